This design comes from an exercise in tuning for small area on the open sky130 flow, not from production work.
The RTL was checked by simulation tests, not by an equivalence proof against the original design.
Order is by start time. A run may have started before the one above it ended, and the first run may already hold edits.
The series may have gaps, and a smaller design here may also do less where the tests do not look.
Power and IR drop assume default switching activity.

File: flow/config.mk
export PLATFORM = sky130hd
export DESIGN_NAME = alu_issue_stage
export DESIGN_NICKNAME = alu_issue_stage
export VERILOG_FILES = /design/flow/design.v
export SDC_FILE = /design/flow/constraint.sdc
export NUM_CORES = 4
export LEC_CHECK = 0
export CAP_MARGIN = 20
export CORE_MARGIN = 2
export CORE_UTILIZATION = 30
export SLEW_MARGIN = 20
File: flow/constraint.sdc
create_clock -name core_clock -period 5.0 [get_ports {clk}]
set_input_delay 1.0000 -clock core_clock [delete_from_list [all_inputs] [get_ports {clk}]]
set_output_delay 1.0000 -clock core_clock [all_outputs]
set_load 0.01 [all_outputs]
File: flow/design.v
module alu_issue_stage #(
    parameter int XLEN  = 32,
    parameter int NREGS = 32
) (
    input  logic            clk,
    input  logic            rst,
    input  logic            instr_valid,
    input  logic [31:0]     instr,
    output logic            instr_ready,
    input  logic            flush,
    output logic            ex_valid,
    input  logic            ex_ready,
    output logic [XLEN-1:0] op1,
    output logic [XLEN-1:0] op2,
    output logic [XLEN-1:0] imm,
    output logic [6:0]      opcode,
    output logic [2:0]      func3,
    output logic [6:0]      func7,
    output logic [4:0]      rd,
    output logic            rd_we,
    output logic            illegal_instr,
    input  logic            wb_en,
    input  logic [4:0]      wb_rd,
    input  logic [XLEN-1:0] wb_data
);
    localparam logic [6:0] OPC_OP    = 7'b0110011;
    localparam logic [6:0] OPC_OPIMM = 7'b0010011;
    logic [XLEN-1:0] rf_q [NREGS];
    logic            valid_q, valid_d;
    logic            rdWe_q, rdWe_d;
    logic            illegal_q, illegal_d;
    logic [XLEN-1:0] op1_q, op1_d;
    logic [XLEN-1:0] op2_q, op2_d;
    logic [XLEN-1:0] imm_q, imm_d;
    logic [6:0]      opcode_q, opcode_d;
    logic [2:0]      func3_q, func3_d;
    logic [6:0]      func7_q, func7_d;
    logic [4:0]      rd_q, rd_d;
    logic [4:0]      rs1Addr, rs2Addr, rdAddr;
    logic [6:0]      opc;
    logic [2:0]      f3;
    logic            isOp, isOpImm, accept;
    logic [XLEN-1:0] rs1Val, rs2Val, immExt;
    logic [6:0]      f7;
    assign instr_ready = !valid_q || ex_ready;
    assign accept      = instr_valid && instr_ready;
    assign opc     = instr[6:0];
    assign rdAddr  = instr[11:7];
    assign f3      = instr[14:12];
    assign rs1Addr = instr[19:15];
    assign rs2Addr = instr[24:20];
    assign isOp    = (opc == OPC_OP);
    assign isOpImm = (opc == OPC_OPIMM);
    always_comb begin
        rs1Val = (rs1Addr == 5'd0) ? '0 : rf_q[rs1Addr];
        rs2Val = (rs2Addr == 5'd0) ? '0 : rf_q[rs2Addr];
        if (wb_en && (wb_rd != 5'd0) && (wb_rd == rs1Addr)) rs1Val = wb_data;
        if (wb_en && (wb_rd != 5'd0) && (wb_rd == rs2Addr)) rs2Val = wb_data;
    end
    always_comb begin
        immExt = isOpImm ? {{(XLEN-12){instr[31]}}, instr[31:20]} : '0;
        f7     = '0;
        if (isOp || (isOpImm && (f3 == 3'b001 || f3 == 3'b101))) f7 = instr[31:25];
    end
    always_comb begin
        valid_d   = valid_q;
        rdWe_d    = rdWe_q;
        illegal_d = 1'b0;
        op1_d     = op1_q;
        op2_d     = op2_q;
        imm_d     = imm_q;
        opcode_d  = opcode_q;
        func3_d   = func3_q;
        func7_d   = func7_q;
        rd_d      = rd_q;
        if (flush) begin
            valid_d = 1'b0;
            rdWe_d  = 1'b0;
        end else if (accept && (isOp || isOpImm)) begin
            valid_d  = 1'b1;
            rdWe_d   = (rdAddr != 5'd0);
            op1_d    = rs1Val;
            op2_d    = isOp ? rs2Val : immExt;
            imm_d    = immExt;
            opcode_d = opc;
            func3_d  = f3;
            func7_d  = f7;
            rd_d     = rdAddr;
        end else begin
            illegal_d = accept;
            if (ex_ready) begin
                valid_d = 1'b0;
                rdWe_d  = 1'b0;
            end
        end
    end
    always_ff @(posedge clk) begin
        if (rst) begin
            valid_q   <= 1'b0;
            rdWe_q    <= 1'b0;
            illegal_q <= 1'b0;
            op1_q     <= '0;
            op2_q     <= '0;
            imm_q     <= '0;
            opcode_q  <= '0;
            func3_q   <= '0;
            func7_q   <= '0;
            rd_q      <= '0;
        end else begin
            valid_q   <= valid_d;
            rdWe_q    <= rdWe_d;
            illegal_q <= illegal_d;
            op1_q     <= op1_d;
            op2_q     <= op2_d;
            imm_q     <= imm_d;
            opcode_q  <= opcode_d;
            func3_q   <= func3_d;
            func7_q   <= func7_d;
            rd_q      <= rd_d;
        end
    end
    always_ff @(posedge clk) begin
        if (rst) begin
            for (int i = 0; i < NREGS; i++) rf_q[i] <= '0;
        end else if (wb_en && (wb_rd != 5'd0)) begin
            rf_q[wb_rd] <= wb_data;
        end
    end
    assign ex_valid      = valid_q;
    assign rd_we         = rdWe_q;
    assign illegal_instr = illegal_q;
    assign op1           = op1_q;
    assign op2           = op2_q;
    assign imm           = imm_q;
    assign opcode        = opcode_q;
    assign func3         = func3_q;
    assign func7         = func7_q;
    assign rd            = rd_q;
endmodule
File: flow/run.sh
#!/bin/bash
# synth_recipe.tcl (not shown) runs the flow's synth.tcl, then flattens the netlist and writes it again
# the make line also repeats each setting of config.mk as NAME=value (left out here)
make -C /OpenROAD-flow-scripts/flow DESIGN_CONFIG=/design/flow/config.mk WORK_HOME=/design/flow/orfs CLKGATE_MAP_FILE= SYNTH_SCRIPT=/design/flow/synth_recipe.tcl finish
==> reports/qor.csv, run 1 <==
stage;metric;value;unit
run_status;status;no timing/DRC/antenna violations;
timing;final worst slack;1.46;ns
pwr;Power Density;331;nW/µm²
timing;Setup violations, final;0;
timing;Final Skew;0.0645;ns
timing;setup TNS;0;ns
floorplanning;Core ar.;192000;µm²
cells_and_area;post-route insts no fill;6643;
timing;crit path time final;3.54;ns
synth;Yosys top cell area share;53.1;%
cts;setup repair bufs after CTS;0;
placement;placed instance count;6426;
cells_and_area;area grow syn2layout;15.9;%
placement;routability cong.;0.884;
floorplanning;die height;444;µm
cells_and_area;share of cells above drive strength 1;23.5;%
setup_path;Setup crit start kind;input pin;
pwr;clock share of power;39.7;%
cts;clk slew on worst S/H paths;0.06;ns
detailed_routing;Residual DRC;0;
grt;antenna violations before repair;13;
timing;max-slew violations;0;
detailed_routing;Pre-antenna DRT Iters;6;
grt;Total GRT Usage;20.1;%
placement;PortBufs;196;
floorplanning;Rows;161;
detailed_routing;Via density;5.59;
synth;Top FF cell, synth;edfxtp_1;
pwr;Pint;16.7;mW
timing;Hold Slack;0.455;ns
grt;total grt overflow;0;
worst_hold_path;Hold Path Class;register to register;
synth;post-synthesis cell type count;57;
cts;clock net sink count;1125;
timing;Max Clk Rate;283;MHz
floorplanning;Initial Util;30.2;%
floorplanning;die area;197000;µm²
synth;Async SR Flop Fraction;0;%
placement;placed inst area;63400;µm²
synth;mapped cell area;58000;µm²
pwr;VDD IR max;0.304;mV
cts;CTS tree;built;
setup_path;Crit Path Max Fanout;31;
setup_path;kind of critical path;input pin to register;
detailed_routing;antenna viol nets, final;0;
setup_path;Worst Path Arrival;4.21;ns
pwr;Pleak;22.5;nW
grt;GRT met2 Usage;33.4;%
pwr;Comb pwr share;11.1;%
cells_and_area;nets@finish;4094;
pwr;Sw Pwr;5.55;mW
timing;Slew Limit Headroom;21.6;%
cts;Num CTS Buffers;116;
cts;latest clock arrival within the worst-skew pair;0.77;ns
setup_path;worst path required time;5.67;ns
synth;Syn. warnings;1;
detailed_routing;wire length per cell;30.5;µm
synth;most frequent cell after synthesis;edfxtp_1;
grt;first-pass GRT wire length;283;mm
detailed_routing;final WL;202;mm
grt;pin count of the biggest net entering global routing;62;
synth;Gate Count Post-Synth;3934;
grt;GR Util met3;3.42;%
grt;vias in the first global route;37300;
synth;synth cell count leaders;edfxtp_1, and2_1, mux4_2;
pwr;Sw Ratio;24.9;%
timing;actual slew at the worst max-slew pin;1.17;ns
synth;EDFF count, synth;1024;
placement;placed wire-length estimate;125;mm
cts;worst-case clock buffer depth;3;
setup_path;CP endpoint kind;register;
cts;depth of the CTS H-tree;3;
synth;synth top area cells;edfxtp_1, mux4_2, and2_1, dfxtp_1, mux2i_1;
cells_and_area;final instance area;67200;µm²
synth;register area share after synthesis;56.5;%
cts;CTS Root Cell;clkbuf_16;
timing;Final Cycle Share;70.8;%
detailed_routing;Vias;37100;
grt;GR peak layer;met2;
flow_run;Maximum Capacitance Violations;0;
synth;Synth area leader;edfxtp_1;
pwr;proportion of power drawn by flip-flops and latches;49.3;%
synth;Synth Register Bits;1125;
detailed_routing;drt first-iter violations;4464;
cts;CTS resizes;0;
floorplanning;# IOs;197;
grt;met1 usage in global routing;25.9;%
placement;worst slack at placement;0.701;ns
timing;Fin. Hold Viols;0;
floorplanning;chip width;444;µm
synth;Mapped Avg Cell Area;14.7;µm²
cells_and_area;fill cell count;18300;
cts;Hold-fix buffers, CTS;0;
timing;RSZ-0062 raised after global routing;false;
metrics by stage:
step	total power [mW]	util, %
after floorplan	12.5	-
after global placement	13.5	33.0
after detailed placement	13.6	33.0
after CTS	22.3	34.9
after global routing	22.8	34.9
final	22.3	35.0
cell type report:
| type | count | area, µm² | area share (%) |
|---|---|---|---|
| clock buffers | 148 | 3060 | 4.56 |
| repair buffers | 376 | 3700 | 5.51 |
| multi-input cells | 2396 | 23700 | 35.3 |
| well taps | 2526 | 3160 | 4.71 |
| flip-flops and latches | 1125 | 32800 | 48.8 |
| clock inverters | 63 | 718 | 1.07 |
| diodes | 5 | 12.5 | 0.0186 |
| inverters | 4 | 15.0 | 0.0224 |
path summary, 6_finish.rpt:
path / slack (ns) / cells after the start / end / from
setup / recovery: 1.46 / 7 / op2_q[21]$_SDFFE_PP0P_ / wb_rd[3]
hold / removal: 0.46 / 2 / imm_q[5]$_SDFFE_PP0P_ / imm_q[5]$_SDFFE_PP0P_
setup reg to reg: 2.06 / 6 / op2_q[21]$_SDFFE_PP0P_ / valid_q$_SDFFE_PP0P_
hold reg to reg: 0.46 / 2 / imm_q[5]$_SDFFE_PP0P_ / imm_q[5]$_SDFFE_PP0P_
logic make-up (layout without fill, tap and decap cells):
kind of cell    count (synthesis)  in the layout  synth area share [%]
compound gates                460            460                  5.93
flops                        1125           1125                  56.5
simple gates                 1267           1267                  13.0
other cells                     1             37               0.00647
mux                           627            627                  21.2
xor+xnor                       10             10                 0.151
buf+inv                       444            591                  3.16
worst max-delay path, stage by stage:
cell             delay, ns
clkdlybuf4s50_1       0.58
or3_4                 0.52
o31a_1                0.27
and4_4                0.18
or4_2                 1.15
o22ai_2               0.29
a221o_1               0.16
power groups by stage:
stage / sequential, mW / clock (mW) / combinational, mW
after floorplan: 11.1 / 0 / 1.48
after detailed placement: 11.1 / 0 / 2.44
final: 11.0 / 8.83 / 2.47
after global placement: 11.1 / 0 / 2.42
after global routing: 11.0 / 9.25 / 2.55
after CTS: 11.0 / 8.90 / 2.44
registers in the layout (all words and copies together) (netlist names), 3 cells and up:
signal	cells
func3_q	3
func7_q	7
imm_q	12
op1_q	32
op2_q	32
opcode_q	7
rd_q	5
rf_q	1024
metal layers:
layer | vias to the layer above | wire (µm)
li1 | 15200 | -
met1 | 19500 | 77100
met5 | - | 13
met3 | 363 | 17700
met4 | 2 | 8990
met2 | 1989 | 98600
placed cells by master (no fill, tap or decap), types with 6 or more instances in the layout:
master / count
a2111o_1: 12
a21boi_0: 10
a21oi_1: 55
a221o_1: 31
a221oi_1: 19
a22o_1: 12
a22oi_1: 121
and2_1: 996
buf_12: 33
buf_2: 9
buf_4: 149
bufinv_16: 12
clkbuf_1: 29
clkbuf_16: 117
clkdlybuf4s50_1: 179
clkinv_1: 24
clkinv_2: 16
conb_1: 32
dfxtp_1: 101
edfxtp_1: 1024
mux2_2: 19
mux2i_1: 129
mux4_2: 479
nand2_1: 91
nand2b_1: 6
nand3_1: 30
nor2_1: 32
nor2_2: 8
nor2_4: 26
nor3_1: 8
o21a_1: 31
o21ai_0: 40
o21ai_1: 19
o221ai_1: 19
o22ai_1: 52
o22ai_2: 30
or2_2: 32
xor2_1: 6
==> run 2, diff against run 1 <==
==> flow/design.v (replaced) <==
module alu_issue_stage #(
    parameter int XLEN  = 32,
    parameter int NREGS = 32
) (
    input  logic            clk,
    input  logic            rst,
    input  logic            instr_valid,
    input  logic [31:0]     instr,
    output logic            instr_ready,
    input  logic            flush,
    output logic            ex_valid,
    input  logic            ex_ready,
    output logic [XLEN-1:0] op1,
    output logic [XLEN-1:0] op2,
    output logic [XLEN-1:0] imm,
    output logic [6:0]      opcode,
    output logic [2:0]      func3,
    output logic [6:0]      func7,
    output logic [4:0]      rd,
    output logic            rd_we,
    output logic            illegal_instr,
    input  logic            wb_en,
    input  logic [4:0]      wb_rd,
    input  logic [XLEN-1:0] wb_data
);
    localparam logic [6:0] OPC_OP    = 7'b0110011;
    localparam logic [6:0] OPC_OPIMM = 7'b0010011;
    logic [XLEN-1:0] rf_q [1:NREGS-1];
    logic            valid_q, illegal_q;
    logic            nz_q;       
    logic            isOp_q;     
    logic [XLEN-1:0] op1_q, op2_q;
    logic [2:0]      func3_q;
    logic [6:0]      func7_q;
    logic [4:0]      rd_q;
    logic [4:0]      rs1Addr, rs2Addr, rdAddr;
    logic [2:0]      f3;
    logic            isOp, isOpImm, accept, take, hold;
    logic            wbAny, byp1, byp2;
    logic [XLEN-1:0] immExt, wd;
    logic [6:0]      f7;
    assign instr_ready = !valid_q || ex_ready;
    assign accept      = instr_valid && instr_ready;
    assign rdAddr  = instr[11:7];
    assign f3      = instr[14:12];
    assign rs1Addr = instr[19:15];
    assign rs2Addr = instr[24:20];
    assign isOp    = (instr[6:0] == OPC_OP);
    assign isOpImm = (instr[6:0] == OPC_OPIMM);
    assign take = !rst && !flush && accept && (isOp || isOpImm);
    assign hold = !rst && !take;
    assign immExt = {{(XLEN-12){instr[31]}}, instr[31:20]};
    assign f7     = (isOp || (f3[1:0] == 2'b01)) ? instr[31:25] : 7'd0;
    assign wbAny = wb_en && (wb_rd != 5'd0);
    assign wd    = rst ? '0 : wb_data;
    for (genvar i = 1; i < NREGS; i++) begin : g_rf
        logic            we;
        logic [XLEN-1:0] d;
        assign we = rst || (wbAny && (wb_rd == i));
        issue_rf_wsel #(.W(XLEN)) u_wsel (.we(we), .hold(!we), .wd(wd), .q(rf_q[i]), .d(d));
        always_ff @(posedge clk) rf_q[i] <= d;
    end
    assign byp1 = wbAny && (wb_rd == rs1Addr);
    assign byp2 = wbAny && (wb_rd == rs2Addr);
    logic [XLEN-1:0]   op1_d, op2_d;
    logic [NREGS:0]    sel1;
    logic [NREGS+1:0]  sel2;
    logic [(NREGS+1)*XLEN-1:0] din1;
    logic [(NREGS+2)*XLEN-1:0] din2;
    always_comb begin
        for (int i = 1; i < NREGS; i++) begin
            sel1[i-1] = take && !byp1 && (rs1Addr == i);
            sel2[i-1] = take && isOp && !byp2 && (rs2Addr == i);
            din1[(i-1)*XLEN +: XLEN] = rf_q[i];
            din2[(i-1)*XLEN +: XLEN] = rf_q[i];
        end
        sel1[NREGS-1] = take && byp1;
        sel1[NREGS]   = hold;
        din1[(NREGS-1)*XLEN +: XLEN] = wb_data;
        din1[NREGS*XLEN +: XLEN]     = op1_q;
        sel2[NREGS-1] = take && isOp && byp2;
        sel2[NREGS]   = hold;
        sel2[NREGS+1] = take && isOpImm;
        din2[(NREGS-1)*XLEN +: XLEN] = wb_data;
        din2[NREGS*XLEN +: XLEN]     = op2_q;
        din2[(NREGS+1)*XLEN +: XLEN] = immExt;
    end
    issue_sel_or #(.N(NREGS+1), .W(XLEN)) u_rd1 (.sel(sel1), .din(din1), .dout(op1_d));
    issue_sel_or #(.N(NREGS+2), .W(XLEN)) u_rd2 (.sel(sel2), .din(din2), .dout(op2_d));
    always_ff @(posedge clk) begin
        op1_q     <= op1_d;
        op2_q     <= op2_d;
        func3_q   <= ({3{hold}} & func3_q) | ({3{take}} & f3);
        func7_q   <= ({7{hold}} & func7_q) | ({7{take}} & f7);
        rd_q      <= ({5{hold}} & rd_q)    | ({5{take}} & rdAddr);
        nz_q      <= (hold && nz_q)   || take;
        isOp_q    <= (hold && isOp_q) || (take && isOp);
        valid_q   <= take || (!rst && !flush && valid_q && !ex_ready);
        illegal_q <= !rst && !flush && accept && !(isOp || isOpImm);
    end
    logic isOpImm_q;
    assign isOpImm_q = nz_q && !isOp_q;
    assign ex_valid      = valid_q;
    assign rd_we         = valid_q && (rd_q != 5'd0);
    assign illegal_instr = illegal_q;
    assign op1           = op1_q;
    assign op2           = op2_q;
    assign imm           = {{(XLEN-12){op2_q[11] && isOpImm_q}}, op2_q[11:0] & {12{isOpImm_q}}};
    assign opcode        = {1'b0, isOp_q, nz_q, 2'b00, nz_q, nz_q};
    assign func3         = func3_q;
    assign func7         = func7_q;
    assign rd            = rd_q;
endmodule
module issue_sel_or #(
    parameter int N = 2,
    parameter int W = 32
) (
    input  logic [N-1:0]       sel,
    input  logic [N*W-1:0]     din,
    output logic [W-1:0]       dout
);
    localparam int G = (N + 2) / 3;    
    for (genvar b = 0; b < W; b++) begin : g_bit
        logic [G-1:0] grpN;            
        for (genvar g = 0; g < G; g++) begin : g_grp
            if (3*g + 2 < N) begin : g_3
                issue_aoi222 u_aoi (
                    .a0(sel[3*g]),   .b0(din[(3*g)*W + b]),
                    .a1(sel[3*g+1]), .b1(din[(3*g+1)*W + b]),
                    .a2(sel[3*g+2]), .b2(din[(3*g+2)*W + b]),
                    .y(grpN[g]));
            end else if (3*g + 1 < N) begin : g_2
                issue_aoi22 u_aoi (
                    .a0(sel[3*g]),   .b0(din[(3*g)*W + b]),
                    .a1(sel[3*g+1]), .b1(din[(3*g+1)*W + b]),
                    .y(grpN[g]));
            end else begin : g_1
                issue_nand2 u_aoi (.a(sel[3*g]), .b(din[(3*g)*W + b]), .y(grpN[g]));
            end
        end
        issue_nand_n #(.N(G)) u_or (.a(grpN), .y(dout[b]));
    end
endmodule
module issue_aoi222 (
    input  logic a0, b0, a1, b1, a2, b2,
    output logic y
);
    assign y = !((a0 && b0) || (a1 && b1) || (a2 && b2));
endmodule
module issue_aoi22 (
    input  logic a0, b0, a1, b1,
    output logic y
);
    assign y = !((a0 && b0) || (a1 && b1));
endmodule
module issue_nand2 (
    input  logic a, b,
    output logic y
);
    assign y = !(a && b);
endmodule
module issue_nand_n #(
    parameter int N = 2
) (
    input  logic [N-1:0] a,
    output logic         y
);
    assign y = !(&a);
endmodule
module issue_rf_wsel #(
    parameter int W = 32
) (
    input  logic         we,
    input  logic         hold,
    input  logic [W-1:0] wd,
    input  logic [W-1:0] q,
    output logic [W-1:0] d
);
    assign d = ({W{we}} & wd) | ({W{hold}} & q);
endmodule
--- a/flow/config.mk
+++ b/flow/config.mk
@@ -9,3 +9,4 @@
 export CORE_MARGIN = 2
-export CORE_UTILIZATION = 30
+export CORE_UTILIZATION = 55
 export SLEW_MARGIN = 20
+export SYNTH_HIERARCHICAL = 1
==> run 2 against run 1 <==
  * Flip-flop and latch count decreased by 50
  * Maximum frequency decreased by 21%
  * Via count increased by 19%
  * Final cell count decreased by 24%
  * Sequential power decreased by 11%
  * Critical path depth increased by 2
  * Register-to-register slack got worse by 0.83 ns
  * Synthesized area decreased by 25%
  * Worst hold slack improved by 0.026 ns
  * Count of clock-buffer cells in the layout increased by 7
  * Critical endpoint is now op1_q[15]$_DFF_P_
  * Largest power group unchanged
==> reports/qor.csv, run 2 <==
stage;metric;value;unit
synth;synth top area cells;dfxtp_1, a22o_1, a222oi_1, buf_6, nand4_1;
pwr;Power Total;20.4;mW
setup_path;Slowest-stage cell, CP;nor4_4;
setup_path;worst path required time;5.64;ns
timing;Slew Limit Headroom;9.63;%
floorplanning;die height;285;µm
placement;placed inst area;47700;µm²
timing;Fin. Hold Viols;0;
floorplanning;die area;81400;µm²
timing;crit path time final;4.48;ns
cts;CTS Root Cell;clkbuf_16;
setup_path;crit path cell chain;clkdlybuf4s50_1, or4bb_1, or4b_4, buf_12, nor4_4, buf_4, a222oi_1, nand3_1, or3_1;
timing;final worst slack;0.521;ns
grt;total grt overflow;0;
placement;worst slack at placement;0.0307;ns
timing;max-slew violations;0;
cells_and_area;area grow syn2layout;18.6;%
synth;Syn. warnings;9;
cells_and_area;Final Util;65.6;%
timing;Final Cycle Share;89.6;%
pwr;VDD IR max;0.322;mV
setup_path;CP endpoint kind;register;
cts;setup repair bufs after CTS;0;
timing;RSZ-0062 raised after global routing;false;
timing;Max Clk Rate;223;MHz
cells_and_area;biggest regs;rf_q x992, op1_q x32, op2_q x32;
synth;Mapped Avg Cell Area;12.0;µm²
setup_path;slowest stage delay, CP;1.07;ns
detailed_routing;Vias;44100;
detailed_routing;Residual DRC;0;
placement;routability cong.;0.990;
cells_and_area;final instance area;51600;µm²
cells_and_area;nets@finish;3997;
synth;Top FF cell, synth;dfxtp_1;
synth;Yosys top cell area share;49.4;%
floorplanning;chip width;285;µm
timing;Setup violations, final;0;
synth;mapped cell area;43500;µm²
cells_and_area;fill cell count;6075;
cells_and_area;commonest non-fill, non-tap cell in the layout;dfxtp_1;
pwr;Pleak;19.7;nW
cells_and_area;Reg area;21500;µm²
worst_hold_path;Hold Path Class;register to register;
setup_path;Worst Path Arrival;5.12;ns
synth;EDFF count, synth;0;
synth;synth cell count leaders;dfxtp_1, a22o_1, a222oi_1;
floorplanning;Initial Util;55.4;%
synth;post-synthesis cell type count;40;
detailed_routing;antenna viol nets, final;0;
detailed_routing;Via density;8.71;
timing;actual slew at the worst max-slew pin;1.35;ns
cts;clock net sink count;1075;
cts;Num CTS Buffers;111;
flow_run;Maximum Capacitance Violations;0;
grt;pin count of the biggest net entering global routing;55;
synth;register area share after synthesis;49.4;%
run_status;status;no timing/DRC/antenna violations;
cells_and_area;share of cells above drive strength 1;15.8;%
setup_path;Setup crit start kind;input pin;
cts;CTS resizes;0;
cts;CTS tree;built;
floorplanning;Core ar.;78600;µm²
cts;Hold-fix buffers, CTS;0;
placement;placed wire-length estimate;132;mm
detailed_routing;wire length per cell;42.2;µm
cells_and_area;Multi-input gate area;20300;µm²
timing;Final Skew;0.0346;ns
grt;Total GRT Usage;50.0;%
cells_and_area;most frequent cells in the layout;dfxtp_1, a22o_1, a222oi_1;
synth;Gate Count Post-Synth;3633;
cts;depth of the CTS H-tree;3;
detailed_routing;final WL;214;mm
synth;most frequent cell after synthesis;dfxtp_1;
synth;Synth Register Bits;1075;
placement;PortBufs;193;
grt;first-pass GRT wire length;301;mm
setup_path;Crit Path Max Fanout;20;
cts;worst-case clock buffer depth;3;
pwr;Power Density;394;nW/µm²
detailed_routing;Pre-antenna DRT Iters;15;
floorplanning;Rows;103;
synth;Synth area leader;dfxtp_1;
synth;Async SR Flop Fraction;0;%
floorplanning;# IOs;197;
cts;clk slew on worst S/H paths;0.06;ns
detailed_routing;drt first-iter violations;10500;
cells_and_area;most flop-heavy register;rf_q;
cells_and_area;max FFs per register;992;
setup_path;kind of critical path;input pin to register;
grt;vias in the first global route;43000;
grt;antenna violations before repair;19;
cts;latest clock arrival within the worst-skew pair;0.71;ns
timing;setup TNS;0;ns
==> run 2: cell families (layout without fill, tap and decap cells) <==
group                     count (synthesis)  in the layout  share of synthesized area [%]
AOI/OAI and AO/OA                      1744           1744                           37.2
DFF                                    1075           1075                           49.4
and+or+nand+nor                         487            487                           6.63
buffers and inverters                   316            691                           6.55
xor gates and xnor gates                 10             10                          0.201
other                                     1              8                        0.00862
==> run 2: path summary, 6_finish.rpt <==
path                            from                  to  slack, ns  cells after the start
setup / recovery            instr[0]   op1_q[15]$_DFF_P_       0.52                      9
hold / removal    func3_q[2]$_DFF_P_  func3_q[2]$_DFF_P_       0.48                      2
setup reg to reg     valid_q$_DFF_P_    op1_q[8]$_DFF_P_       1.23                     10
hold reg to reg   func3_q[2]$_DFF_P_  func3_q[2]$_DFF_P_       0.48                      2
==> run 2: metrics by stage <==
stage / hold WS [ns] / cells
final: 0.482 / 5065
after global routing: 0.503 / 5063
after CTS: 0.481 / 5060
after detailed placement: 0.467 / 4859
after global placement: 0.459 / 4858
after floorplan: 0.460 / 3635
==> run 2: worst max-delay path: cells and delay by family <==
kind | cells | cell delay [ns]
AND/OR/NAND/NOR | 5 | 2.54
buffers and inverters | 3 | 1.31
AO/OA/AOI/OAI | 1 | 0.22
==> run 2: cell type report <==
cell class	count	area share, %
well taps	1050	2.55
diodes	5	0.0242
clock inverters	46	1.34
clock buffers	155	6.21
multi-input cells	2244	39.3
repair buffers	461	8.62
inverters	29	0.211
flip-flops and latches	1075	41.7
==> run 2: power by group <==
part / switching, mW / total [mW] / leakage (nW) / internal [mW]
logic: 1.02 / 1.68 / 8.89 / 0.664
clock network: 3.60 / 8.84 / 1.91 / 5.24
registers: 0.577 / 9.83 / 8.91 / 9.25
==> run 2: per-module statistics from Yosys, one instance, submodules excluded, a selection <==
module | copies in the design | cells inside | cell area (µm²)
issue_nand2 | 32 | 1 | 3.75
issue_aoi222 | 704 | 1 | 10.0
alu_issue_stage | 1 | 1463 | 23900
==> run 2: layer usage <==
layer,GRT usage (%),vias up,share of wire (%)
met1,59.1,21000,33
met2,72.4,4879,41
li1,-,16800,-
met4,42.0,18,10
met3,18.2,1381,16
met5,0,-,0.071
==> run 3, diff against run 2 <==
==> flow/flow/run.sh (new file) <==
#!/bin/bash
# Standard ORFS layout with two changes: ports buffered with the smallest buffer,
# and a clock tree of larger sink clusters without dummy loads.
set -euo pipefail
export BUFFER_PORTS_ARGS="-buffer_cell sky130_fd_sc_hd__buf_1"
export CTS_ARGS="-sink_clustering_enable -repair_clock_nets -dont_use_dummy_load -buf_list sky130_fd_sc_hd__clkbuf_8 -sink_clustering_buffer sky130_fd_sc_hd__clkbuf_16 -sink_clustering_size 20 -sink_clustering_max_diameter 100"
bash standard.sh > flow_make.log 2>&1
==> flow/standard.sh (new file) <==
#!/bin/bash
# synth_recipe.tcl (not shown) runs the flow's synth.tcl, then flattens the netlist and writes it again
# the make line also repeats each setting of config.mk as NAME=value (left out here)
make -C /OpenROAD-flow-scripts/flow DESIGN_CONFIG=/design/flow/config.mk WORK_HOME=/design/flow/orfs CLKGATE_MAP_FILE= SYNTH_SCRIPT=/design/flow/synth_recipe.tcl "${@:-finish}"
removed: flow/run.sh
==> run 3 against run 2 <==
  * Routed wire length increased by 0.49%
  * Clock power down 45%
  * Setup slack improved by 0.43 ns
  * Via count shrank 1.2%
  * Total power is 20% lower
  * Register-to-register slack got worse by 0.13 ns
  * Critical endpoint is now op2_q[24]$_DFF_P_
  * Highest routed layer unchanged
==> reports/qor.csv, run 3 <==
stage;metric;value;unit
run_status;status;no timing/DRC/antenna violations;
timing;max-slew violations;0;
setup_path;cell count of the worst reg-to-reg path;9;
cells_and_area;biggest regs;rf_q x992, op1_q x32, op2_q x32;
cts;CTS Root Cell;clkbuf_8;
pwr;Power Density;342;nW/µm²
setup_path;crit path to;op2_q[24]$_DFF_P_;
cts;depth of the CTS H-tree;2;
grt;Total GRT Usage;50.4;%
flow_run;Maximum Capacitance Violations;0;
synth;Async SR Flop Fraction;0;%
detailed_routing;drt first-iter violations;10800;
cells_and_area;fill cell count;6354;
grt;vias in the first global route;41900;
synth;Synth Register Bits;1075;
synth;most frequent cell after synthesis;dfxtp_1;
timing;Slew Limit Headroom;16.7;%
placement;PortBufs;193;
synth;synth top area cells;dfxtp_1, a22o_1, a222oi_1, buf_6, nand4_1;
synth;mapped cell area;43500;µm²
detailed_routing;final WL;215;mm
cts;clock net sink count;1075;
cells_and_area;nets@finish;3927;
cts;Hold-fix buffers, CTS;0;
detailed_routing;antenna viol nets, final;0;
cells_and_area;most flop-heavy register;rf_q;
setup_path;worst r2r dst;op2_q[24]$_DFF_P_;
cells_and_area;share of cells above drive strength 1;12.8;%
synth;Top FF cell, synth;dfxtp_1;
synth;Mapped Avg Cell Area;12.0;µm²
timing;Final Cycle Share;81.0;%
grt;pin count of the biggest net entering global routing;54;
cells_and_area;commonest non-fill, non-tap cell in the layout;dfxtp_1;
detailed_routing;Vias;43600;
detailed_routing;Via density;8.88;
cts;latest clock arrival within the worst-skew pair;0.87;ns
placement;routability cong.;0.973;
cts;CTS resizes;0;
setup_path;Crit Path Max Fanout;19;
worst_hold_path;Hold Path Class;input pin to register;
setup_path;Setup crit start;wb_rd[4];
cells_and_area;Final Util;60.5;%
floorplanning;chip width;285;µm
synth;EDFF count, synth;0;
floorplanning;Rows;103;
detailed_routing;Pre-antenna DRT Iters;13;
grt;total grt overflow;0;
timing;Max Clk Rate;247;MHz
floorplanning;# IOs;197;
floorplanning;die height;285;µm
setup_path;Setup crit start kind;input pin;
placement;placed instance count;4840;
cells_and_area;area grow syn2layout;9.36;%
cts;Num CTS Buffers;59;
synth;synth cell count leaders;dfxtp_1, a22o_1, a222oi_1;
setup_path;reg2reg start;valid_q$_DFF_P_;
floorplanning;Core ar.;78600;µm²
timing;Fin. Hold Viols;0;
setup_path;Worst Path Arrival;4.71;ns
cts;worst-case clock buffer depth;3;
detailed_routing;Residual DRC;0;
setup_path;kind of critical path;input pin to register;
floorplanning;Initial Util;55.4;%
synth;Synth area leader;dfxtp_1;
grt;first-pass GRT wire length;302;mm
cells_and_area;post-route insts no fill;4909;
synth;register area share after synthesis;49.4;%
placement;placed wire-length estimate;130;mm
cts;CTS tree;built;
timing;setup TNS;0;ns
pwr;Pleak;17.9;nW
synth;Gate Count Post-Synth;3633;
setup_path;worst path required time;5.66;ns
pwr;VDD IR max;0.257;mV
cts;clk slew on worst S/H paths;0.09;ns
timing;actual slew at the worst max-slew pin;1.25;ns
synth;Syn. warnings;9;
cells_and_area;most frequent cells in the layout;dfxtp_1, a22o_1, a222oi_1;
setup_path;r2r setup slk;1.10;ns
cts;setup repair bufs after CTS;0;
floorplanning;die area;81400;µm²
cells_and_area;max FFs per register;992;
detailed_routing;wire length per cell;43.8;µm
synth;Yosys top cell area share;49.4;%
timing;Setup violations, final;0;
timing;crit path time final;4.05;ns
timing;RSZ-0062 raised after global routing;false;
timing;Final Skew;0.114;ns
synth;post-synthesis cell type count;40;
grt;antenna violations before repair;13;
setup_path;CP endpoint kind;register;
## run 3: cell counts after synthesis
No cell type changed its count.
## run 3: cells by family (layout without fill, tap and decap cells)
logic type | Yosys count | in the layout | synth area share [%]
other cells | 1 | 12 | 0.00862
flops | 1075 | 1075 | 49.4
simple gates | 487 | 487 | 6.63
compound gates | 1744 | 1744 | 37.2
xor+xnor | 10 | 10 | 0.201
buf+inv | 316 | 531 | 6.55
## run 3: how the worst min path moves through the flow
stage | startpoint | endpoint | slack [ns] | depth (start not counted)
detailed placement | func3_q[2]$_DFF_P_ | func3_q[2]$_DFF_P_ | 0.46 | 2
finish | instr[10] | rd_q[3]$_DFF_P_ | 0.34 | 3
global route | instr[10] | rd_q[3]$_DFF_P_ | 0.36 | 3
floorplan | rf_q[10][10]$_DFF_P_ | rf_q[10][10]$_DFF_P_ | 0.46 | 1
global placement | func3_q[2]$_DFF_P_ | func3_q[2]$_DFF_P_ | 0.46 | 2
CTS | instr[11] | rd_q[4]$_DFF_P_ | 0.33 | 3
## run 3: per-module statistics from Yosys (local to each module, per instance), a selection
module | flops+latches | area [µm²] | copies in the design | cells inside
issue_aoi222 | 0 | 10.0 | 704 | 1
issue_nand2 | 0 | 3.75 | 32 | 1
alu_issue_stage | 1075 | 23900 | 1 | 1463
## run 3: stage by stage
step	instance area (µm²)	total power, mW	hold slack, ns	setup WS [ns]
finish	47600	16.3	0.339	0.948
global route	47600	16.6	0.364	0.998
CTS	47500	16.1	0.330	0.931
detailed placement	46100	11.5	0.464	0.421
global placement	46100	11.4	0.460	0.405
floorplan	43900	10.9	0.460	0.521
## run 3: layer usage
layer	track usage, %	wire length (µm)	up-vias
met4	40.8	21400	12
met5	1.69	148	-
met2	70.3	86100	4659
met3	19.6	35700	1269
li1	-	-	16600
met1	61.4	71600	21100
## run 3: final cells by class
cell class              instances  area (µm²)  area share [%]
inverters                      29         109           0.229
repair buffers                443        2910            6.11
flip-flops and latches       1075       21500            45.2
multi-input cells            2244       20300            42.6
clock buffers                  59        1420            2.98
diodes                          9        22.5          0.0473
well taps                    1050        1310            2.76
## run 3: power breakdown
part | leakage [nW] | switching, mW | total (mW) | internal, mW
clock network | 0.701 | 2.87 | 4.85 | 1.98
logic | 8.29 | 1.02 | 1.64 | 0.621
registers | 8.91 | 0.558 | 9.80 | 9.24
total | 17.9 | 4.45 | 16.3 | 11.8
## run 3: critical path: stages
cell and delay, ns:
buf_1 0.35, or3_1 0.22, o31ai_1 0.12, nor4_2 0.41, buf_12 0.27, buf_4 0.33
nor4_4 0.10, buf_4 0.25, a222oi_1 1.07, nand4_1 0.17, or3_1 0.40
==> run 4, diff against run 3 <==
--- a/flow/design.v
+++ b/flow/design.v
@@ -55,7 +55,7 @@
     assign wd    = rst ? '0 : wb_data;
+    logic [NREGS-1:1] wsel, wholdN, rsel1, rsel2;
+    issue_dec #(.N(NREGS)) u_wdec (.force_on(rst), .en(wb_en), .a(wb_rd), .y(wsel), .yn(wholdN));
     for (genvar i = 1; i < NREGS; i++) begin : g_rf
-        logic            we;
         logic [XLEN-1:0] d;
-        assign we = rst || (wbAny && (wb_rd == i));
-        issue_rf_wsel #(.W(XLEN)) u_wsel (.we(we), .hold(!we), .wd(wd), .q(rf_q[i]), .d(d));
+        issue_rf_wsel #(.W(XLEN)) u_wsel (.we(wsel[i]), .hold(wholdN[i]), .wd(wd), .q(rf_q[i]), .d(d));
         always_ff @(posedge clk) rf_q[i] <= d;
@@ -69,6 +69,8 @@
     logic [(NREGS+2)*XLEN-1:0] din2;
+    issue_rdec #(.N(NREGS)) u_rdec1 (.en(take && !byp1), .a(rs1Addr), .y(rsel1));
+    issue_rdec #(.N(NREGS)) u_rdec2 (.en(take && isOp && !byp2), .a(rs2Addr), .y(rsel2));
     always_comb begin
         for (int i = 1; i < NREGS; i++) begin
-            sel1[i-1] = take && !byp1 && (rs1Addr == i);
-            sel2[i-1] = take && isOp && !byp2 && (rs2Addr == i);
+            sel1[i-1] = rsel1[i];
+            sel2[i-1] = rsel2[i];
             din1[(i-1)*XLEN +: XLEN] = rf_q[i];
@@ -178,3 +180,42 @@
 );
-    assign d = ({W{we}} & wd) | ({W{hold}} & q);
-endmodule
+    for (genvar b = 0; b < W; b++) begin : g_bit
+        issue_ao22 u_ao (.a0(we), .b0(wd[b]), .a1(hold), .b1(q[b]), .y(d[b]));
+    end
+endmodule
+module issue_ao22 (
+    input  logic a0, b0, a1, b1,
+    output logic y
+);
+    assign y = (a0 && b0) || (a1 && b1);
+endmodule
+module issue_dec #(
+    parameter int N = 32
+) (
+    input  logic         force_on,
+    input  logic         en,
+    input  logic [4:0]   a,
+    output logic [N-1:1] y,
+    output logic [N-1:1] yn
+);
+    logic [3:0] lo;
+    logic [7:0] hi;
+    always_comb begin
+        for (int j = 0; j < 4; j++) lo[j] = force_on || (en && (a[1:0] == j));
+        for (int k = 0; k < 8; k++) hi[k] = force_on || (a[4:2] == k);
+        for (int i = 1; i < N; i++) begin
+            y[i]  = lo[i % 4] && hi[i / 4];
+            yn[i] = !(lo[i % 4] && hi[i / 4]);
+        end
+    end
+endmodule
+module issue_rdec #(
+    parameter int N = 32
+) (
+    input  logic         en,
+    input  logic [4:0]   a,
+    output logic [N-1:1] y
+);
+    always_comb begin
+        for (int i = 1; i < N; i++) y[i] = en && (a == i);
+    end
+endmodule
==> run 4 against run 3 <==
  * Via count shrank 0.99%
  * Critical path depth is the same
  * Die area shrank 4.8%
  * Flip-flop and latch count is the same
  * Final cell count shrank 2.3%
  * Maximum frequency shrank 1.6%
  * Worst hold slack gained 0.084 ns
  * Routed wire length shrank 4.7%
  * First-iteration DRC count grew 9.4%
==> reports/qor.csv, run 4 <==
stage;metric;value;unit
setup_path;CP endpoint kind;register;
synth;post-synthesis cell type count;45;
synth;EDFF count, synth;0;
floorplanning;die area;77500;µm²
cts;worst-case clock buffer depth;3;
cts;Num CTS Buffers;59;
detailed_routing;wire length per cell;42.7;µm
pwr;VDD IR max;0.287;mV
timing;crit path time final;4.12;ns
synth;mapped cell area;41400;µm²
cells_and_area;nets@finish;3892;
synth;register area share after synthesis;52.0;%
cells_and_area;most flop-heavy register;rf_q;
timing;final worst slack;0.884;ns
synth;Gate Count Post-Synth;3432;
floorplanning;# IOs;197;
synth;Top FF cell, synth;dfxtp_1;
timing;Slew Limit Headroom;19.0;%
floorplanning;Initial Util;55.6;%
synth;synth cell count leaders;dfxtp_1, a22o_1, a222oi_1;
synth;XOR/XNOR share of the synthesized area;0.211;%
cts;clk slew on worst S/H paths;0.09;ns
synth;most frequent cell after synthesis;dfxtp_1;
grt;vias in the first global route;40500;
floorplanning;chip width;278;µm
pwr;Power Total;16.6;mW
detailed_routing;drt first-iter violations;11800;
synth;post-synthesis simple-gate area fraction;6.70;%
timing;Max Clk Rate;243;MHz
cells_and_area;commonest non-fill, non-tap cell in the layout;dfxtp_1;
setup_path;Slowest-stage cell, CP;nor2_2;
cells_and_area;max FFs per register;992;
cells_and_area;area grow syn2layout;13.7;%
placement;routability cong.;1.04;
cells_and_area;Final Util;63.2;%
floorplanning;die height;278;µm
synth;Mapped Avg Cell Area;12.1;µm²
setup_path;kind of critical path;input pin to register;
flow_run;Maximum Capacitance Violations;0;
synth;largest family of logic cells by synthesized area;compound AO/OA/AOI/OAI gates;
synth;Synth Register Bits;1075;
detailed_routing;Residual DRC;0;
placement;worst slack at placement;0.430;ns
placement;placed wire-length estimate;125;mm
setup_path;most frequent CP cell;buf_4;
pwr;Power Density;352;nW/µm²
worst_hold_path;Hold Path Class;input pin to register;
cells_and_area;post-route insts no fill;4796;
synth;Async SR Flop Fraction;0;%
setup_path;crit path cell chain;buf_1, or4_4, o2111a_1, a21oi_1, buf_4, nand4bb_1, nor2_2, buf_4, a222oi_1, nand4_1, or3_1;
timing;Final Cycle Share;82.3;%
detailed_routing;Pre-antenna DRT Iters;14;
cells_and_area;Reg area;21500;µm²
grt;antenna violations before repair;17;
synth;Synth area leader;dfxtp_1;
timing;actual slew at the worst max-slew pin;1.21;ns
grt;Total GRT Usage;50.7;%
cts;CTS resizes;0;
placement;PortBufs;193;
cells_and_area;most frequent cells in the layout;dfxtp_1, a22o_1, a222oi_1;
run_status;status;no timing/DRC/antenna violations;
setup_path;Worst Path Arrival;4.94;ns
synth;Compound-Gate Fraction of Synth Area;39.2;%
detailed_routing;antenna viol nets, final;0;
timing;Final Skew;0.0793;ns
pwr;Pleak;17.9;nW
cts;Hold-fix buffers, CTS;0;
grt;first-pass GRT wire length;291;mm
floorplanning;Rows;100;
synth;Syn. warnings;11;
setup_path;Crit Path Max Fanout;16;
grt;pin count of the biggest net entering global routing;114;
synth;Yosys top cell area share;52.0;%
cts;depth of the CTS H-tree;2;
cts;setup repair bufs after CTS;0;
timing;Setup violations, final;0;
setup_path;Setup crit start kind;input pin;
cts;latest clock arrival within the worst-skew pair;0.88;ns
cells_and_area;Multi-input gate area;19800;µm²
setup_path;slowest stage delay, CP;0.93;ns
synth;post-synthesis mux area share;0.456;%
setup_path;worst path required time;5.82;ns
cells_and_area;fill cell count;5933;
grt;total grt overflow;0;
detailed_routing;Vias;43200;
detailed_routing;final WL;205;mm
floorplanning;Core ar.;74400;µm²
cts;CTS Root Cell;clkbuf_8;
timing;Fin. Hold Viols;0;
cts;clock net sink count;1075;
timing;setup TNS;0;ns
synth;synth top area cells;dfxtp_1, a22o_1, a222oi_1, nand4_1, buf_4;
synth;fraction of the mapped netlist area in adder cells;0;%
timing;max-slew violations;0;
cts;CTS tree;built;
cells_and_area;share of cells above drive strength 1;11.6;%
timing;RSZ-0062 raised after global routing;false;
detailed_routing;Via density;9.00;
placement;placed instance count;4723;
cells_and_area;biggest regs;rf_q x992, op1_q x32, op2_q x32;
==> run 4: kinds of logic (layout without fill, tap and decap cells) <==
| kind of cell | count (synthesis) | after routing |
|---|---|---|
| buffers and inverters | 94 | 475 |
| multiplexers | 16 | 16 |
| other | 1 | 15 |
| AO/OA/AOI/OAI | 1773 | 1773 |
| flip-flops | 1075 | 1075 |
| XOR/XNOR | 10 | 10 |
| AND/OR/NAND/NOR | 463 | 463 |
==> run 4: worst paths after layout <==
check,from,cells after the start,endpoint,slack (ns)
setup reg to reg,valid_q$_DFF_P_,10,op1_q[23]$_DFF_P_,1.40
hold / removal,instr[9],2,rd_q[2]$_DFF_P_,0.42
setup / recovery,wb_rd[2],11,op1_q[23]$_DFF_P_,0.88
hold reg to reg,func7_q[2]$_DFF_P_,2,func7_q[2]$_DFF_P_,0.49
==> run 4: critical path: cells and delay by family <==
family / cells / cell delay (ns)
and+or+nand+nor: 5 / 2.31
buffers and inverters: 3 / 0.94
AOI/OAI and AO/OA: 3 / 0.68
==> run 4: per-layer routing <==
layer	vias up	GRT usage, %	part of all wire [%]
li1	16500	-	-
met1	20700	61.4	33
met2	4695	72.1	40
met3	1252	17.7	16
met4	16	42.4	11
met5	-	0.563	0.051
==> run 4: final cells by class <==
cell class                      count  share of cell area [%]
Sequential cell                  1075                    45.7
Timing Repair Buffer              414                    6.48
Antenna cell                       12                  0.0638
Multi-Input combinational cell   2265                    42.1
Inverter                            2                  0.0159
Clock buffer                       59                    3.02
Tap cell                          969                    2.58
==> run 4: metrics by stage <==
stage / area, µm² / hold WS, ns
after floorplan: 41400 / 0.460
after global placement: 45500 / 0.461
after detailed placement: 45600 / 0.472
after CTS: 47000 / 0.420
after global routing: 47100 / 0.446
final: 47100 / 0.423
==> run 4: Yosys stat by module, one instance, submodules excluded, a selection <==
module	times used	cells
alu_issue_stage	1	1263
issue_aoi222	704	1
issue_ao22	992	1
issue_nand2	32	1
==> run 4: power breakdown <==
| group | leakage [nW] | switching [mW] | internal [mW] |
|---|---|---|---|
| combinational | 8.29 | 1.02 | 0.685 |
| sequential | 8.91 | 0.682 | 9.34 |
| clock | 0.701 | 2.87 | 1.98 |
| total | 17.9 | 4.57 | 12.0 |
==> run 5, diff against run 4 <==
--- a/flow/design.v
+++ b/flow/design.v
@@ -39,3 +39,4 @@
     logic            wbAny, byp1, byp2;
-    logic [XLEN-1:0] immExt, wd;
+    logic [XLEN-1:0] immExt, wd, wz;
+    logic            phase_q, phase_d;
     logic [6:0]      f7;
@@ -55,2 +56,5 @@
     assign wd    = rst ? '0 : wb_data;
+    assign phase_d = !rst && !phase_q;
+    assign wz      = ~(wd ^ {XLEN{phase_d}});    
+    always_ff @(posedge clk) phase_q <= phase_d;
     logic [NREGS-1:1] wsel, wholdN, rsel1, rsel2;
@@ -59,3 +63,3 @@
         logic [XLEN-1:0] d;
-        issue_rf_wsel #(.W(XLEN)) u_wsel (.we(wsel[i]), .hold(wholdN[i]), .wd(wd), .q(rf_q[i]), .d(d));
+        issue_rf_wsel #(.W(XLEN)) u_wsel (.we(wsel[i]), .hold(wholdN[i]), .wz(wz), .q(rf_q[i]), .d(d));
         always_ff @(posedge clk) rf_q[i] <= d;
@@ -89,4 +93,7 @@
     end
-    issue_sel_or #(.N(NREGS+1), .W(XLEN)) u_rd1 (.sel(sel1), .din(din1), .dout(op1_d));
-    issue_sel_or #(.N(NREGS+2), .W(XLEN)) u_rd2 (.sel(sel2), .din(din2), .dout(op2_d));
+    logic flip1, flip2;
+    assign flip1 = phase_q && take && !byp1 && (rs1Addr != 5'd0);
+    assign flip2 = phase_q && take && isOp && !byp2 && (rs2Addr != 5'd0);
+    issue_sel_or #(.N(NREGS+1), .W(XLEN)) u_rd1 (.sel(sel1), .din(din1), .flip(flip1), .dout(op1_d));
+    issue_sel_or #(.N(NREGS+2), .W(XLEN)) u_rd2 (.sel(sel2), .din(din2), .flip(flip2), .dout(op2_d));
     always_ff @(posedge clk) begin
@@ -121,2 +128,3 @@
     input  logic [N*W-1:0]     din,
+    input  logic               flip,
     output logic [W-1:0]       dout
@@ -142,3 +150,3 @@
         end
-        issue_nand_n #(.N(G)) u_or (.a(grpN), .y(dout[b]));
+        issue_nand_x #(.N(G)) u_or (.a(grpN), .f(flip), .y(dout[b]));
     end
@@ -163,2 +171,20 @@
 endmodule
+module issue_nand_x #(
+    parameter int N = 2
+) (
+    input  logic [N-1:0] a,
+    input  logic         f,
+    output logic         y
+);
+    localparam int M = (N + 3) / 4;
+    logic [M-1:0] part;
+    for (genvar m = 0; m < M; m++) begin : g_part
+        localparam int LO = 4 * m;
+        localparam int HI = (4 * m + 3 < N) ? 4 * m + 3 : N - 1;
+        issue_nand_n #(.N(HI - LO + 1)) u_nand (.a(a[HI:LO]), .y(part[m]));
+    end
+    logic any;
+    issue_or_n #(.N(M)) u_or (.a(part), .y(any));
+    issue_xor2 u_x (.a(any), .b(f), .y(y));
+endmodule
 module issue_nand_n #(
@@ -171,2 +197,16 @@
 endmodule
+module issue_or_n #(
+    parameter int N = 2
+) (
+    input  logic [N-1:0] a,
+    output logic         y
+);
+    assign y = |a;
+endmodule
+module issue_xor2 (
+    input  logic a, b,
+    output logic y
+);
+    assign y = a ^ b;
+endmodule
 module issue_rf_wsel #(
@@ -176,3 +216,3 @@
     input  logic         hold,
-    input  logic [W-1:0] wd,
+    input  logic [W-1:0] wz,
     input  logic [W-1:0] q,
@@ -181,10 +221,10 @@
     for (genvar b = 0; b < W; b++) begin : g_bit
-        issue_ao22 u_ao (.a0(we), .b0(wd[b]), .a1(hold), .b1(q[b]), .y(d[b]));
-    end
-endmodule
-module issue_ao22 (
-    input  logic a0, b0, a1, b1,
-    output logic y
-);
-    assign y = (a0 && b0) || (a1 && b1);
+        issue_oai22 u_oa (.a0(q[b]), .a1(we), .b0(hold), .b1(wz[b]), .y(d[b]));
+    end
+endmodule
+module issue_oai22 (
+    input  logic a0, a1, b0, b1,
+    output logic y
+);
+    assign y = !((a0 || a1) && (b0 || b1));
 endmodule
==> run 5 against run 4 <==
  * Now fails the layout checks on setup timing
  * Sequential power is 7% higher
  * Sequential share of layout area is 2.3 points higher
  * Global-route usage is 0.18 points lower
  * Count of clock-buffer cells in the layout stayed put
  * Flip-flop and latch count is 1 higher
  * Combinational power is 17% higher
  * Worst hold slack worse by 0.056 ns
  * Clock power is 1% lower
  * Critical path type unchanged
  * Largest cell class unchanged
  * Largest power group unchanged
==> reports/qor.csv, run 5 <==
stage;metric;value;unit
run_status;status;finished with violations;
run_status;Fail Reasons;setup timing;
cts;latest clock arrival within the worst-skew pair;0.87;ns
pwr;Pleak;16.2;nW
detailed_routing;drt first-iter violations;11800;
floorplanning;Core ar.;71400;µm²
grt;pin count of the biggest net entering global routing;46;
synth;most frequent cell after synthesis;dfxtp_1;
cts;CTS tree;built;
detailed_routing;Residual DRC;0;
floorplanning;die area;74200;µm²
timing;Fin. Hold Viols;0;
worst_hold_path;worst hold start;instr[14];
synth;synth top area cells;dfxtp_1, a222oi_1, o22ai_1, nand4_1, xor2_1;
pwr;VDD IR max;0.288;mV
synth;Yosys top cell area share;54.4;%
cells_and_area;fill cell count;5797;
cells_and_area;commonest non-fill, non-tap cell in the layout;dfxtp_1;
synth;EDFF count, synth;0;
setup_path;reg2reg start;valid_q$_DFF_P_;
worst_hold_path;WHS Path Cells;3;
detailed_routing;Via density;8.88;
timing;RSZ-0062 raised after global routing;false;
setup_path;r2r setup slk;0.24;ns
cells_and_area;area grow syn2layout;13.3;%
setup_path;Top Family by Delay on Critical Path;simple AND/OR/NAND/NOR gates;
floorplanning;# IOs;197;
detailed_routing;Pre-antenna DRT Iters;15;
timing;Setup violations, final;4;
grt;total grt overflow;0;
placement;routability cong.;0.987;
cells_and_area;nets@finish;3998;
synth;Mapped Avg Cell Area;11.2;µm²
timing;max-slew violations;0;
timing;Final Cycle Share;102;%
floorplanning;Rows;98;
synth;Gate Count Post-Synth;3534;
cells_and_area;max FFs per register;992;
grt;vias in the first global route;40200;
synth;Synth Register Bits;1076;
cells_and_area;most flop-heavy register;rf_q;
setup_path;Setup crit start kind;input pin;
detailed_routing;Vias;43400;
timing;Final Skew;0.0734;ns
synth;post-synthesis cell type count;46;
cells_and_area;most frequent cells in the layout;dfxtp_1, o22ai_1, a222oi_1;
synth;mapped cell area;39600;µm²
timing;final worst slack;-0.0866;ns
timing;Max Clk Rate;197;MHz
setup_path;slowest stage delay, CP;1.01;ns
cts;CTS Root Cell;clkbuf_8;
cts;worst-case clock buffer depth;3;
setup_path;cell count of the worst reg-to-reg path;11;
setup_path;Crit Path Max Fanout;18;
synth;Top FF cell, synth;dfxtp_1;
grt;antenna violations before repair;24;
setup_path;Worst Path Arrival;5.75;ns
grt;first-pass GRT wire length;276;mm
detailed_routing;wire length per cell;40.6;µm
setup_path;worst r2r dst;op1_q[20]$_DFF_P_;
worst_hold_path;Hold Path Class;input pin to register;
placement;PortBufs;193;
detailed_routing;antenna viol nets, final;0;
synth;register area share after synthesis;54.4;%
grt;Total GRT Usage;50.5;%
cts;clock net sink count;1076;
floorplanning;Initial Util;55.5;%
synth;Async SR Flop Fraction;0;%
timing;actual slew at the worst max-slew pin;1.33;ns
cts;Num CTS Buffers;59;
setup_path;CP endpoint kind;register;
setup_path;kind of critical path;input pin to register;
synth;synth cell count leaders;dfxtp_1, o22ai_1, a222oi_1;
cells_and_area;share of cells above drive strength 1;10.3;%
placement;worst slack at placement;-0.645;ns
synth;Syn. warnings;11;
synth;Synth area leader;dfxtp_1;
cts;clk slew on worst S/H paths;0.09;ns
placement;placed wire-length estimate;124;mm
worst_hold_path;hold path endpoint;func3_q[2]$_DFF_P_;
setup_path;most frequent CP cell;nor2_1;
floorplanning;die height;272;µm
timing;Slew Limit Headroom;11.1;%
cts;depth of the CTS H-tree;2;
detailed_routing;final WL;198;mm
pwr;Power Density;390;nW/µm²
setup_path;Slowest-stage cell, CP;nor2_2;
flow_run;Maximum Capacitance Violations;0;
cells_and_area;biggest regs;rf_q x992, op1_q x32, op2_q x32;
floorplanning;chip width;272;µm
setup_path;crit path cell chain;buf_1, or4_1, nor2_1, nor4_2, nor2_1, nand4b_1, nor2_2, buf_4, a222oi_1, nand4_1, or3_1, xor2_1;
setup_path;Worst Path Buf+Inv;2;
cts;setup repair bufs after CTS;0;
timing;crit path time final;5.09;ns
setup_path;worst path required time;5.66;ns
timing;Hold Slack;0.367;ns
run 5: cell count changes after synthesis, sizes merged, moves of 34 or more:
cell,delta
a22o,-984
nand2,+48
nor2b,-40
o22ai,+992
xnor2,+34
xor2,+62
run 5: where the power goes:
group | total [mW] | internal, mW | leakage, nW | switching (mW)
sequential | 10.7 | 9.76 | 9.03 | 0.991
clock | 4.78 | 1.98 | 0.701 | 2.80
combinational | 1.99 | 0.732 | 6.49 | 1.26
total | 17.5 | 12.5 | 16.2 | 5.05
run 5: cell type report:
| cell class | count | area, µm² | share of cell area [%] |
|---|---|---|---|
| antenna | 17 | 42.5 | 0.0949 |
| clock buffer | 59 | 1420 | 3.17 |
| inverter | 2 | 7.51 | 0.0167 |
| multi-input combinational | 2363 | 18100 | 40.3 |
| sequential | 1076 | 21500 | 48.0 |
| tap | 950 | 1190 | 2.65 |
| timing repair buffer | 421 | 2580 | 5.76 |
run 5: repair_timing:
item	in CTS	in global routing
hold buffers	0	0
gates resized for setup	0	1
endpoints found under the setup margin	0	3
run 5: worst reg2reg max path, stage by stage, from the launching register on:
cell      delay [ns]
dfxtp_1         0.35
nand2b_1        0.15
nor4b_4         0.38
inv_1           0.10
nor2_1          0.81
nand4b_1        0.51
nor2_2          1.01
buf_4           0.34
a222oi_1        0.14
nand4_1         0.22
or3_1           0.17
xor2_1          0.43
run 5: modules after synthesis (local to each module, per instance), excerpt:
module | times used | cells
alu_issue_stage | 1 | 1301
issue_oai22 | 992 | 1
issue_aoi222 | 704 | 1
issue_nand2 | 32 | 1
issue_xor2 | 64 | 1
run 5: worst max path at each step:
stage	from	end	slack (ns)	cells past startpoint
2_1_floorplan	flush	op2_q[0]$_DFF_P_	0.32	11
3_3_place_gp	wb_rd[1]	op1_q[18]$_DFF_P_	-0.63	12
3_5_place_dp	wb_rd[1]	op1_q[18]$_DFF_P_	-0.65	12
4_1_cts	wb_rd[1]	op1_q[18]$_DFF_P_	0.16	12
5_1_grt	wb_rd[1]	op1_q[16]$_DFF_P_	0.04	12
6_report	wb_rd[1]	op1_q[20]$_DFF_P_	-0.09	12
run 5: through the flow:
step	power (mW)	instance area [µm²]	setup TNS, ns	std cells	util [%]
3_3_place_gp	12.6	43300	-13.46	4811	60.7
4_1_cts	17.3	44800	0	4870	62.7
5_1_grt	17.9	44800	0	4876	62.8
3_5_place_dp	12.7	43300	-13.34	4811	60.7
2_1_floorplan	11.8	39600	0	3536	-
6_report	17.5	44800	-0.191	4888	62.8
run 5: cells by family after synthesis:
| group | after synthesis | synth area share (%) |
|---|---|---|
| AND/OR/NAND/NOR | 474 | 6.81 |
| buffers and inverters | 97 | 1.59 |
| flip-flops | 1076 | 54.4 |
| XOR/XNOR | 106 | 2.34 |
| other | 1 | 0.00947 |
| AO/OA/AOI/OAI | 1780 | 34.9 |
run 5: per-layer routing:
metal / share of wire, % / global-route usage (%) / up-vias
met5: 0.089 / 0.513 / -
met3: 18 / 23.4 / 1198
li1: - / - / 16900
met4: 9.4 / 36.6 / 20
met1: 34 / 62.0 / 20700
met2: 39 / 69.1 / 4648
==> run 6, diff against run 5 <==
--- a/flow/design.v
+++ b/flow/design.v
@@ -73,4 +73,4 @@
     logic [(NREGS+2)*XLEN-1:0] din2;
-    issue_rdec #(.N(NREGS)) u_rdec1 (.en(take && !byp1), .a(rs1Addr), .y(rsel1));
-    issue_rdec #(.N(NREGS)) u_rdec2 (.en(take && isOp && !byp2), .a(rs2Addr), .y(rsel2));
+    issue_rdec #(.N(NREGS)) u_rdec1 (.en(take), .m(wholdN), .a(rs1Addr), .y(rsel1));
+    issue_rdec #(.N(NREGS)) u_rdec2 (.en(take && isOp), .m(wholdN), .a(rs2Addr), .y(rsel2));
     always_comb begin
@@ -93,7 +93,7 @@
     end
-    logic flip1, flip2;
+    logic flip1, flip2, flip1_q, flip2_q;
     assign flip1 = phase_q && take && !byp1 && (rs1Addr != 5'd0);
     assign flip2 = phase_q && take && isOp && !byp2 && (rs2Addr != 5'd0);
-    issue_sel_or #(.N(NREGS+1), .W(XLEN)) u_rd1 (.sel(sel1), .din(din1), .flip(flip1), .dout(op1_d));
-    issue_sel_or #(.N(NREGS+2), .W(XLEN)) u_rd2 (.sel(sel2), .din(din2), .flip(flip2), .dout(op2_d));
+    issue_sel_or #(.N(NREGS+1), .W(XLEN)) u_rd1 (.sel(sel1), .din(din1), .dout(op1_d));
+    issue_sel_or #(.N(NREGS+2), .W(XLEN)) u_rd2 (.sel(sel2), .din(din2), .dout(op2_d));
     always_ff @(posedge clk) begin
@@ -101,2 +101,4 @@
         op2_q     <= op2_d;
+        flip1_q   <= (hold && flip1_q) || flip1;
+        flip2_q   <= (hold && flip2_q) || flip2;
         func3_q   <= ({3{hold}} & func3_q) | ({3{take}} & f3);
@@ -114,4 +116,6 @@
     assign illegal_instr = illegal_q;
-    assign op1           = op1_q;
-    assign op2           = op2_q;
+    for (genvar b = 0; b < XLEN; b++) begin : g_out
+        issue_xor2 u_x1 (.a(op1_q[b]), .b(flip1_q), .y(op1[b]));
+        issue_xor2 u_x2 (.a(op2_q[b]), .b(flip2_q), .y(op2[b]));
+    end
     assign imm           = {{(XLEN-12){op2_q[11] && isOpImm_q}}, op2_q[11:0] & {12{isOpImm_q}}};
@@ -128,3 +132,2 @@
     input  logic [N*W-1:0]     din,
-    input  logic               flip,
     output logic [W-1:0]       dout
@@ -150,3 +153,3 @@
         end
-        issue_nand_x #(.N(G)) u_or (.a(grpN), .f(flip), .y(dout[b]));
+        issue_nand_or #(.N(G)) u_or (.a(grpN), .y(dout[b]));
     end
@@ -171,3 +174,3 @@
 endmodule
-module issue_nand_x #(
+module issue_nand_or #(
     parameter int N = 2
@@ -175,3 +178,2 @@
     input  logic [N-1:0] a,
-    input  logic         f,
     output logic         y
@@ -185,5 +187,3 @@
     end
-    logic any;
-    issue_or_n #(.N(M)) u_or (.a(part), .y(any));
-    issue_xor2 u_x (.a(any), .b(f), .y(y));
+    issue_or_n #(.N(M)) u_or (.a(part), .y(y));
 endmodule
@@ -254,2 +254,3 @@
     input  logic         en,
+    input  logic [N-1:1] m,
     input  logic [4:0]   a,
@@ -258,4 +259,4 @@
     always_comb begin
-        for (int i = 1; i < N; i++) y[i] = en && (a == i);
-    end
-endmodule
+        for (int i = 1; i < N; i++) y[i] = en && m[i] && (a == i);
+    end
+endmodule
==> run 6 against run 5 <==
  * The run now finishes clean
  * Sequential share of layout area rose by 0.24 points
  * Utilization shrank 0.29 points
  * Setup slack improved by 0.71 ns
  * Critical path type unchanged
  * Highest routed layer unchanged
  * Synthesized cell count is 1.1% lower
  * Worst hold slack improved by 0.053 ns
  * Synthesized area is 0.39% higher
==> reports/qor.csv, run 6 <==
stage;metric;value;unit
detailed_routing;Vias;43900;
setup_path;kind of critical path;input pin to register;
synth;Syn. warnings;11;
timing;crit path time final;4.38;ns
placement;placed wire-length estimate;118;mm
worst_hold_path;worst hold start;instr[25];
timing;Fin. Hold Viols;0;
timing;final worst slack;0.622;ns
synth;Yosys top cell area share;54.3;%
run_status;status;no timing/DRC/antenna violations;
cts;CTS Root Cell;clkbuf_8;
timing;actual slew at the worst max-slew pin;1.31;ns
cells_and_area;most flop-heavy register;rf_q;
timing;Max Clk Rate;228;MHz
grt;pin count of the biggest net entering global routing;80;
timing;Slew Limit Headroom;12.6;%
floorplanning;Rows;98;
grt;vias in the first global route;40800;
timing;Final Cycle Share;87.6;%
detailed_routing;drt first-iter violations;11600;
cells_and_area;biggest regs;rf_q x992, op1_q x32, op2_q x32;
placement;worst slack at placement;0.311;ns
setup_path;Setup crit start kind;input pin;
synth;register area share after synthesis;54.3;%
cells_and_area;share of cells above drive strength 1;8.40;%
cells_and_area;area grow syn2layout;12.5;%
setup_path;CP endpoint kind;register;
synth;XOR/XNOR share of the synthesized area;2.34;%
setup_path;worst path required time;5.66;ns
setup_path;r2r setup slk;0.62;ns
cts;CTS tree;built;
pwr;Pleak;16.4;nW
synth;Mapped Avg Cell Area;11.4;µm²
floorplanning;die height;273;µm
cts;worst-case clock buffer depth;3;
synth;largest family of logic cells by synthesized area;compound AO/OA/AOI/OAI gates;
timing;Setup violations, final;0;
synth;Async SR Flop Fraction;0;%
synth;most frequent cell after synthesis;dfxtp_1;
cells_and_area;commonest non-fill, non-tap cell in the layout;dfxtp_1;
synth;post-synthesis simple-gate area fraction;7.53;%
cts;latest clock arrival within the worst-skew pair;0.86;ns
cells_and_area;max FFs per register;992;
detailed_routing;Pre-antenna DRT Iters;15;
synth;synth cell count leaders;dfxtp_1, o22ai_1, a222oi_1;
synth;synth top area cells;dfxtp_1, a222oi_1, o22ai_1, nand4_1, xor2_1;
pwr;Power Density;392;nW/µm²
grt;Total GRT Usage;51.5;%
synth;Gate Count Post-Synth;3496;
floorplanning;Core ar.;71500;µm²
flow_run;Maximum Capacitance Violations;0;
grt;antenna violations before repair;15;
timing;setup TNS;0;ns
cts;depth of the CTS H-tree;2;
cts;clock net sink count;1078;
setup_path;reg2reg start;valid_q$_DFF_P_;
synth;fraction of the mapped netlist area in adder cells;0;%
cts;CTS resizes;0;
synth;EDFF count, synth;0;
floorplanning;# IOs;197;
detailed_routing;Residual DRC;0;
timing;Final Skew;0.0936;ns
setup_path;Worst Path Arrival;5.04;ns
floorplanning;die area;74400;µm²
cts;setup repair bufs after CTS;0;
placement;PortBufs;193;
synth;Synth Register Bits;1078;
synth;post-synthesis mux area share;0;%
grt;first-pass GRT wire length;283;mm
synth;Compound-Gate Fraction of Synth Area;34.8;%
setup_path;Setup crit start;wb_rd[0];
floorplanning;Initial Util;55.6;%
detailed_routing;wire length per cell;41.4;µm
grt;total grt overflow;0;
setup_path;Crit Path Max Fanout;22;
detailed_routing;Via density;9.06;
detailed_routing;antenna viol nets, final;0;
worst_hold_path;Hold Path Class;input pin to register;
synth;Synth area leader;dfxtp_1;
cells_and_area;nets@finish;3960;
synth;Top FF cell, synth;dfxtp_1;
synth;post-synthesis cell type count;48;
synth;mapped cell area;39800;µm²
placement;routability cong.;1.01;
cts;Hold-fix buffers, CTS;0;
detailed_routing;final WL;201;mm
timing;RSZ-0062 raised after global routing;false;
cells_and_area;most frequent cells in the layout;dfxtp_1, o22ai_1, a222oi_1;
pwr;VDD IR max;0.340;mV
floorplanning;chip width;273;µm
timing;max-slew violations;0;
cts;clk slew on worst S/H paths;0.08;ns
cts;Num CTS Buffers;60;
run 6: through the flow:
step,utilization [%],hold slack (ns),instances,area [µm²],power [mW]
2_1_floorplan,-,0.442,3498,39800,11.8
3_3_place_gp,60.5,0.449,4773,43200,12.6
3_5_place_dp,60.5,0.459,4773,43200,12.7
4_1_cts,62.5,0.416,4833,44700,17.3
5_1_grt,62.5,0.444,4837,44700,18.0
6_report,62.6,0.420,4845,44700,17.5
run 6: per-layer routing:
| layer | routed length [µm] | up-vias | global-route usage (%) | part of all wire [%] |
|---|---|---|---|---|
| li1 | - | 16900 | - | - |
| met2 | 79100 | 4790 | 71.9 | 39 |
| met3 | 35000 | 1359 | 20.9 | 17 |
| met1 | 64900 | 20900 | 61.5 | 32 |
| met4 | 21700 | 6 | 43.8 | 11 |
| met5 | 52 | - | 0.0642 | 0.026 |
run 6: critical path: stages:
cell      delay (ns)
buf_1           0.33
a31o_2          0.41
buf_4           0.32
o21ai_4         0.30
and3_1          0.58
buf_12          0.34
a222oi_1        0.40
nand4_1         0.72
or3_1           0.60
run 6: Yosys stat by module (local to each module, per instance), a selection:
module	flip-flops and latches	cells
alu_issue_stage	1078	1257
issue_xor2	0	1
issue_oai22	0	1
issue_nand2	0	1
issue_aoi222	0	1
run 6: worst paths after layout:
| path | end | cells after the start |
|---|---|---|
| max reg2reg | op2_q[12]$_DFF_P_ | 10 |
| min | func7_q[0]$_DFF_P_ | 2 |
| max | op2_q[12]$_DFF_P_ | 9 |
| min reg2reg | rf_q[2][18]$_DFF_P_ | 1 |
run 6: cell families after synthesis:
family | Yosys count
AOI/OAI and AO/OA | 1783
xor gates and xnor gates | 106
buffers and inverters | 64
DFF | 1078
other | 1
and+or+nand+nor | 464
run 6: power by group:
group	internal, mW	switching [mW]	leakage (nW)	total [mW]
clock	2.01	2.81	0.714	4.83
combinational	0.739	1.27	6.67	2.01
sequential	9.77	0.941	9.05	10.7
run 6: layout make-up:
| class | count | area, µm² |
|---|---|---|
| clock buffer | 60 | 1450 |
| antenna | 12 | 30.0 |
| tap | 950 | 1190 |
| timing repair buffer | 386 | 2300 |
| sequential | 1078 | 21600 |
| fill | 5823 | 26800 |
| inverter | 3 | 12.5 |
| multi-input combinational | 2356 | 18200 |
==> run 7, diff against run 6 <==
--- a/flow/design.v
+++ b/flow/design.v
@@ -39,3 +39,3 @@
     logic            wbAny, byp1, byp2;
-    logic [XLEN-1:0] immExt, wd, wz;
+    logic [XLEN-1:0] immExt, wz;
     logic            phase_q, phase_d;
@@ -55,5 +55,4 @@
     assign wbAny = wb_en && (wb_rd != 5'd0);
-    assign wd    = rst ? '0 : wb_data;
     assign phase_d = !rst && !phase_q;
-    assign wz      = ~(wd ^ {XLEN{phase_d}});    
+    assign wz      = wb_data ^ {XLEN{phase_q}};    
     always_ff @(posedge clk) phase_q <= phase_d;
@@ -242,7 +241,7 @@
     always_comb begin
-        for (int j = 0; j < 4; j++) lo[j] = force_on || (en && (a[1:0] == j));
-        for (int k = 0; k < 8; k++) hi[k] = force_on || (a[4:2] == k);
+        for (int j = 0; j < 4; j++) lo[j] = en && (a[1:0] == j);
+        for (int k = 0; k < 8; k++) hi[k] = (a[4:2] == k);
         for (int i = 1; i < N; i++) begin
-            y[i]  = lo[i % 4] && hi[i / 4];
-            yn[i] = !(lo[i % 4] && hi[i / 4]);
+            y[i]  = force_on || (lo[i % 4] && hi[i / 4]);
+            yn[i] = force_on || !(lo[i % 4] && hi[i / 4]);
         end
==> flow/flow/run.sh (replaced) <==
#!/bin/bash
# Standard ORFS layout with two changes: ports buffered with the smallest buffer,
# and a clock tree of larger sink clusters without dummy loads.
set -euo pipefail
export BUFFER_PORTS_ARGS="-buffer_cell sky130_fd_sc_hd__buf_1"
export CTS_ARGS="-sink_clustering_enable -repair_clock_nets -dont_use_dummy_load -buf_list sky130_fd_sc_hd__clkbuf_8 -sink_clustering_buffer sky130_fd_sc_hd__clkbuf_16 -sink_clustering_size 24 -sink_clustering_max_diameter 100"
bash standard.sh > flow_make.log 2>&1
--- a/flow/config.mk
+++ b/flow/config.mk
@@ -10,2 +10,3 @@
 export CORE_UTILIZATION = 55
+export PLACE_DENSITY = 0.75
 export SLEW_MARGIN = 20
==> run 7 against run 6 <==
  * Worst hold slack gained 0.043 ns
  * Total power shrank 11%
  * Sequential share of layout area grew 0.39 points
  * Synthesized cell count shrank 0.97%
  * Routed wire length shrank 7.7%
  * Via count shrank 1.9%
  * Clock power shrank 8.9%
  * Non-clock buffer count grew 25
  * Combinational power shrank 29%
  * Flip-flop and latch count is the same
  * Setup slack gained 0.21 ns
==> reports/qor.csv, run 7 <==
stage;metric;value;unit
detailed_routing;Pre-antenna DRT Iters;17;
placement;placed wire-length estimate;109;mm
synth;Async SR Flop Fraction;0;%
pwr;proportion of power drawn by flip-flops and latches;62.6;%
setup_path;reg2reg start;valid_q$_DFF_P_;
cells_and_area;fill cell count;5968;
timing;Final Skew;0.0585;ns
setup_path;Setup crit start kind;input pin;
cts;depth of the CTS H-tree;2;
setup_path;Worst Path Arrival;4.86;ns
timing;Max Clk Rate;240;MHz
synth;Synth area leader;dfxtp_1;
synth;most frequent cell after synthesis;dfxtp_1;
cts;Num CTS Buffers;50;
cts;clk slew on worst S/H paths;0.10;ns
cts;setup repair bufs after CTS;0;
setup_path;crit path to;op2_q[18]$_DFF_P_;
floorplanning;chip width;272;µm
grt;GRT met2 Usage;63.1;%
cells_and_area;most frequent cells in the layout;dfxtp_1, o22ai_1, a222oi_1;
pwr;Comb pwr share;9.2;%
setup_path;cell count of the worst reg-to-reg path;10;
synth;synth cell count leaders;dfxtp_1, o22ai_1, a222oi_1;
cts;CTS tree;built;
cts;CTS resizes;0;
floorplanning;die area;74100;µm²
cells_and_area;Final Util;62.2;%
cts;CTS Root Cell;clkbuf_8;
grt;GR peak layer;met2;
placement;routability cong.;1.03;
placement;PortBufs;193;
cells_and_area;Reg area;21600;µm²
timing;Setup violations, final;0;
grt;total grt overflow;0;
cells_and_area;final instance area;44400;µm²
synth;register area share after synthesis;54.6;%
synth;Syn. warnings;11;
cts;worst-case clock buffer depth;3;
pwr;clock share of power;28.2;%
grt;pin count of the biggest net entering global routing;66;
setup_path;Crit Path Max Fanout;32;
pwr;Sw Ratio;26.8;%
worst_hold_path;Hold Path Class;input pin to register;
pwr;Power Density;351;nW/µm²
cts;clock net sink count;1078;
detailed_routing;Vias;43100;
pwr;Sw Pwr;4.17;mW
grt;GR Util met3;20.4;%
flow_run;Maximum Capacitance Violations;0;
pwr;Power Total;15.6;mW
pwr;Pint;11.4;mW
cells_and_area;nets@finish;3947;
floorplanning;Core ar.;71400;µm²
setup_path;worst r2r dst;op2_q[9]$_DFF_P_;
cells_and_area;Multi-input gate area;17900;µm²
detailed_routing;antenna viol nets, final;0;
setup_path;r2r setup slk;1.12;ns
synth;Synth Register Bits;1078;
pwr;VDD IR max;0.288;mV
timing;max-slew violations;0;
cts;latest clock arrival within the worst-skew pair;0.81;ns
synth;synth top area cells;dfxtp_1, a222oi_1, o22ai_1, nand4_1, xor2_1;
detailed_routing;Residual DRC;0;
grt;Total GRT Usage;47.4;%
floorplanning;Rows;98;
synth;mapped cell area;39600;µm²
timing;Final Cycle Share;83.4;%
setup_path;kind of critical path;input pin to register;
detailed_routing;wire length per cell;38.4;µm
grt;met1 usage in global routing;58.4;%
timing;RSZ-0062 raised after global routing;false;
detailed_routing;final WL;185;mm
timing;setup TNS;0;ns
detailed_routing;drt first-iter violations;12100;
run_status;status;no timing/DRC/antenna violations;
floorplanning;die height;272;µm
setup_path;Setup crit start;wb_rd[2];
cts;Hold-fix buffers, CTS;0;
cells_and_area;share of cells above drive strength 1;8.86;%
cells_and_area;most flop-heavy register;rf_q;
cells_and_area;area grow syn2layout;12.2;%
cells_and_area;max FFs per register;992;
synth;Top FF cell, synth;dfxtp_1;
timing;Slew Limit Headroom;14.5;%
grt;first-pass GRT wire length;263;mm
pwr;Pleak;16.3;nW
setup_path;worst path required time;5.69;ns
cells_and_area;biggest regs;rf_q x992, op1_q x32, op2_q x32;
detailed_routing;Via density;8.92;
setup_path;CP endpoint kind;register;
floorplanning;# IOs;197;
synth;EDFF count, synth;0;
synth;Mapped Avg Cell Area;11.4;µm²
timing;Hold Slack;0.463;ns
grt;antenna violations before repair;15;
timing;actual slew at the worst max-slew pin;1.28;ns
synth;post-synthesis cell type count;48;
timing;Fin. Hold Viols;0;
grt;vias in the first global route;39300;
synth;Yosys top cell area share;54.6;%
cells_and_area;commonest non-fill, non-tap cell in the layout;dfxtp_1;
placement;placed inst area;43100;µm²
synth;Gate Count Post-Synth;3462;
floorplanning;Initial Util;55.4;%
timing;crit path time final;4.17;ns
## run 7: kinds of logic after synthesis
group,Yosys count,share of synthesized area (%)
buffers and inverters,58,0.971
XOR/XNOR,106,2.35
AO/OA/AOI/OAI,1752,34.6
flip-flops,1078,54.6
AND/OR/NAND/NOR,467,7.52
other,1,0.00948
## run 7: worst max-delay path, cell delays in order
cell and delay (ns):
buf_1 0.50, nor3b_4 0.91, nand2_1 0.49, and3_1 0.29
buf_4 0.28, a222oi_1 0.46, nand4_1 0.39, or3_1 0.47
## run 7: power groups by stage
stage	logic [mW]	registers, mW	clock network [mW]
floorplan	0.834	9.79	0
global placement	1.30	9.90	0
detailed placement	1.34	9.92	0
CTS	1.34	9.73	4.34
global route	1.46	9.83	4.64
finish	1.43	9.76	4.40
## run 7: layout make-up
cell class              instances  share of cell area [%]
flip-flops and latches       1078                    48.7
diodes                          8                  0.0451
multi-input cells            2328                    40.3
clock buffers                  50                    2.69
repair buffers                411                    5.61
well taps                     950                    2.68
inverters                       3                  0.0282
## run 7: routing by layer
layer | share of wire [%] | wire length (µm)
met5 | 0.046 | 86
met4 | 11 | 21100
met3 | 19 | 35000
met2 | 38 | 69600
met1 | 32 | 59500
## run 7: stage by stage
stage,worst slack [ns],instances
after floorplan,0.571,3464
after CTS,1.26,4820
final,0.830,4828
after detailed placement,0.515,4770
after global routing,0.967,4822
after global placement,0.505,4770
## run 7: how the worst min path moves through the flow
| stage | startpoint | end | slack, ns | depth (start not counted) |
|---|---|---|---|---|
| 3_5_place_dp | rf_q[13][10]$_DFF_P_ | rf_q[13][10]$_DFF_P_ | 0.46 | 1 |
| 4_1_cts | instr[10] | rd_q[3]$_DFF_P_ | 0.45 | 2 |
| 6_report | instr[9] | rd_q[2]$_DFF_P_ | 0.46 | 2 |
| 3_3_place_gp | rf_q[7][6]$_DFF_P_ | rf_q[7][6]$_DFF_P_ | 0.45 | 1 |
| 2_1_floorplan | rf_q[10][0]$_DFF_P_ | rf_q[10][0]$_DFF_P_ | 0.44 | 1 |
| 5_1_grt | instr[11] | rd_q[4]$_DFF_P_ | 0.47 | 2 |
## run 7: modules after synthesis, one instance, submodules excluded, a selection
module / flip-flops and latches / cells inside / cell area [µm²]
alu_issue_stage: 1078 / 1221 / 22700
issue_oai22: 0 / 1 / 6.26
issue_xor2: 0 / 1 / 8.76
issue_aoi222: 0 / 1 / 10.0
issue_nand2: 0 / 1 / 3.75
==> run 8, diff against run 7 <==
--- a/flow/config.mk
+++ b/flow/config.mk
@@ -10,3 +10,2 @@
 export CORE_UTILIZATION = 55
-export PLACE_DENSITY = 0.75
 export SLEW_MARGIN = 20
==> run 8 against run 7 <==
  * Worst hold slack lost 0.041 ns
  * Setup slack worse by 0.21 ns
  * Total power is 0.43% higher
  * Critical path type unchanged
  * Clock power rose by 1%
  * Still clean
  * Via count grew 2.4%
  * Largest cell class unchanged
==> reports/qor.csv, run 8 <==
stage;metric;value;unit
setup_path;Top Family by Delay on Critical Path;simple AND/OR/NAND/NOR gates;
placement;PortBufs;193;
placement;worst slack at placement;0.404;ns
synth;Synth area leader;dfxtp_1;
synth;Synth Register Bits;1078;
cells_and_area;most frequent cells in the layout;dfxtp_1, o22ai_1, a222oi_1;
timing;Final Cycle Share;87.7;%
detailed_routing;final WL;204;mm
setup_path;Worst Path Buf+Inv;2;
detailed_routing;antenna viol nets, final;0;
synth;Async SR Flop Fraction;0;%
cells_and_area;fill cell count;5937;
cts;CTS resizes;0;
detailed_routing;Residual DRC;0;
floorplanning;Core ar.;71400;µm²
cells_and_area;nets@finish;3926;
detailed_routing;Via density;9.17;
cells_and_area;most flop-heavy register;rf_q;
grt;total grt overflow;0;
synth;synth cell count leaders;dfxtp_1, o22ai_1, a222oi_1;
cts;Num CTS Buffers;50;
floorplanning;die height;272;µm
cts;CTS Root Cell;clkbuf_8;
synth;EDFF count, synth;0;
synth;Top FF cell, synth;dfxtp_1;
setup_path;Crit Path Max Fanout;17;
setup_path;Setup crit start kind;input pin;
setup_path;crit path cell chain;buf_1, nor3b_4, nand2_1, and3_1, buf_4, a222oi_1, nand4_1, or3_1;
detailed_routing;Vias;44100;
worst_hold_path;Hold Path Class;input pin to register;
grt;first-pass GRT wire length;287;mm
pwr;VDD IR max;0.355;mV
synth;Syn. warnings;11;
setup_path;kind of critical path;input pin to register;
cells_and_area;area grow syn2layout;11.6;%
timing;RSZ-0062 raised after global routing;false;
grt;antenna violations before repair;16;
cts;setup repair bufs after CTS;0;
cts;latest clock arrival within the worst-skew pair;0.85;ns
synth;post-synthesis cell type count;48;
timing;Fin. Hold Viols;0;
timing;actual slew at the worst max-slew pin;1.43;ns
floorplanning;chip width;272;µm
setup_path;worst path required time;5.68;ns
cts;Hold-fix buffers, CTS;0;
timing;Slew Limit Headroom;4.82;%
pwr;Power Density;355;nW/µm²
floorplanning;# IOs;197;
timing;Setup violations, final;0;
detailed_routing;drt first-iter violations;11700;
synth;Mapped Avg Cell Area;11.4;µm²
floorplanning;Rows;98;
synth;synth top area cells;dfxtp_1, a222oi_1, o22ai_1, nand4_1, xor2_1;
floorplanning;die area;74100;µm²
placement;placed wire-length estimate;117;mm
setup_path;slowest stage delay, CP;0.66;ns
synth;mapped cell area;39600;µm²
synth;Yosys top cell area share;54.6;%
pwr;Pleak;16.2;nW
detailed_routing;wire length per cell;42.3;µm
cts;clock net sink count;1078;
synth;Gate Count Post-Synth;3462;
cells_and_area;max FFs per register;992;
grt;Total GRT Usage;52.4;%
cells_and_area;biggest regs;rf_q x992, op1_q x32, op2_q x32;
detailed_routing;Pre-antenna DRT Iters;14;
timing;setup TNS;0;ns
flow_run;Maximum Capacitance Violations;0;
grt;pin count of the biggest net entering global routing;53;
setup_path;CP endpoint kind;register;
setup_path;Worst Path Arrival;5.06;ns
floorplanning;Initial Util;55.4;%
synth;most frequent cell after synthesis;dfxtp_1;
cts;depth of the CTS H-tree;2;
cts;worst-case clock buffer depth;3;
setup_path;Slowest-stage cell, CP;and3_1;
synth;register area share after synthesis;54.6;%
cells_and_area;share of cells above drive strength 1;8.47;%
placement;routability cong.;0.963;
timing;Final Skew;0.0575;ns
timing;final worst slack;0.617;ns
timing;crit path time final;4.38;ns
pwr;Power Total;15.7;mW
timing;Max Clk Rate;228;MHz
cts;CTS tree;built;
timing;max-slew violations;0;
grt;vias in the first global route;41900;
cells_and_area;commonest non-fill, non-tap cell in the layout;dfxtp_1;
cts;clk slew on worst S/H paths;0.10;ns
run_status;status;no timing/DRC/antenna violations;
## run 8: cell types whose count changed in the layout (fill, tap and decap cells not counted), sizes merged
| cell | previous run | this run |
|---|---|---|
| buf | 409 | 389 |
| clkbuf | 52 | 51 |
| diode | 8 | 13 |
## run 8: cell families after synthesis
logic type,share of synthesized area (%)
DFF,54.6
xor gates and xnor gates,2.35
AOI/OAI and AO/OA,34.6
and+or+nand+nor,7.52
other,0.00948
buffers and inverters,0.971
## run 8: stage by stage
| stage | area, µm² | std cells | utilization [%] | hold slack (ns) |
|---|---|---|---|---|
| floorplan | 39600 | 3464 | - | 0.442 |
| global placement | 42900 | 4749 | 60.1 | 0.449 |
| detailed placement | 42900 | 4749 | 60.1 | 0.459 |
| CTS | 44100 | 4799 | 61.8 | 0.435 |
| global route | 44100 | 4804 | 61.8 | 0.433 |
| finish | 44100 | 4812 | 61.8 | 0.422 |
## run 8: layout make-up
cell class,instances,area (µm²),area share [%]
Timing Repair Buffer,390,2220,5.02
Multi-Input combinational cell,2328,17900,40.5
Sequential cell,1078,21600,48.9
Inverter,3,12.5,0.0284
Antenna cell,13,32.5,0.0737
Tap cell,950,1190,2.69
Clock buffer,50,1190,2.71
## run 8: where the power goes
group	leakage (nW)	total (mW)	internal [mW]	switching (mW)
registers	9.02	9.77	9.24	0.528
logic	6.60	1.44	0.503	0.940
clock network	0.591	4.45	1.68	2.77
total	16.2	15.7	11.4	4.24
## run 8: path summary, 6_finish.rpt
kind                             from  cells past startpoint  slack (ns)                  end
setup / recovery             wb_rd[3]                      8        0.62    op1_q[15]$_DFF_P_
hold / removal              instr[14]                      2        0.42   func3_q[2]$_DFF_P_
setup reg to reg      valid_q$_DFF_P_                      9        0.83    op1_q[15]$_DFF_P_
hold reg to reg   rf_q[8][24]$_DFF_P_                      1        0.47  rf_q[8][24]$_DFF_P_
## run 8: per-module statistics from Yosys (local to each module, per instance), excerpt
| module | cell area (µm²) | flops+latches | times used | cells inside |
|---|---|---|---|---|
| alu_issue_stage | 22700 | 1078 | 1 | 1221 |
| issue_oai22 | 6.26 | 0 | 992 | 1 |
| issue_xor2 | 8.76 | 0 | 64 | 1 |
| issue_aoi222 | 10.0 | 0 | 704 | 1 |
| issue_nand2 | 3.75 | 0 | 32 | 1 |
## run 8: worst register-to-register path: stages, from the launching register on
cell and delay (ns):
dfxtp_1 0.37, nand2b_1 0.16, nand4_4 0.18, clkinv_2 0.19
and4bb_2 0.31, and3_1 0.66, buf_4 0.54, a222oi_1 0.46
nand4_1 0.61, or3_1 0.57
## run 8: layer usage
layer | vias up | part of all wire [%] | global-route usage [%]
li1 | 16700 | - | -
met2 | 4883 | 40 | 72.5
met3 | 1480 | 17 | 22.0
met4 | 8 | 10 | 43.9
met1 | 21000 | 33 | 62.9
met5 | - | 0.041 | 0.770
==> run 9, diff against run 8 <==
--- a/flow/config.mk
+++ b/flow/config.mk
@@ -9,3 +9,4 @@
 export CORE_MARGIN = 2
-export CORE_UTILIZATION = 55
+export CORE_UTILIZATION = 60
+export PLACE_DENSITY = 0.75
 export SLEW_MARGIN = 20
==> run 9 against run 8 <==
  * Highest routed layer unchanged
  * Combinational power about the same
  * First-iteration DRC count increased by 8.3%
  * Final cell count decreased by 2.3%
  * Total power about the same
  * Sequential power about the same
  * Utilization increased by 5.2 points
  * Via count decreased by 0.62%
  * Register-to-register slack improved by 0.10 ns
  * Worst hold slack improved by 0.017 ns
==> reports/qor.csv, run 9 <==
stage;metric;value;unit
placement;PortBufs;193;
synth;post-synthesis cell type count;48;
pwr;proportion of power drawn by flip-flops and latches;62.4;%
grt;first-pass GRT wire length;276;mm
pwr;VDD IR max;0.283;mV
synth;Syn. warnings;11;
detailed_routing;Via density;9.32;
placement;placed inst area;42700;µm²
grt;pin count of the biggest net entering global routing;57;
cells_and_area;commonest non-fill, non-tap cell in the layout;dfxtp_1;
detailed_routing;antenna viol nets, final;0;
floorplanning;die height;261;µm
synth;Synth Register Bits;1078;
cells_and_area;most flop-heavy register;rf_q;
detailed_routing;wire length per cell;41.7;µm
synth;Synth area leader;dfxtp_1;
cells_and_area;most frequent cells in the layout;dfxtp_1, o22ai_1, a222oi_1;
cts;worst-case clock buffer depth;3;
pwr;Comb pwr share;9.1;%
flow_run;Maximum Capacitance Violations;0;
synth;synth cell count leaders;dfxtp_1, o22ai_1, a222oi_1;
synth;Top FF cell, synth;dfxtp_1;
setup_path;CP endpoint kind;register;
timing;setup TNS;0;ns
timing;Slew Limit Headroom;10.3;%
grt;total grt overflow;0;
floorplanning;chip width;261;µm
detailed_routing;Vias;43800;
synth;Async SR Flop Fraction;0;%
floorplanning;Rows;94;
detailed_routing;Residual DRC;0;
cells_and_area;Final Util;67.0;%
setup_path;kind of critical path;input pin to register;
synth;Mapped Avg Cell Area;11.4;µm²
synth;register area share after synthesis;54.6;%
cts;Num CTS Buffers;51;
synth;most frequent cell after synthesis;dfxtp_1;
pwr;Pleak;16.1;nW
pwr;clock share of power;28.5;%
pwr;Sw Ratio;26.9;%
cells_and_area;max FFs per register;992;
setup_path;Worst Path Arrival;5.31;ns
timing;actual slew at the worst max-slew pin;1.35;ns
setup_path;Setup crit start kind;input pin;
detailed_routing;drt first-iter violations;12600;
grt;Total GRT Usage;55.0;%
run_status;status;no timing/DRC/antenna violations;
setup_path;r2r setup slk;0.93;ns
timing;Max Clk Rate;214;MHz
synth;Gate Count Post-Synth;3462;
timing;Final Skew;0.0698;ns
timing;final worst slack;0.337;ns
timing;Fin. Hold Viols;0;
cells_and_area;share of cells above drive strength 1;8.04;%
detailed_routing;Pre-antenna DRT Iters;14;
cells_and_area;final instance area;43900;µm²
synth;Yosys top cell area share;54.6;%
cts;setup repair bufs after CTS;0;
cts;Hold-fix buffers, CTS;0;
synth;synth top area cells;dfxtp_1, a222oi_1, o22ai_1, nand4_1, xor2_1;
cts;CTS tree;built;
grt;antenna violations before repair;17;
cells_and_area;area grow syn2layout;11.0;%
placement;worst slack at placement;0.158;ns
cts;clock net sink count;1078;
cts;CTS resizes;0;
timing;RSZ-0062 raised after global routing;false;
grt;vias in the first global route;40600;
detailed_routing;final WL;196;mm
cts;CTS Root Cell;clkbuf_8;
worst_hold_path;Hold Path Class;input pin to register;
pwr;Pint;11.4;mW
timing;Final Cycle Share;93.3;%
timing;crit path time final;4.66;ns
placement;placed wire-length estimate;115;mm
synth;mapped cell area;39600;µm²
placement;routability cong.;1.05;
timing;max-slew violations;0;
floorplanning;# IOs;197;
synth;EDFF count, synth;0;
cells_and_area;biggest regs;rf_q x992, op1_q x32, op2_q x32;
pwr;Sw Pwr;4.22;mW
cts;latest clock arrival within the worst-skew pair;0.83;ns
floorplanning;Core ar.;65500;µm²
setup_path;Crit Path Max Fanout;41;
pwr;Power Density;357;nW/µm²
cts;clk slew on worst S/H paths;0.10;ns
cells_and_area;nets@finish;3907;
floorplanning;Initial Util;60.4;%
cts;depth of the CTS H-tree;2;
setup_path;worst path required time;5.65;ns
timing;Setup violations, final;0;
floorplanning;die area;68000;µm²
==> run 9: through the flow <==
stage | power, mW | hold slack (ns) | std cells
after floorplan | 10.6 | 0.442 | 3464
after global placement | 11.2 | 0.449 | 4643
after detailed placement | 11.3 | 0.458 | 4643
after CTS | 15.5 | 0.439 | 4694
after global routing | 15.9 | 0.462 | 4698
final | 15.7 | 0.439 | 4703
==> run 9: worst max-delay path: stages <==
cell and delay, ns:
clkbuf_2 0.10, buf_4 0.27, nor4b_4 0.64, nand2_1 0.65, and3_1 0.74, buf_4 0.40
a222oi_1 0.35, nand4_1 0.57, or3_1 0.54
==> run 9: layout make-up <==
cell class                      count  area, µm²
Antenna cell                        9       22.5
Clock buffer                       51       1220
Fill cell                        4996      21600
Inverter                            3       12.5
Multi-Input combinational cell   2328      17900
Sequential cell                  1078      21600
Tap cell                          864       1080
Timing Repair Buffer              370       2120
==> run 9: kinds of logic after synthesis <==
logic type | after synthesis | share of synthesized area, %
buf+inv | 58 | 0.971
flops | 1078 | 54.6
compound gates | 1752 | 34.6
xor+xnor | 106 | 2.35
other cells | 1 | 0.00948
simple gates | 467 | 7.52
==> run 9: path summary, 6_finish.rpt <==
path / start / end / cells after the start
worst min-delay path: instr[7] / rd_q[0]$_DFF_P_ / 2
worst min register to register: rf_q[26][28]$_DFF_P_ / rf_q[26][28]$_DFF_P_ / 1
worst max register to register: valid_q$_DFF_P_ / op1_q[0]$_DFF_P_ / 10
worst max-delay path: rst / op1_q[10]$_DFF_P_ / 9
==> run 9: power groups by stage <==
stage	registers (mW)	clock network, mW	logic, mW
after detailed placement	9.94	0	1.34
after global routing	9.84	4.66	1.45
after floorplan	9.79	0	0.834
final	9.78	4.46	1.43
after CTS	9.74	4.38	1.34
after global placement	9.87	0	1.28
==> run 9: layer usage <==
layer  track usage (%)  up-vias  part of all wire (%)
li1                  -    16700                     -
met1              66.0    20500                    31
met2              74.4     5158                    39
met3              24.6     1473                    19
met4              46.8       20                    11
met5             0.641        -                 0.070
==> run 9: modules after synthesis, one instance, submodules excluded, a selection <==
module | area (µm²) | copies in the design | flops+latches | cells
alu_issue_stage | 22700 | 1 | 1078 | 1221
issue_aoi222 | 10.0 | 704 | 0 | 1
issue_nand2 | 3.75 | 32 | 0 | 1
issue_xor2 | 8.76 | 64 | 0 | 1
issue_oai22 | 6.26 | 992 | 0 | 1

-- port drivers added, routing unchanged --
In the flow no input, the clock included, has a driving cell. The finished layouts below were timed again as built, in two steps.
Step 1 assumes that a clkbuf_16 drives the clock port and a buf_2 every other input.
Step 2, shift: input delay + t, output delay - t, t = (earliest + latest rising clock arrival at the registers) / 2. This alone moves slack from input paths to output paths.
a / b / c = no drivers / after step 1 / after step 2; a / b = the first two.
| run | t, ns | setup slack, ns | hold WS [ns] | cell pins on the clock port's net |
|---|---|---|---|---|
| run 1 | 0.828 | 1.461 / 1.509 / 0.681 | 0.455 / 0.455 / 0.455 | 1 |
| run 2 | 0.761 | 0.521 / 0.573 / -0.188 | 0.482 / 0.482 / 0.482 | 1 |
| run 3 | 0.877 | 0.948 / 0.982 / 0.105 | 0.339 / 0.304 / 0.477 | 1 |
| run 4 | 0.904 | 0.884 / 0.926 / 0.022 | 0.423 / 0.380 / 0.486 | 1 |
| run 5 | 0.898 | -0.087 / -0.039 / -0.937 | 0.367 / 0.324 / 0.474 | 1 |
| run 6 | 0.883 | 0.622 / 0.623 / -0.220 | 0.420 / 0.377 / 0.473 | 1 |
| run 7 | 0.845 | 0.830 / 0.862 / 0.017 | 0.463 / 0.417 / 0.473 | 1 |
| run 8 | 0.891 | 0.617 / 0.654 / -0.236 | 0.422 / 0.372 / 0.473 | 1 |
| run 9 | 0.863 | 0.337 / 0.377 / -0.486 | 0.439 / 0.392 / 0.472 | 1 |
Met with ideal ports but missed after step 2: setup timing in run 2, run 6, run 8 and run 9. The setup slack of run 4, which loses most, moves by +0.042 ns with the drivers and by -0.862 ns with both steps.
